What follows belongs to an exercise in optimizing a design on an open flow for small area; a production flow would make more cautious choices. Only simulation tests tie the RTL to the original design; equivalence was not proved. Runs are listed by start time; runs that overlapped did not see each other's results, and the first one shown may already differ from the original design. The series may have gaps, and a smaller design here may also do less where the tests do not look.

==> flow/design.v <==
package tracker_pkg;
    typedef logic [10:0] h_pos_t;
    typedef logic [9:0]  v_pos_t;
    typedef logic [11:0] rgb_t;   
    localparam h_pos_t H_ACTIVE = 11'd1024;
    localparam h_pos_t H_FRONT  = 11'd24;
    localparam h_pos_t H_SYNC   = 11'd136;
    localparam h_pos_t H_BACK   = 11'd160;
    localparam h_pos_t H_TOTAL  = H_ACTIVE + H_FRONT + H_SYNC + H_BACK;   
    localparam v_pos_t V_ACTIVE = 10'd768;
    localparam v_pos_t V_FRONT  = 10'd3;
    localparam v_pos_t V_SYNC   = 10'd6;
    localparam v_pos_t V_BACK   = 10'd29;
    localparam v_pos_t V_TOTAL  = V_ACTIVE + V_FRONT + V_SYNC + V_BACK;   
    localparam h_pos_t CAM_H = 11'd640;
    localparam v_pos_t CAM_V = 10'd480;
    localparam h_pos_t BALL_H_LO   = 11'd20;
    localparam h_pos_t BALL_H_HI   = 11'd319;
    localparam h_pos_t TGT_H_LO    = 11'd320;
    localparam h_pos_t TGT_H_HI    = 11'd639;
    localparam v_pos_t REGION_V_LO = 10'd50;
    localparam v_pos_t REGION_V_HI = 10'd400;
    localparam v_pos_t DEADBAND = 10'd2;   
    localparam int SUM_BITS = 27;   
    typedef logic [SUM_BITS-1:0] sum_t;
    localparam int CNT_BITS = 17;
    typedef logic [CNT_BITS-1:0] count_t;
endpackage
`timescale 1ns/1ps
module centroid_accumulator #(
    parameter int W  = 26,   
    parameter int PW = 9,    
    parameter int QW = 9     
) (
    input  logic          clk_65mhz,
    input  logic          clear,
    input  logic          sample,
    input  logic [PW-1:0] pos,
    input  logic          div,
    input  logic [16:0]   cnt,
    input  logic [QW-1:0] qpos,
    output logic [QW-1:0] quo
);
    logic [W-1:0] s;
    logic [W-1:0] op;
    logic [W:0]   sum;
    logic         sub;
    logic         cap;
    assign sub = div && !(s[W-1] && s[W-2]);
    assign op  = sub ? {{(W-17){1'b1}}, ~cnt} : {{(W-PW){1'b0}}, sample ? pos : {PW{1'b0}}};
    assign sum = {1'b0, s} + {1'b0, op} + {{W{1'b0}}, sub};
    assign cap = sub && !sum[W];
    assign quo = s[QW-1:0];
    always_ff @(posedge clk_65mhz) begin
        if (clear)
            s <= '0;
        else if (cap)
            s <= {sum[W-1:QW], qpos};
        else
            s <= sum[W-1:0];
    end
endmodule
`timescale 1ns/1ps
module tracker_top #(
    parameter logic [3:0] R_LO       = 4'd8,
    parameter logic [3:0] R_HI       = 4'd15,
    parameter logic [3:0] G_LO       = 4'd0,
    parameter logic [3:0] G_HI       = 4'd5,
    parameter logic [3:0] B_LO       = 4'd0,
    parameter logic [3:0] B_HI       = 4'd5,
    parameter int         BOX_RADIUS = 15
) (
    input  logic                clk_65mhz,
    input  logic                rst_n,
    input  tracker_pkg::rgb_t   pixel_rgb,   
    input  logic                show_mask,
    input  logic                show_markers,
    output tracker_pkg::h_pos_t pixel_h,
    output tracker_pkg::v_pos_t pixel_v,
    output logic [3:0]          vga_r,
    output logic [3:0]          vga_g,
    output logic [3:0]          vga_b,
    output logic                vga_hs,
    output logic                vga_vs,
    output tracker_pkg::h_pos_t ball_h,
    output tracker_pkg::v_pos_t ball_v,
    output tracker_pkg::h_pos_t target_h,
    output tracker_pkg::v_pos_t target_v,
    output logic                result_valid,
    output logic                ball_low,
    output logic                ball_high,
    output logic                ball_centered
);
    logic [10:0] h;
    logic [9:0]  v;
    logic        started;   
    logic        h_end, v_end, v_zero;
    assign h_end  = h[10] & h[8] & (&h[5:0]);            
    assign v_end  = v[9] & v[8] & v[5] & v[2] & v[0];    
    assign v_zero = (v == 10'd0);
    always_ff @(posedge clk_65mhz or negedge rst_n) begin
        if (!rst_n) begin
            h       <= '0;
            v       <= '0;
            started <= 1'b0;
        end else begin
            h <= h_end ? 11'd0 : h + 11'd1;
            if (h_end) begin
                v <= v_end ? 10'd0 : v + 10'd1;
                if (v_end)
                    started <= 1'b1;
            end
        end
    end
    assign pixel_h = h;
    assign pixel_v = v;
    logic [11:0] rgb2;
    always_ff @(posedge clk_65mhz)
        rgb2 <= pixel_rgb;
    logic match;
    assign match = (rgb2[11:8] >= R_LO) && (rgb2[11:8] <= R_HI) &&
                   (rgb2[7:4]  >= G_LO) && (rgb2[7:4]  <= G_HI) &&
                   (rgb2[3:0]  >= B_LO) && (rgb2[3:0]  <= B_HI);
    logic rows, ball_hit, tgt_hit;
    assign rows     = (v >= 10'd50) && (v <= 10'd400);
    assign ball_hit = match && rows && (h >= 11'd22)  && (h <= 11'd321);
    assign tgt_hit  = match && rows && (h >= 11'd322) && (h <= 11'd641);
    logic [16:0] ball_n, tgt_n;
    logic        clear;
    assign clear = (h == 11'd29) && v_zero;
    always_ff @(posedge clk_65mhz) begin
        ball_n <= clear ? 17'd0 : ball_n + {16'd0, ball_hit};
        tgt_n  <= clear ? 17'd0 : tgt_n  + {16'd0, tgt_hit};
    end
    logic div_v, div_h;
    assign div_v = v[9];
    assign div_h = v[9] | (~v[9] & (&v[8:0]) & h[10] & h[8] & (&h[5:1]));
    logic [8:0] ball_hq, ball_vq, tgt_vq;
    logic [9:0] tgt_hq;
    centroid_accumulator #(.W(26), .PW(9), .QW(9)) acc_bh (
        .clk_65mhz, .clear, .sample(ball_hit), .pos(h[8:0]), .div(div_h), .cnt(ball_n),
        .qpos(h[8:0]), .quo(ball_hq));
    centroid_accumulator #(.W(26), .PW(9), .QW(9)) acc_bv (
        .clk_65mhz, .clear, .sample(ball_hit), .pos(v[8:0]), .div(div_v), .cnt(ball_n),
        .qpos(h[8:0]), .quo(ball_vq));
    centroid_accumulator #(.W(27), .PW(10), .QW(10)) acc_th (
        .clk_65mhz, .clear, .sample(tgt_hit), .pos(h[9:0]), .div(div_h), .cnt(tgt_n),
        .qpos(h[9:0]), .quo(tgt_hq));
    centroid_accumulator #(.W(26), .PW(9), .QW(9)) acc_tv (
        .clk_65mhz, .clear, .sample(tgt_hit), .pos(v[8:0]), .div(div_v), .cnt(tgt_n),
        .qpos(h[8:0]), .quo(tgt_vq));
    logic [8:0] bh, bv, tv;
    logic [9:0] th;
    logic       load;
    assign load = clear && started;
    always_ff @(posedge clk_65mhz or negedge rst_n) begin
        if (!rst_n) begin
            bh <= '0;
            bv <= '0;
            th <= '0;
            tv <= '0;
        end else if (load) begin
            bh <= ball_hq;
            bv <= ball_vq;
            th <= tgt_hq;
            tv <= tgt_vq;
        end
    end
    assign ball_h   = {2'b00, bh};
    assign ball_v   = {1'b0, bv};
    assign target_h = {1'b0, th};
    assign target_v = {1'b0, tv};
    logic below, above, shown;
    assign below  = ({1'b0, tv} + 10'd2) < {1'b0, bv};
    assign above  = ({1'b0, bv} + 10'd2) < {1'b0, tv};
    assign shown  = started || !v_zero || (h >= 11'd30);
    assign result_valid  = (h == 11'd30) && v_zero;
    assign ball_low      = below;
    assign ball_high     = above;
    assign ball_centered = shown && !below && !above;
    logic blank2, cam2, hit2;
    assign blank2 = (h >= 11'd1026) || (v >= 10'd768) || ((h < 11'd2) && (!v_zero || started));
    assign cam2   = (h <= 11'd641) && (v < 10'd480);
    assign hit2   = match && cam2 && (h != 11'd0);
    function automatic logic on_outline(input logic [10:0] hh, input logic [9:0] vv,
                                        input logic [10:0] ch, input logic [9:0] cv);
        logic [10:0] a;
        logic [9:0]  b;
        a = hh + 11'd13 - ch;   
        b = vv + 10'd15 - cv;
        on_outline = (a <= 11'd30) && (b <= 10'd30) &&
                     ((a == 11'd0) || (a == 11'd30) || (b == 10'd0) || (b == 10'd30));
    endfunction
    logic [11:0] px;
    always_comb begin
        if (show_mask && hit2)
            px = 12'h0F0;
        else if (show_markers && on_outline(h, v, ball_h, ball_v))
            px = 12'hF00;
        else if (show_markers && on_outline(h, v, target_h, target_v))
            px = 12'h00F;
        else
            px = cam2 ? rgb2 : 12'h000;
    end
    always_ff @(posedge clk_65mhz or negedge rst_n) begin
        if (!rst_n)
            {vga_r, vga_g, vga_b} <= '0;
        else
            {vga_r, vga_g, vga_b} <= blank2 ? 12'h000 : px;
    end
    assign vga_hs = !((h >= 11'd1051) && (h <= 11'd1186));
    assign vga_vs = !(((h >= 11'd3) && (v >= 10'd771) && (v <= 10'd776)) ||
                      ((h <  11'd3) && (v >= 10'd772) && (v <= 10'd777)));
endmodule
==> flow/run.sh <==
#!/bin/bash
# synth_recipe.tcl (not shown) runs the flow's synth.tcl, then flattens the netlist and writes it again
# the make line also repeats each setting of config.mk as NAME=value (left out here)
make -C /OpenROAD-flow-scripts/flow DESIGN_CONFIG=/design/flow/config.mk WORK_HOME=/design/flow/orfs CLKGATE_MAP_FILE= SYNTH_SCRIPT=/design/flow/synth_recipe.tcl finish
==> flow/config.mk <==
export PLATFORM = sky130hd
export DESIGN_NAME = tracker_top
export DESIGN_NICKNAME = tracker_top
export VERILOG_FILES = /design/flow/design.v
export SDC_FILE = /design/flow/constraint.sdc
export NUM_CORES = 4
export LEC_CHECK = 0
export CAP_MARGIN = 20
export CORE_MARGIN = 2
export CORE_UTILIZATION = 40
export SLEW_MARGIN = 20
==> flow/constraint.sdc <==
create_clock -name core_clock -period 10.0 [get_ports {clk_65mhz}]
set_input_delay 2.0000 -clock core_clock [delete_from_list [all_inputs] [get_ports {clk_65mhz}]]
set_output_delay 2.0000 -clock core_clock [all_outputs]
set_load 0.01 [all_outputs]
==> results of run 1 <==
[cell type report]
cell class | count | area, sq um
clock inverters | 11 | 105
clock buffers | 41 | 851
flip-flops and latches | 222 | 4800
repair buffers | 100 | 976
fillers | 3903 | 21200
inverters | 92 | 345
well taps | 525 | 657
multi-input cells | 1528 | 10500
[metrics by stage]
step	hold slack, ns	instances	worst slack [ns]	util	area [sq um]
global route	0.450	2519	3.65	0.462	18200
CTS	0.441	2518	4.19	0.462	18200
floorplan	0.410	1912	4.88	-	15900
global placement	0.418	2466	4.33	0.438	17300
finish	0.442	2519	4.02	0.462	18200
detailed placement	0.428	2466	4.21	0.438	17300
[cell usage in the layout, fill, tap and decap left out, types with 71 or more instances in the layout]
cell,Yosys,routed
sky130_fd_sc_hd__xor2_1,78,78
sky130_fd_sc_hd__a21oi_1,118,118
sky130_fd_sc_hd__nor2_1,243,241
sky130_fd_sc_hd__dfxtp_1,151,151
sky130_fd_sc_hd__dfrtp_1,71,71
sky130_fd_sc_hd__o21ai_0,132,132
sky130_fd_sc_hd__nand2_1,146,146
sky130_fd_sc_hd__ha_1,168,168
sky130_fd_sc_hd__inv_1,91,91
sky130_fd_sc_hd__xnor2_1,96,96
sky130_fd_sc_hd__clkdlybuf4s50_1,0,90
[Yosys cell counts (22+ instances only)]
cell type and instances:
sky130_fd_sc_hd__a21o_1 55, sky130_fd_sc_hd__dfrtp_1 71, sky130_fd_sc_hd__nand3_1 57, sky130_fd_sc_hd__nor2b_1 31, sky130_fd_sc_hd__o21a_1 23, sky130_fd_sc_hd__xor2_1 78, sky130_fd_sc_hd__nor3_1 45, sky130_fd_sc_hd__inv_1 91
sky130_fd_sc_hd__a21oi_1 118, sky130_fd_sc_hd__ha_1 168, sky130_fd_sc_hd__mux2_2 36, sky130_fd_sc_hd__nand2b_1 26, sky130_fd_sc_hd__xnor2_1 96, sky130_fd_sc_hd__nand4_1 22, sky130_fd_sc_hd__o21ai_0 132, sky130_fd_sc_hd__dfxtp_1 151
sky130_fd_sc_hd__clkbuf_1 51, sky130_fd_sc_hd__nand2_1 146, sky130_fd_sc_hd__nor2_1 243
[worst max-delay path, stage by stage, from the launching register on]
cell and delay [ns]:
sky130_fd_sc_hd__dfrtp_1 0.66, sky130_fd_sc_hd__clkinv_1 0.46, sky130_fd_sc_hd__ha_1 0.37, sky130_fd_sc_hd__o21ai_0 0.25, sky130_fd_sc_hd__a21o_1 0.20, sky130_fd_sc_hd__a2111oi_4 0.10
sky130_fd_sc_hd__buf_4 0.25, sky130_fd_sc_hd__nand2_1 0.07, sky130_fd_sc_hd__o21ai_0 0.10, sky130_fd_sc_hd__fa_1 0.46, sky130_fd_sc_hd__fa_1 0.44, sky130_fd_sc_hd__a211o_1 0.31
sky130_fd_sc_hd__o211ai_1 0.12, sky130_fd_sc_hd__a21oi_1 0.14, sky130_fd_sc_hd__a211o_1 0.38, sky130_fd_sc_hd__a221oi_1 0.31, sky130_fd_sc_hd__nor2b_1 0.13, sky130_fd_sc_hd__a41o_1 0.31
sky130_fd_sc_hd__a31oi_4 0.47, sky130_fd_sc_hd__mux2i_1 0.24, sky130_fd_sc_hd__nor2_1 0.06
[flip-flops by register name, indices dropped and copies added (netlist names)]
name,flops
rgb2,12
tgt_n,17
th,10
ball_n,17
acc_bv.s,26
acc_th.s,27
vga_r,4
bv,9
vga_b,4
bh,9
h,11
acc_tv.s,26
v,10
vga_g,4
acc_bh.s,26
tv,9
started,1
[worst paths after layout]
path / startpoint / depth (start not counted) / slack [ns] / end
min: rgb2[10]$_DFF_P_ / 2 / 0.44 / vga_r[2]$_DFF_PN0_
min reg2reg: rgb2[10]$_DFF_P_ / 2 / 0.44 / vga_r[2]$_DFF_PN0_
max: h[1]$_DFF_PN0_ / 20 / 4.02 / acc_bv.s[1]$_SDFF_PP0_
min in group asynchronous: rst_n / 1 / 1.35 / bv[7]$_DFFE_PN0P_
max reg2reg: h[1]$_DFF_PN0_ / 20 / 4.02 / acc_bv.s[1]$_SDFF_PP0_
max in group asynchronous: rst_n / 2 / 7.64 / th[1]$_DFFE_PN0P_
[routing by layer]
layer	share of wire	vias to the layer above
met5	0	-
met4	0.027	0
met3	0.061	73
met2	0.43	367
met1	0.48	6412
li1	-	6847
[cells by family after synthesis]
kind of cell / after synthesis / share of synthesized area
other cells: 1 / 0.000236
xor+xnor: 174 / 0.0959
flops: 222 / 0.302
buf+inv: 162 / 0.0400
fa+ha+maj: 180 / 0.147
compound gates: 470 / 0.189
simple gates: 644 / 0.188
mux: 55 / 0.0375
==> out/summary.txt, run 1 <==
YOSYS
----------------------------------------------------------------------------------
Number of storage elements in the synthesis netlist                            222
Yosys Warn Count                                                                 3
Yosys top cell area share                                                    0.190
Mapped Area                                                           15,900 sq um
Synth area leaders                                                    sky130_fd_sc_hd__dfxtp_1 19%, sky130_fd_sc_hd__ha_1 13%, sky130_fd_sc_hd__dfrtp_1 11%
Mean Syn Cell Area                                                      8.33 sq um
Leading area contributor after synthesis                              sky130_fd_sc_hd__dfxtp_1
Post-synthesis instance total                                                1,908
Main synth FF type                                                    sky130_fd_sc_hd__dfxtp_1
Seq/Total Area, Yosys                                                        0.302
Number of library cell types mapped by synthesis                                76
Share of flip-flops with an asynchronous set or reset                        0.320
Number of enable flip-flop cells after synthesis                                 0

CLOCK NETWORK
----------------------------------------------------------------------------------
Buffer cell driving the clock tree root                               sky130_fd_sc_hd__clkbuf_16
CTS hold repair buffers                                                          0
Gates resized, CTS repair                                                        0
Number of buffers added by the clock tree synthesis step                        28
Post-CTS repair timing setup buffer count                                        0
Clock tree from TritonCTS                                                    built
Clock transition at path regs                                              0.06 ns
Maximum count of clock buffers along a single path                               3
Number of clock sinks                                                          222
H-tree level count                                                               1
Clock latency on the worst-skew pair                                       0.56 ns

CRITICAL PATH
----------------------------------------------------------------------------------
Arr. time, crit path                                                       6.38 ns
Critical path class                                                        reg2reg
Crit path launch type                                                     register
Worst path required time                                                  10.41 ns
CP max FO                                                                       16
Crit. End Element                                                         register

FLOORPLANNING
----------------------------------------------------------------------------------
Initial standard-cell utilization of the core                                0.403
Area of the core                                                      39,500 sq um
Area of the die                                                       41,300 sq um
Number of standard-cell rows in the floorplan                                   73
Height of the die                                                           203 um
Die W                                                                       203 um
Total I/O pin count                                                             97

TIMING
----------------------------------------------------------------------------------
Fin Setup TNS                                                                 0 ns
Unrepaired setup endpoints after global routing                              false
Highest clock rate                                                         167 MHz
Number of pins with negative max-slew slack in the final report                  0
Final worst path period need                                               5.98 ns
Slew HR                                                                      0.267
Final count of hold timing violations                                            0
Slew @ Worst Pin                                                           1.10 ns
Final setup vio count                                                            0
Setup Skew                                                               0.0140 ns
Part of the cycle the worst path needs                                       0.598

ROUTE
----------------------------------------------------------------------------------
DR iter-0 viols                                                                698
Via count                                                                   13,700
Number of routed nets with antenna violations                                    0
Wire per inst                                                              17.7 um
Per-cell via count in the routed design                                       5.44
Total length of routed wires                                             44,600 um
DRC violations left                                                              0
Number of optimization iterations in the first detailed-route pass               7

GLOBAL ROUTING
----------------------------------------------------------------------------------
GR Layer Usage met2                                                          0.334
Met3 Usage GRT                                                              0.0360
Via count of the first global-routing pass                                  13,300
Grt ovf                                                                          0
Initial antenna violation count                                                  0
Total GRT Usage                                                              0.214
First-pass GRT wire length                                               71,400 um
Layer with the highest usage                                                  met2
Met1 Use GR                                                                  0.301
Maximum number of pins on one net before global-route repair                    71

WORST HOLD PATH
----------------------------------------------------------------------------------
Hold Path Class                                                            reg2reg

PLACE
----------------------------------------------------------------------------------
Placed wire-length estimate                                              33,400 um
Count of input and output buffers                                               91
GPL Wtd Cong                                                                 0.933

STATUS
----------------------------------------------------------------------------------
Outcome                                                   timing/DRC/antenna clean

CELLS AND AREA
----------------------------------------------------------------------------------
Net count of the finished layout                                             2,168
Antenna cell count                                                               0
Signed area change from the synthesized netlist to the final layout          14.8%
Layout cell share with drive strength beyond 1                              0.0612

FLOW RUN
----------------------------------------------------------------------------------
Number of max-cap violations                                                     0

Power of run 1 is not shown: the default activity estimate is doubtful for this run.
==> run 2: changes to the inputs <==
--- a/flow/design.v
+++ b/flow/design.v
@@ -37,19 +37,29 @@
     input  logic          sample,
     input  logic [PW-1:0] pos,
     input  logic          div,
-    input  logic [16:0]   cnt,
+    input  logic [16:0]   ncnt,   
     input  logic [QW-1:0] qpos,
     output logic [QW-1:0] quo
 );
     logic [W-1:0] s;
     logic [W-1:0] op;
-    logic [W:0]   sum;
+    logic [W-1:0] sum;
+    logic [W:0]   c;
     logic         sub;
     logic         cap;
     assign sub = div && !(s[W-1] && s[W-2]);
-    assign op  = sub ? {{(W-17){1'b1}}, ~cnt} : {{(W-PW){1'b0}}, sample ? pos : {PW{1'b0}}};
-    assign sum = {1'b0, s} + {1'b0, op} + {{W{1'b0}}, sub};
-    assign cap = sub && !sum[W];
+    assign c[0] = sub;
+    for (genvar i = 0; i < W; i++) begin : g_add
+        if (i < PW)
+            assign op[i] = sub ? ncnt[i] : (sample & pos[i]);
+        else if (i < 17)
+            assign op[i] = sub & ncnt[i];
+        else
+            assign op[i] = sub;
+        assign sum[i]   = s[i] ^ op[i] ^ c[i];
+        assign c[i+1]   = (s[i] & op[i]) | (c[i] & (s[i] ^ op[i]));
+    end
+    assign cap = sub && !c[W];
     assign quo = s[QW-1:0];
     always_ff @(posedge clk_65mhz) begin
         if (clear)
@@ -57,7 +67,49 @@
         else if (cap)
             s <= {sum[W-1:QW], qpos};
         else
-            s <= sum[W-1:0];
+            s <= sum;
+    end
+endmodule
+module rc_sub #(
+    parameter int W = 11
+) (
+    input  logic [W-1:0] a,
+    input  logic [W-1:0] b,
+    output logic [W-1:0] d
+);
+    logic [W:0] c;
+    assign c[0] = 1'b1;
+    for (genvar i = 0; i < W; i++) begin : g_sub
+        assign d[i]   = a[i] ^ ~b[i] ^ c[i];
+        assign c[i+1] = (a[i] & ~b[i]) | (c[i] & (a[i] ^ ~b[i]));
+    end
+endmodule
+module rc_inc #(
+    parameter int W = 11
+) (
+    input  logic [W-1:0] a,
+    input  logic          ci,
+    output logic [W-1:0] y
+);
+    logic [W:0] c;
+    assign c[0] = ci;
+    for (genvar i = 0; i < W; i++) begin : g_inc
+        assign y[i]   = a[i] ^ c[i];
+        assign c[i+1] = a[i] & c[i];
+    end
+endmodule
+module rc_dec #(
+    parameter int W = 17
+) (
+    input  logic [W-1:0] a,
+    input  logic          bi,
+    output logic [W-1:0] y
+);
+    logic [W:0] b;
+    assign b[0] = bi;
+    for (genvar i = 0; i < W; i++) begin : g_dec
+        assign y[i]   = a[i] ^ b[i];
+        assign b[i+1] = ~a[i] & b[i];
     end
 endmodule
 `timescale 1ns/1ps
@@ -98,15 +150,19 @@
     assign h_end  = h[10] & h[8] & (&h[5:0]);            
     assign v_end  = v[9] & v[8] & v[5] & v[2] & v[0];    
     assign v_zero = (v == 10'd0);
+    logic [10:0] h_inc;
+    logic [9:0]  v_inc;
+    rc_inc #(.W(11)) inc_h (.a(h), .ci(1'b1), .y(h_inc));
+    rc_inc #(.W(10)) inc_v (.a(v), .ci(1'b1), .y(v_inc));
     always_ff @(posedge clk_65mhz or negedge rst_n) begin
         if (!rst_n) begin
             h       <= '0;
             v       <= '0;
             started <= 1'b0;
         end else begin
-            h <= h_end ? 11'd0 : h + 11'd1;
+            h <= h_end ? 11'd0 : h_inc;
             if (h_end) begin
-                v <= v_end ? 10'd0 : v + 10'd1;
+                v <= v_end ? 10'd0 : v_inc;
                 if (v_end)
                     started <= 1'b1;
             end
@@ -125,12 +181,15 @@
     assign rows     = (v >= 10'd50) && (v <= 10'd400);
     assign ball_hit = match && rows && (h >= 11'd22)  && (h <= 11'd321);
     assign tgt_hit  = match && rows && (h >= 11'd322) && (h <= 11'd641);
-    logic [16:0] ball_n, tgt_n;
+    logic [16:0] ball_n, tgt_n;   
     logic        clear;
+    logic [16:0] ball_n_dec, tgt_n_dec;
+    rc_dec #(.W(17)) dec_bn (.a(ball_n), .bi(ball_hit), .y(ball_n_dec));
+    rc_dec #(.W(17)) dec_tn (.a(tgt_n),  .bi(tgt_hit),  .y(tgt_n_dec));
     assign clear = (h == 11'd29) && v_zero;
     always_ff @(posedge clk_65mhz) begin
-        ball_n <= clear ? 17'd0 : ball_n + {16'd0, ball_hit};
-        tgt_n  <= clear ? 17'd0 : tgt_n  + {16'd0, tgt_hit};
+        ball_n <= clear ? '1 : ball_n_dec;
+        tgt_n  <= clear ? '1 : tgt_n_dec;
     end
     logic div_v, div_h;
     assign div_v = v[9];
@@ -138,16 +197,16 @@
     logic [8:0] ball_hq, ball_vq, tgt_vq;
     logic [9:0] tgt_hq;
     centroid_accumulator #(.W(26), .PW(9), .QW(9)) acc_bh (
-        .clk_65mhz, .clear, .sample(ball_hit), .pos(h[8:0]), .div(div_h), .cnt(ball_n),
+        .clk_65mhz, .clear, .sample(ball_hit), .pos(h[8:0]), .div(div_h), .ncnt(ball_n),
         .qpos(h[8:0]), .quo(ball_hq));
     centroid_accumulator #(.W(26), .PW(9), .QW(9)) acc_bv (
-        .clk_65mhz, .clear, .sample(ball_hit), .pos(v[8:0]), .div(div_v), .cnt(ball_n),
+        .clk_65mhz, .clear, .sample(ball_hit), .pos(v[8:0]), .div(div_v), .ncnt(ball_n),
         .qpos(h[8:0]), .quo(ball_vq));
     centroid_accumulator #(.W(27), .PW(10), .QW(10)) acc_th (
-        .clk_65mhz, .clear, .sample(tgt_hit), .pos(h[9:0]), .div(div_h), .cnt(tgt_n),
+        .clk_65mhz, .clear, .sample(tgt_hit), .pos(h[9:0]), .div(div_h), .ncnt(tgt_n),
         .qpos(h[9:0]), .quo(tgt_hq));
     centroid_accumulator #(.W(26), .PW(9), .QW(9)) acc_tv (
-        .clk_65mhz, .clear, .sample(tgt_hit), .pos(v[8:0]), .div(div_v), .cnt(tgt_n),
+        .clk_65mhz, .clear, .sample(tgt_hit), .pos(v[8:0]), .div(div_v), .ncnt(tgt_n),
         .qpos(h[8:0]), .quo(tgt_vq));
     logic [8:0] bh, bv, tv;
     logic [9:0] th;
@@ -171,8 +230,10 @@
     assign target_h = {1'b0, th};
     assign target_v = {1'b0, tv};
     logic below, above, shown;
-    assign below  = ({1'b0, tv} + 10'd2) < {1'b0, bv};
-    assign above  = ({1'b0, bv} + 10'd2) < {1'b0, tv};
+    logic [9:0] dv;   
+    rc_sub #(.W(10)) sub_dv (.a({1'b0, bv}), .b({1'b0, tv}), .d(dv));
+    assign below = !dv[9] && (dv[8:2] != 7'd0 || dv[1:0] == 2'd3);   
+    assign above = dv[9] && !(&dv[8:1]);                               
     assign shown  = started || !v_zero || (h >= 11'd30);
     assign result_valid  = (h == 11'd30) && v_zero;
     assign ball_low      = below;
@@ -182,22 +243,27 @@
     assign blank2 = (h >= 11'd1026) || (v >= 10'd768) || ((h < 11'd2) && (!v_zero || started));
     assign cam2   = (h <= 11'd641) && (v < 10'd480);
     assign hit2   = match && cam2 && (h != 11'd0);
-    function automatic logic on_outline(input logic [10:0] hh, input logic [9:0] vv,
-                                        input logic [10:0] ch, input logic [9:0] cv);
-        logic [10:0] a;
-        logic [9:0]  b;
-        a = hh + 11'd13 - ch;   
-        b = vv + 10'd15 - cv;
-        on_outline = (a <= 11'd30) && (b <= 10'd30) &&
-                     ((a == 11'd0) || (a == 11'd30) || (b == 10'd0) || (b == 10'd30));
+    logic [10:0] ab, at;
+    logic [9:0]  bb, bt;
+    rc_sub #(.W(11)) sub_ab (.a(h), .b(ball_h),   .d(ab));
+    rc_sub #(.W(11)) sub_at (.a(h), .b(target_h), .d(at));
+    rc_sub #(.W(10)) sub_bb (.a(v), .b(ball_v),   .d(bb));
+    rc_sub #(.W(10)) sub_bt (.a(v), .b(target_v), .d(bt));
+    function automatic logic on_outline(input logic [10:0] a, input logic [9:0] b);
+        logic in_a, in_b, edge_a, edge_b;
+        in_a   = (a <= 11'd17) || (a >= 11'd2035);
+        in_b   = (b <= 10'd15) || (b >= 10'd1009);
+        edge_a = (a == 11'd17) || (a == 11'd2035);
+        edge_b = (b == 10'd15) || (b == 10'd1009);
+        on_outline = in_a && in_b && (edge_a || edge_b);
     endfunction
     logic [11:0] px;
     always_comb begin
         if (show_mask && hit2)
             px = 12'h0F0;
-        else if (show_markers && on_outline(h, v, ball_h, ball_v))
+        else if (show_markers && on_outline(ab, bb))
             px = 12'hF00;
-        else if (show_markers && on_outline(h, v, target_h, target_v))
+        else if (show_markers && on_outline(at, bt))
             px = 12'h00F;
         else
             px = cam2 ? rgb2 : 12'h000;
==> run 2 against run 1 <==
Compared with the run above: now fails the layout checks on setup timing; die area decreased by 20%; register-to-register slack got worse by 4.3 ns; global-route usage is 1.7 points lower; area after synthesis down 20%; worst setup slack worse by 4.3 ns; critical path type unchanged; clock skew barely moved; maximum frequency is 42% lower.
==> out/summary.txt, run 2 <==
WORST HOLD PATH
----------------------------------------------------------------------------------
Hold Path Class                                                            reg2reg

CELLS AND AREA
----------------------------------------------------------------------------------
Most common cell after layout, fill and taps aside                    sky130_fd_sc_hd__dfxtp_1
Layout cell share with drive strength beyond 1                               0.255
Final cell count without fillers                                             1,733
Most frequent cells in the layout                                     151 x sky130_fd_sc_hd__dfxtp_1, 138 x sky130_fd_sc_hd__inv_1, 102 x sky130_fd_sc_hd__fa_2, 93 x sky130_fd_sc_hd__buf_4, 90 x sky130_fd_sc_hd__clkdlybuf4s50_1
Utilization after layout                                                     0.509
Signed area change from the synthesized netlist to the final layout          26.3%
Register name with the most flops                                         acc_th.s
Flip-flop count of the largest register, all copies and words added             27
Number of fill cells in the layout                                           2,751
Antenna cell count                                                               0
Net count of the finished layout                                             1,532

CRITICAL PATH
----------------------------------------------------------------------------------
Arr. time, crit path                                                      10.65 ns
Library cell appearing most often on the critical path                sky130_fd_sc_hd__fa_2
Cell family with the largest share of critical-path delay              adder cells
Crit path largest cell delay                                               0.45 ns
Critical path class                                                        reg2reg
Crit. End Element                                                         register
Crit path launch type                                                     register
CP max FO                                                                       13
Number of buffers and inverters on the critical path                             7
Worst path required time                                                  10.39 ns
Critical Path Slowest Stage Cell                                      sky130_fd_sc_hd__or4_4

GLOBAL ROUTING
----------------------------------------------------------------------------------
Grt ovf                                                                          0
Via count of the first global-routing pass                                   9,072
Layer with the highest usage                                                  met2
Initial antenna violation count                                                  0
GR Layer Usage met2                                                          0.336
First-pass GRT wire length                                               50,800 um
Met3 Usage GRT                                                              0.0291
Maximum number of pins on one net before global-route repair                    86
Total GRT Usage                                                              0.197
Met1 Use GR                                                                  0.261

PLACE
----------------------------------------------------------------------------------
GPL Wtd Cong                                                                 0.868
Count of placed standard cells including taps                                1,677
Placed wire-length estimate                                              23,700 um
Post-Place Worst Slack                                                   -0.276 ns
Count of input and output buffers                                               91

TIMING
----------------------------------------------------------------------------------
Slew HR                                                                      0.361
Post-layout worst setup margin                                           -0.264 ns
Final worst path period need                                              10.26 ns
Final setup vio count                                                           37
Number of pins with negative max-slew slack in the final report                  0
Setup Skew                                                               0.0143 ns
Part of the cycle the worst path needs                                        1.03
Final count of hold timing violations                                            0
Highest clock rate                                                        97.4 MHz
Slew @ Worst Pin                                                          0.959 ns
Fin Setup TNS                                                             -6.00 ns
Unrepaired setup endpoints after global routing                               true

CLOCK NETWORK
----------------------------------------------------------------------------------
Number of buffers added by the clock tree synthesis step                        26
Clock tree from TritonCTS                                                    built
CTS hold repair buffers                                                          0
Maximum count of clock buffers along a single path                               3
H-tree level count                                                               1
Clock latency on the worst-skew pair                                       0.53 ns
Clock transition at path regs                                              0.06 ns
Number of clock sinks                                                          222
Buffer cell driving the clock tree root                               sky130_fd_sc_hd__clkbuf_16

FLOORPLANNING
----------------------------------------------------------------------------------
Area of the core                                                      31,400 sq um
Total I/O pin count                                                             97
Height of the die                                                           182 um
Area of the die                                                       33,100 sq um
Number of standard-cell rows in the floorplan                                   65
Initial standard-cell utilization of the core                                0.403
Die W                                                                       182 um

YOSYS
----------------------------------------------------------------------------------
Number of storage elements in the synthesis netlist                            222
Number of library cell types mapped by synthesis                                77
Main synth FF type                                                    sky130_fd_sc_hd__dfxtp_1
Post-synthesis instance total                                                1,145
Most used standard cell by instance count after synthesis             sky130_fd_sc_hd__dfxtp_1
Mapped Area                                                           12,700 sq um
Mean Syn Cell Area                                                      11.1 sq um
Share of flip-flops with an asynchronous set or reset                        0.320
Seq/Total Area, Yosys                                                        0.379
Yosys Warn Count                                                                 3
Synth area leaders                                                    sky130_fd_sc_hd__dfxtp_1 24%, sky130_fd_sc_hd__fa_1 23%, sky130_fd_sc_hd__dfrtp_1 14%
Leading area contributor after synthesis                              sky130_fd_sc_hd__dfxtp_1
Most frequent cells after synthesis                                   151 x sky130_fd_sc_hd__dfxtp_1, 146 x sky130_fd_sc_hd__fa_1, 146 x sky130_fd_sc_hd__inv_1
Yosys top cell area share                                                    0.239
Number of enable flip-flop cells after synthesis                                 0

ROUTE
----------------------------------------------------------------------------------
Number of optimization iterations in the first detailed-route pass               5
Via count                                                                    8,736
Per-cell via count in the routed design                                       5.04
DRC violations left                                                              0
Wire per inst                                                              18.2 um
Number of routed nets with antenna violations                                    0
Total length of routed wires                                             31,600 um
DR iter-0 viols                                                                426

STATUS
----------------------------------------------------------------------------------
Outcome                                                               finished with violations
List of failed layout checks                                          setup timing

FLOW RUN
----------------------------------------------------------------------------------
Number of max-cap violations                                                     0

-- run 2: kinds of logic after synthesis --
| kind of cell | synth area share |
|---|---|
| AND/OR/NAND/NOR | 0.130 |
| flip-flops | 0.379 |
| buffers and inverters | 0.0690 |
| adder cells (fa/ha/maj) | 0.289 |
| AO/OA/AOI/OAI | 0.0878 |
| multiplexers | 0.0375 |
| XOR/XNOR | 0.00692 |
| other | 0.000296 |
-- run 2: cell type report --
class | count | area, sq um | share of cell area
clock buffers | 41 | 798 | 0.0499
clock inverters | 7 | 85.1 | 0.00532
inverters | 149 | 559 | 0.0350
multi-input cells | 725 | 7560 | 0.473
flip-flops and latches | 222 | 4810 | 0.301
well taps | 402 | 503 | 0.0315
repair buffers | 187 | 1670 | 0.104
-- run 2: final timing paths --
path | start | end | slack (ns) | cells past startpoint
worst min register to register | rgb2[4]$_DFF_P_ | vga_g[0]$_DFF_PN0_ | 0.45 | 2
worst max-delay path | v[3]$_DFFE_PN0P_ | acc_bh.s[7]$_SDFF_PP0_ | -0.26 | 41
worst min-delay path | rgb2[4]$_DFF_P_ | vga_g[0]$_DFF_PN0_ | 0.45 | 2
max in group asynchronous | rst_n | h[4]$_DFF_PN0_ | 7.70 | 1
worst max register to register | v[3]$_DFFE_PN0P_ | acc_bh.s[7]$_SDFF_PP0_ | -0.26 | 41
min in group asynchronous | rst_n | vga_r[0]$_DFF_PN0_ | 1.62 | 1
-- run 2: timing repair --
| item | in CTS | in global routing |
|---|---|---|
| endpoints found under the setup margin | 40 | 43 |
| pin swaps | 13 | 13 |
| cloned | 5 | 0 |
| gates resized for setup | 18 | 23 |
| setup buffers | 1 | 2 |
| endpoints found under the hold margin | 0 | 0 |
-- run 2: worst min-delay path: cells and delay by family, from the launching register on --
kind               cells  cell delay (ns)
and+or+nand+nor        1             0.06
DFF                    1             0.30
AOI/OAI and AO/OA      1             0.06
-- run 2: layer usage --
layer,vias to the layer above,share of wire
met1,4383,0.45
met5,-,0
met3,57,0.043
met4,0,0.028
met2,206,0.48
li1,4090,-
-- run 2: stage by stage --
step,area (sq um),hold slack [ns]
after floorplan,13100,0.420
after global placement,14900,0.446
after detailed placement,14900,0.439
after CTS,15900,0.452
after global routing,16000,0.478
final,16000,0.452
Power of run 2 is not shown: the default activity estimate is doubtful for this run.
==> run 3: changes to the inputs <==
--- a/flow/config.mk
+++ b/flow/config.mk
@@ -7,5 +7,6 @@
 export LEC_CHECK = 0
 export CAP_MARGIN = 20
 export CORE_MARGIN = 2
-export CORE_UTILIZATION = 40
+export CORE_UTILIZATION = 60
+export CTS_BUF_LIST = sky130_fd_sc_hd__clkbuf_4
 export SLEW_MARGIN = 20
==> run 3 against run 2 <==
Compared with the run above: the layout still fails its checks (setup timing); final area fell by 0.71%; worst setup slack better by 0.0086 ns; critical endpoint is now acc_bv.s[7]$_SDFF_PP0_; via count increased by 4.1%; final cell count shrank 3.5%; register-to-register slack about the same; core utilization up 25 points; hold slack worse by 0.017 ns; routed wire length is 0.33% lower; clock skew grew 0.029 ns; maximum frequency about the same.
==> out/summary.txt, run 3 <==
CRITICAL PATH
-----------------------------------------------------------------------------------------------------------------
End of the worst register-to-register path                                                           acc_bv.s[7]$_SDFF_PP0_
CP max FO                                                                                                       6
Crit. End Element                                                                                        register
Library cell appearing most often on the critical path                                               sky130_fd_sc_hd__fa_2
Critical path class                                                                                       reg2reg
Critical Path Slowest Stage Cell                                                                     sky130_fd_sc_hd__dfrtp_2
Worst path required time                                                                                 10.61 ns
Worst reg2reg startpoint                                                                             h[5]$_DFF_PN0_
Crit path largest cell delay                                                                              0.46 ns
Crit path launch type                                                                                    register
Arr. time, crit path                                                                                     10.87 ns
R2R cell count                                                                                                 39
Register-to-Register Setup Slack                                                                         -0.25 ns

STATUS
-----------------------------------------------------------------------------------------------------------------
Outcome                                                                                              finished with violations
List of failed layout checks                                                                         setup timing

ROUTE
-----------------------------------------------------------------------------------------------------------------
DRC violations left                                                                                             0
Via count                                                                                                   9,091
Number of routed nets with antenna violations                                                                   0
DR iter-0 viols                                                                                               380
Number of optimization iterations in the first detailed-route pass                                              4
Wire per inst                                                                                             18.8 um
Per-cell via count in the routed design                                                                      5.44
Total length of routed wires                                                                            31,400 um

YOSYS
-----------------------------------------------------------------------------------------------------------------
Main synth FF type                                                                                   sky130_fd_sc_hd__dfxtp_1
Arithmetic-cell share of the synthesized area counting full adders, half adders and majority gates          0.289
Seq/Total Area, Yosys                                                                                       0.379
XOR/XNOR Fraction of Synth Area                                                                           0.00692
Synth area leaders                                                                                   sky130_fd_sc_hd__dfxtp_1 24%, sky130_fd_sc_hd__fa_1 23%, sky130_fd_sc_hd__dfrtp_1 14%
Number of storage elements in the synthesis netlist                                                           222
Fraction of the mapped netlist area in simple logic gates                                                   0.130
Yosys Warn Count                                                                                                3
Mean Syn Cell Area                                                                                     11.1 sq um
Post-synthesis instance total                                                                               1,145
Leading area contributor after synthesis                                                             sky130_fd_sc_hd__dfxtp_1
Main combinational cell family by area after synthesis                                                adder cells
Most frequent cells after synthesis                                                                  151 x sky130_fd_sc_hd__dfxtp_1, 146 x sky130_fd_sc_hd__fa_1, 146 x sky130_fd_sc_hd__inv_1
Yosys top cell area share                                                                                   0.239
Number of library cell types mapped by synthesis                                                               77
Mapped Area                                                                                          12,700 sq um
Compound-gate portion of the synthesized area                                                              0.0878
Multiplexer share of the synthesized area                                                                  0.0375
Number of enable flip-flop cells after synthesis                                                                0
Most used standard cell by instance count after synthesis                                            sky130_fd_sc_hd__dfxtp_1
Share of flip-flops with an asynchronous set or reset                                                       0.320

TIMING
-----------------------------------------------------------------------------------------------------------------
Slew @ Worst Pin                                                                                         0.979 ns
Slew HR                                                                                                     0.347
Number of pins with negative max-slew slack in the final report                                                 0
Post-layout worst setup margin                                                                          -0.255 ns
Final setup vio count                                                                                          37
Final worst path period need                                                                             10.25 ns
Highest clock rate                                                                                       97.5 MHz
Setup Skew                                                                                              0.0428 ns
Unrepaired setup endpoints after global routing                                                              true
Part of the cycle the worst path needs                                                                       1.03
Final count of hold timing violations                                                                           0

PLACE
-----------------------------------------------------------------------------------------------------------------
Placed wire-length estimate                                                                             23,100 um
Count of input and output buffers                                                                              91
Post-placement cell area                                                                             14,700 sq um
Count of placed standard cells including taps                                                               1,553
GPL Wtd Cong                                                                                                0.911

WORST HOLD PATH
-----------------------------------------------------------------------------------------------------------------
Hold Path Origin                                                                                     rgb2[0]$_DFF_P_
Hold Crit Endpoint                                                                                   vga_b[0]$_DFF_PN0_
Hold Path Cell Cnt                                                                                              2
Hold Path Class                                                                                           reg2reg

FLOORPLANNING
-----------------------------------------------------------------------------------------------------------------
Initial standard-cell utilization of the core                                                               0.606
Total I/O pin count                                                                                            97
Area of the die                                                                                      22,300 sq um
Height of the die                                                                                          149 um
Number of standard-cell rows in the floorplan                                                                  53
Area of the core                                                                                     20,900 sq um
Die W                                                                                                      149 um

GLOBAL ROUTING
-----------------------------------------------------------------------------------------------------------------
Met1 Use GR                                                                                                 0.376
GR Layer Usage met2                                                                                         0.497
First-pass GRT wire length                                                                              50,200 um
Total GRT Usage                                                                                             0.294
Grt ovf                                                                                                         0
Maximum number of pins on one net before global-route repair                                                   86
Initial antenna violation count                                                                                 1
Layer with the highest usage                                                                                 met2
Met3 Usage GRT                                                                                             0.0505
Via count of the first global-routing pass                                                                  9,692

CELLS AND AREA
-----------------------------------------------------------------------------------------------------------------
Most common cell after layout, fill and taps aside                                                   sky130_fd_sc_hd__dfxtp_1
Net count of the finished layout                                                                            1,572
Layout cell share with drive strength beyond 1                                                              0.302
Flip-flop count of the largest register, all copies and words added                                            27
Signed area change from the synthesized netlist to the final layout                                         25.4%
Final Cell Area                                                                                      15,900 sq um
Final cell count without fillers                                                                            1,672
Most frequent cells in the layout                                                                    151 x sky130_fd_sc_hd__dfxtp_1, 130 x sky130_fd_sc_hd__inv_1, 103 x sky130_fd_sc_hd__fa_2, 98 x sky130_fd_sc_hd__buf_4, 90 x sky130_fd_sc_hd__clkdlybuf4s50_1
Register name with the most flops                                                                        acc_th.s
Number of fill cells in the layout                                                                          1,525

CLOCK NETWORK
-----------------------------------------------------------------------------------------------------------------
Clock tree from TritonCTS                                                                                   built
Maximum count of clock buffers along a single path                                                              3
Number of buffers added by the clock tree synthesis step                                                       56
CTS hold repair buffers                                                                                         0
Clock transition at path regs                                                                             0.07 ns
Buffer cell driving the clock tree root                                                              sky130_fd_sc_hd__clkbuf_4
Number of clock sinks                                                                                         222
H-tree level count                                                                                              2
Clock latency on the worst-skew pair                                                                      0.71 ns

FLOW RUN
-----------------------------------------------------------------------------------------------------------------
Number of max-cap violations                                                                                    0

==> run 3: through the flow <==
stage	setup TNS [ns]	hold slack, ns	util	setup WS, ns
finish	-5.52	0.436	0.760	-0.255
global route	-16.62	0.471	0.760	-0.517
CTS	-7.26	0.436	0.750	-0.250
detailed placement	-10.16	0.431	0.705	-0.394
global placement	-5.50	0.442	0.705	-0.289
floorplan	-5.45	0.420	-	-0.298
==> run 3: per-layer routing <==
layer / wire length (um) / share of wire
met1: 13000 / 0.41
met2: 15700 / 0.50
met3: 1520 / 0.048
met4: 1280 / 0.041
met5: 0 / 0
==> run 3: cell families after synthesis <==
kind of cell / count (synthesis)
simple gates: 315
xor+xnor: 10
fa+ha+maj: 205
flops: 222
buf+inv: 207
compound gates: 140
mux: 45
other cells: 1
==> run 3: how the worst max path moves through the flow <==
| stage | startpoint | endpoint | slack [ns] | cells after the start |
|---|---|---|---|---|
| finish | h[5]$_DFF_PN0_ | acc_bv.s[7]$_SDFF_PP0_ | -0.25 | 39 |
| global route | h[5]$_DFF_PN0_ | acc_bv.s[7]$_SDFF_PP0_ | -0.52 | 39 |
| CTS | v[3]$_DFFE_PN0P_ | acc_bv.s[6]$_SDFF_PP0_ | -0.25 | 38 |
| detailed placement | h[4]$_DFF_PN0_ | acc_bv.s[6]$_SDFF_PP0_ | -0.39 | 38 |
| global placement | h[4]$_DFF_PN0_ | acc_bv.s[6]$_SDFF_PP0_ | -0.29 | 38 |
| floorplan | v[3]$_DFFE_PN0P_ | acc_bv.s[6]$_SDFF_PP0_ | -0.30 | 41 |
==> run 3: final cells by class <==
cell class,count,area (sq um),area share
diodes,1,2.50,0.000158
clock buffers,86,646,0.0407
clock inverters,17,103,0.00646
inverters,149,559,0.0352
multi-input cells,725,7640,0.481
flip-flops and latches,222,4810,0.303
well taps,275,344,0.0217
repair buffers,197,1770,0.112
==> run 3: worst max-delay path: cells and delay by family, from the launching register on <==
family / cells / cell delay [ns]
adder cells (fa/ha/maj): 26 / 8.04
AND/OR/NAND/NOR: 5 / 0.77
AO/OA/AOI/OAI: 4 / 0.62
flip-flops: 1 / 0.46
buffers and inverters: 4 / 0.28
==> run 3: what timing repair did <==
item,CTS,global route
setup buffers,5,4
gates cloned,5,1
setup endpoints to repair,41,42
pin swaps,17,20
resized for setup,31,39
Power of run 3 is not shown: the default activity estimate is doubtful for this run.
==> run 4: changes to the inputs <==
--- a/flow/design.v
+++ b/flow/design.v
@@ -37,35 +37,46 @@
     input  logic          sample,
     input  logic [PW-1:0] pos,
     input  logic          div,
-    input  logic [16:0]   ncnt,   
+    input  logic          step,
+    input  logic [16:0]   cnt,
     input  logic [QW-1:0] qpos,
     output logic [QW-1:0] quo
 );
+    localparam int K = 13;
     logic [W-1:0] s;
     logic [W-1:0] op;
     logic [W-1:0] sum;
     logic [W:0]   c;
+    logic         cr;     
+    logic         done;   
     logic         sub;
     logic         cap;
-    assign sub = div && !(s[W-1] && s[W-2]);
+    assign done = s[W-1] && s[W-2];
+    assign sub  = div && step && !done;
+    assign cap  = div && step && done && s[W-3];
     assign c[0] = sub;
     for (genvar i = 0; i < W; i++) begin : g_add
         if (i < PW)
-            assign op[i] = sub ? ncnt[i] : (sample & pos[i]);
+            assign op[i] = sub ? ~cnt[i] : (sample & pos[i]);
         else if (i < 17)
-            assign op[i] = sub & ncnt[i];
+            assign op[i] = sub & ~cnt[i];
         else
             assign op[i] = sub;
-        assign sum[i]   = s[i] ^ op[i] ^ c[i];
-        assign c[i+1]   = (s[i] & op[i]) | (c[i] & (s[i] ^ op[i]));
-    end
-    assign cap = sub && !c[W];
+        if (i == K) begin : g_cut
+            assign sum[i] = s[i] ^ op[i] ^ cr;
+            assign c[i+1] = (s[i] & op[i]) | (cr & (s[i] ^ op[i]));
+        end else begin : g_rc
+            assign sum[i] = s[i] ^ op[i] ^ c[i];
+            assign c[i+1] = (s[i] & op[i]) | (c[i] & (s[i] ^ op[i]));
+        end
+    end
     assign quo = s[QW-1:0];
     always_ff @(posedge clk_65mhz) begin
+        cr <= !clear && c[K];
         if (clear)
             s <= '0;
         else if (cap)
-            s <= {sum[W-1:QW], qpos};
+            s <= {sum[W-1:W-2], 1'b0, sum[W-4:QW], qpos};
         else
             s <= sum;
     end
@@ -96,20 +107,6 @@
     for (genvar i = 0; i < W; i++) begin : g_inc
         assign y[i]   = a[i] ^ c[i];
         assign c[i+1] = a[i] & c[i];
-    end
-endmodule
-module rc_dec #(
-    parameter int W = 17
-) (
-    input  logic [W-1:0] a,
-    input  logic          bi,
-    output logic [W-1:0] y
-);
-    logic [W:0] b;
-    assign b[0] = bi;
-    for (genvar i = 0; i < W; i++) begin : g_dec
-        assign y[i]   = a[i] ^ b[i];
-        assign b[i+1] = ~a[i] & b[i];
     end
 endmodule
 `timescale 1ns/1ps
@@ -181,33 +178,35 @@
     assign rows     = (v >= 10'd50) && (v <= 10'd400);
     assign ball_hit = match && rows && (h >= 11'd22)  && (h <= 11'd321);
     assign tgt_hit  = match && rows && (h >= 11'd322) && (h <= 11'd641);
-    logic [16:0] ball_n, tgt_n;   
+    logic [16:0] ball_n, tgt_n;
     logic        clear;
-    logic [16:0] ball_n_dec, tgt_n_dec;
-    rc_dec #(.W(17)) dec_bn (.a(ball_n), .bi(ball_hit), .y(ball_n_dec));
-    rc_dec #(.W(17)) dec_tn (.a(tgt_n),  .bi(tgt_hit),  .y(tgt_n_dec));
+    logic [16:0] ball_n_inc, tgt_n_inc;
+    rc_inc #(.W(17)) inc_bn (.a(ball_n), .ci(ball_hit), .y(ball_n_inc));
+    rc_inc #(.W(17)) inc_tn (.a(tgt_n),  .ci(tgt_hit),  .y(tgt_n_inc));
     assign clear = (h == 11'd29) && v_zero;
     always_ff @(posedge clk_65mhz) begin
-        ball_n <= clear ? '1 : ball_n_dec;
-        tgt_n  <= clear ? '1 : tgt_n_dec;
-    end
-    logic div_v, div_h;
-    assign div_v = v[9];
-    assign div_h = v[9] | (~v[9] & (&v[8:0]) & h[10] & h[8] & (&h[5:1]));
+        ball_n <= clear ? 17'd0 : ball_n_inc;
+        tgt_n  <= clear ? 17'd0 : tgt_n_inc;
+    end
+    logic line511, div_v, div_h, step;
+    assign line511 = ~v[9] & (&v[8:0]);
+    assign div_v   = v[9] | (line511 & h[10] & h[8] & (&h[5:1]));   
+    assign div_h   = v[9] | (line511 & h[10] & h[8] & (&h[5:3]) & (h[2] | h[1]));   
+    assign step    = ~h[0];
     logic [8:0] ball_hq, ball_vq, tgt_vq;
     logic [9:0] tgt_hq;
     centroid_accumulator #(.W(26), .PW(9), .QW(9)) acc_bh (
-        .clk_65mhz, .clear, .sample(ball_hit), .pos(h[8:0]), .div(div_h), .ncnt(ball_n),
-        .qpos(h[8:0]), .quo(ball_hq));
+        .clk_65mhz, .clear, .sample(ball_hit), .pos(h[8:0]), .div(div_h), .step, .cnt(ball_n),
+        .qpos(h[9:1]), .quo(ball_hq));
     centroid_accumulator #(.W(26), .PW(9), .QW(9)) acc_bv (
-        .clk_65mhz, .clear, .sample(ball_hit), .pos(v[8:0]), .div(div_v), .ncnt(ball_n),
-        .qpos(h[8:0]), .quo(ball_vq));
+        .clk_65mhz, .clear, .sample(ball_hit), .pos(v[8:0]), .div(div_v), .step, .cnt(ball_n),
+        .qpos(h[9:1]), .quo(ball_vq));
     centroid_accumulator #(.W(27), .PW(10), .QW(10)) acc_th (
-        .clk_65mhz, .clear, .sample(tgt_hit), .pos(h[9:0]), .div(div_h), .ncnt(tgt_n),
-        .qpos(h[9:0]), .quo(tgt_hq));
+        .clk_65mhz, .clear, .sample(tgt_hit), .pos(h[9:0]), .div(div_h), .step, .cnt(tgt_n),
+        .qpos(h[10:1]), .quo(tgt_hq));
     centroid_accumulator #(.W(26), .PW(9), .QW(9)) acc_tv (
-        .clk_65mhz, .clear, .sample(tgt_hit), .pos(v[8:0]), .div(div_v), .ncnt(tgt_n),
-        .qpos(h[8:0]), .quo(tgt_vq));
+        .clk_65mhz, .clear, .sample(tgt_hit), .pos(v[8:0]), .div(div_v), .step, .cnt(tgt_n),
+        .qpos(h[9:1]), .quo(tgt_vq));
     logic [8:0] bh, bv, tv;
     logic [9:0] th;
     logic       load;
--- a/flow/config.mk
+++ b/flow/config.mk
@@ -7,6 +7,5 @@
 export LEC_CHECK = 0
 export CAP_MARGIN = 20
 export CORE_MARGIN = 2
-export CORE_UTILIZATION = 60
-export CTS_BUF_LIST = sky130_fd_sc_hd__clkbuf_4
+export CORE_UTILIZATION = 40
 export SLEW_MARGIN = 20
==> run 4 against run 3 <==
Compared with the run above: now clean on timing, DRC and antenna; via count decreased by 5.6%; sequential share of layout area rose by 2.4 points; sequential cell count grew 4; synthesized cell count is 1.4% higher; critical path depth is 17 lower; area after synthesis grew 1.6%; count of clock-buffer cells in the layout decreased by 51; final cell count shrank 0.66%; critical endpoint is now acc_th.s[26]$_SDFF_PP0_; largest cell class unchanged.
==> out/summary.txt, run 4 <==
ROUTE
----------------------------------------------------------------------------------
DRC violations left                                                              0
Uppermost signal routing layer after detailed routing                         met4
Total length of routed wires                                             32,300 um
Via count                                                                    8,585
Metal3 WL                                                                  1760 um
DR iter-0 viols                                                                387
Wire per inst                                                              19.4 um
Number of optimization iterations in the first detailed-route pass               5
Number of routed nets with antenna violations                                    0
Met1 wire length                                                         13,900 um
Per-cell via count in the routed design                                       5.17
Met2 routed wirelength                                                   15,500 um

YOSYS
----------------------------------------------------------------------------------
Share of flip-flops with an asynchronous set or reset                        0.314
Number of storage elements in the synthesis netlist                            226
Seq/Total Area, Yosys                                                        0.379
Mean Syn Cell Area                                                      11.1 sq um
Main synth FF type                                                    sky130_fd_sc_hd__dfxtp_1
Most frequent cells after synthesis                                   155 x sky130_fd_sc_hd__dfxtp_1, 142 x sky130_fd_sc_hd__fa_1, 107 x sky130_fd_sc_hd__inv_1
Leading area contributor after synthesis                              sky130_fd_sc_hd__dfxtp_1
Post-synthesis instance total                                                1,161
Mapped Area                                                           12,900 sq um
Most used standard cell by instance count after synthesis             sky130_fd_sc_hd__dfxtp_1
Number of enable flip-flop cells after synthesis                                 0
Yosys Warn Count                                                                 3
Number of library cell types mapped by synthesis                                75
Synth area leaders                                                    sky130_fd_sc_hd__dfxtp_1 24%, sky130_fd_sc_hd__fa_1 22%, sky130_fd_sc_hd__dfrtp_1 14%
Yosys top cell area share                                                    0.241

FLOW RUN
----------------------------------------------------------------------------------
Number of max-cap violations                                                     0

TIMING
----------------------------------------------------------------------------------
Worst hold slack                                                          0.439 ns
Final worst path period need                                               8.34 ns
Highest clock rate                                                         120 MHz
Setup Skew                                                               0.0136 ns
Slew HR                                                                      0.387
Final setup vio count                                                            0
Fin Setup TNS                                                                 0 ns
Part of the cycle the worst path needs                                       0.834
Unrepaired setup endpoints after global routing                              false
Number of pins with negative max-slew slack in the final report                  0
Final count of hold timing violations                                            0
Slew @ Worst Pin                                                          0.920 ns

CRITICAL PATH
----------------------------------------------------------------------------------
Beginning of the critical path                                        v[9]$_DFFE_PN0P_
Arr. time, crit path                                                       8.75 ns
Critical Path Slowest Stage Cell                                      sky130_fd_sc_hd__dfrtp_1
Library cell appearing most often on the critical path                sky130_fd_sc_hd__fa_1
Crit path cell chain                                                  nand4b_1 -> nor4_4 -> a21oi_1 -> nor2_1 -> nand2_1 -> buf_4 -> nor2_1 -> fa_1 -> fa_1 -> fa_1 -> fa_1 -> fa_1 -> fa_1 -> fa_1 -> fa_1 -> fa_1 -> fa_1 -> fa_1 -> fa_1 -> fa_1 -> nor2b_1 -> mux2_2
CP max FO                                                                       19
Register-to-Register Setup Slack                                           1.66 ns
End of the worst register-to-register path                            acc_th.s[26]$_SDFF_PP0_
Worst setup endpoint                                                  acc_th.s[26]$_SDFF_PP0_
Crit path launch type                                                     register
Critical path class                                                        reg2reg
Crit path largest cell delay                                               0.74 ns
Worst path required time                                                  10.41 ns
Worst reg2reg startpoint                                              v[9]$_DFFE_PN0P_
Crit. End Element                                                         register
R2R cell count                                                                  22

CELLS AND AREA
----------------------------------------------------------------------------------
Utilization after layout                                                     0.472
Antenna cell count                                                               0
Most common cell after layout, fill and taps aside                    sky130_fd_sc_hd__dfxtp_1
Signed area change from the synthesized netlist to the final layout          16.2%
Most frequent cells in the layout                                     155 x sky130_fd_sc_hd__dfxtp_1, 142 x sky130_fd_sc_hd__fa_1, 107 x sky130_fd_sc_hd__inv_1, 99 x sky130_fd_sc_hd__nor2b_1, 95 x sky130_fd_sc_hd__nor2_1
Register name with the most flops                                         acc_th.s
Layout cell share with drive strength beyond 1                               0.102
Flip-flop count of the largest register, all copies and words added             27
Net count of the finished layout                                             1,457

CLOCK NETWORK
----------------------------------------------------------------------------------
Post-CTS repair timing setup buffer count                                        0
CTS hold repair buffers                                                          0
Number of clock sinks                                                          226
Clock transition at path regs                                              0.06 ns
H-tree level count                                                               1
Clock latency on the worst-skew pair                                       0.53 ns
Clock tree from TritonCTS                                                    built
Maximum count of clock buffers along a single path                               3
Gates resized, CTS repair                                                        0
Number of buffers added by the clock tree synthesis step                        27
Buffer cell driving the clock tree root                               sky130_fd_sc_hd__clkbuf_16

FLOORPLANNING
----------------------------------------------------------------------------------
Initial standard-cell utilization of the core                                0.407
Area of the core                                                      31,600 sq um
Total I/O pin count                                                             97
Area of the die                                                       33,600 sq um
Die W                                                                       183 um
Number of standard-cell rows in the floorplan                                   65
Height of the die                                                           183 um

PLACE
----------------------------------------------------------------------------------
Count of input and output buffers                                               91
GPL Wtd Cong                                                                 0.872
Placed wire-length estimate                                              24,100 um

GLOBAL ROUTING
----------------------------------------------------------------------------------
Initial antenna violation count                                                  0
First-pass GRT wire length                                               51,400 um
Grt ovf                                                                          0
Total GRT Usage                                                              0.199
Maximum number of pins on one net before global-route repair                    76
Via count of the first global-routing pass                                   8,952

WORST HOLD PATH
----------------------------------------------------------------------------------
Hold Path Class                                                            reg2reg

STATUS
----------------------------------------------------------------------------------
Outcome                                                   timing/DRC/antenna clean

[run 4: changes by cell type after synthesis, moves of 26 or more]
cell,delta
sky130_fd_sc_hd__a211oi_2,+26
sky130_fd_sc_hd__nor2b_1,+99
sky130_fd_sc_hd__inv_1,-39
sky130_fd_sc_hd__and2_1,-56
sky130_fd_sc_hd__a211oi_1,-36
sky130_fd_sc_hd__a2bb2oi_1,+27
[run 4: cells by family (layout without fill, tap and decap cells)]
kind of cell,Yosys count,after routing,share of synthesized area
simple gates,364,364,0.154
flops,226,226,0.379
fa+ha+maj,201,201,0.278
buf+inv,168,262,0.0582
compound gates,158,158,0.0955
mux,32,32,0.0269
xor+xnor,11,11,0.00749
other cells,1,5,0.000291
[run 4: final cells by class]
cell class                 count  area (sq um)
inverter                     107           402
multi-input combinational    771          7260
fill                        2900         16700
timing repair buffer         107          1030
clock buffer                  35           747
clock inverter                13           125
sequential                   226          4880
tap                          402           503
[run 4: worst min path at each step]
stage	cells after the start	slack (ns)	endpoint	start
after CTS	2	0.45	vga_b[0]$_DFF_PN0_	rgb2[0]$_DFF_P_
after detailed placement	2	0.44	vga_b[0]$_DFF_PN0_	rgb2[0]$_DFF_P_
final	2	0.44	vga_b[0]$_DFF_PN0_	rgb2[0]$_DFF_P_
after global routing	2	0.47	th[5]$_DFFE_PN0P_	acc_th.s[5]$_SDFF_PP0_
after global placement	2	0.43	vga_g[0]$_DFF_PN0_	rgb2[4]$_DFF_P_
after floorplan	2	0.42	vga_g[0]$_DFF_PN0_	rgb2[4]$_DFF_P_
[run 4: critical path, delay by kind of cell, from the launching register on]
kind	cells	cell delay, ns
flip-flops	1	0.74
multiplexers	1	0.28
buffers and inverters	1	0.23
AND/OR/NAND/NOR	6	0.77
adder cells (fa/ha/maj)	13	5.87
AO/OA/AOI/OAI	1	0.31
[run 4: metrics by stage]
stage                     instance area (sq um)  setup WS [ns]  cells
after floorplan                           12900           1.95   1165
after global placement                    14100           1.78   1613
after detailed placement                  14100           1.63   1613
after CTS                                 14900           1.61   1661
after global routing                      14900           1.28   1661
final                                     14900           1.66   1661
[run 4: layer usage]
metal,GRT usage,vias to the layer above
met5,0,-
met4,0.0714,0
met3,0.0314,66
met2,0.339,229
met1,0.257,4302
li1,-,3988
Power of run 4 is not shown: the default activity estimate is doubtful for this run.
==> run 5: changes to the inputs <==
--- a/flow/config.mk
+++ b/flow/config.mk
@@ -7,5 +7,6 @@
 export LEC_CHECK = 0
 export CAP_MARGIN = 20
 export CORE_MARGIN = 2
-export CORE_UTILIZATION = 40
+export CORE_UTILIZATION = 60
+export CTS_BUF_LIST = sky130_fd_sc_hd__clkbuf_4
 export SLEW_MARGIN = 20
==> run 5 against run 4 <==
Compared with the run above: clock skew up 0.046 ns; global-route usage is 8.3 points higher; count of clock-buffer cells in the layout up 63; sequential share of layout area rose by 0.56 points; critical path type unchanged; critical endpoint unchanged; highest routed layer unchanged.
==> out/summary.txt, run 5 <==
ROUTE
-----------------------------------------------------------------------------------------------------------------
Number of routed nets with antenna violations                                                                   0
Per-cell via count in the routed design                                                                      5.54
Total length of routed wires                                                                            30,200 um
Wire per inst                                                                                             18.9 um
DRC violations left                                                                                             0
Number of optimization iterations in the first detailed-route pass                                              7
Via count                                                                                                   8,835
DR iter-0 viols                                                                                               583

YOSYS
-----------------------------------------------------------------------------------------------------------------
Yosys top cell area share                                                                                   0.241
Compound-gate portion of the synthesized area                                                              0.0955
Synth area leaders                                                                                   sky130_fd_sc_hd__dfxtp_1 24%, sky130_fd_sc_hd__fa_1 22%, sky130_fd_sc_hd__dfrtp_1 14%
Most frequent cells after synthesis                                                                  155 x sky130_fd_sc_hd__dfxtp_1, 142 x sky130_fd_sc_hd__fa_1, 107 x sky130_fd_sc_hd__inv_1
Main combinational cell family by area after synthesis                                                adder cells
Main synth FF type                                                                                   sky130_fd_sc_hd__dfxtp_1
Most used standard cell by instance count after synthesis                                            sky130_fd_sc_hd__dfxtp_1
Number of library cell types mapped by synthesis                                                               75
XOR/XNOR Fraction of Synth Area                                                                           0.00749
Share of flip-flops with an asynchronous set or reset                                                       0.314
Multiplexer share of the synthesized area                                                                  0.0269
Seq/Total Area, Yosys                                                                                       0.379
Arithmetic-cell share of the synthesized area counting full adders, half adders and majority gates          0.278
Number of storage elements in the synthesis netlist                                                           226
Fraction of the mapped netlist area in simple logic gates                                                   0.154
Post-synthesis instance total                                                                               1,161
Number of enable flip-flop cells after synthesis                                                                0
Leading area contributor after synthesis                                                             sky130_fd_sc_hd__dfxtp_1
Yosys Warn Count                                                                                                3
Mean Syn Cell Area                                                                                     11.1 sq um
Mapped Area                                                                                          12,900 sq um

CLOCK NETWORK
-----------------------------------------------------------------------------------------------------------------
H-tree level count                                                                                              2
Number of clock sinks                                                                                         226
Post-CTS repair timing setup buffer count                                                                       0
Buffer cell driving the clock tree root                                                              sky130_fd_sc_hd__clkbuf_4
Gates resized, CTS repair                                                                                       0
Number of buffers added by the clock tree synthesis step                                                       61
Clock latency on the worst-skew pair                                                                      0.73 ns
Maximum count of clock buffers along a single path                                                              3
CTS hold repair buffers                                                                                         0
Clock transition at path regs                                                                             0.07 ns
Clock tree from TritonCTS                                                                                   built

CRITICAL PATH
-----------------------------------------------------------------------------------------------------------------
Crit. End Element                                                                                        register
Register-to-Register Setup Slack                                                                          1.68 ns
Worst path required time                                                                                 10.60 ns
Crit path largest cell delay                                                                              0.48 ns
Critical path class                                                                                       reg2reg
Critical Path Slowest Stage Cell                                                                     sky130_fd_sc_hd__dfrtp_1
Beginning of the critical path                                                                       v[0]$_DFFE_PN0P_
Worst reg2reg startpoint                                                                             v[0]$_DFFE_PN0P_
Worst setup endpoint                                                                                 acc_th.s[26]$_SDFF_PP0_
End of the worst register-to-register path                                                           acc_th.s[26]$_SDFF_PP0_
CP max FO                                                                                                      19
Crit path cell chain                                                                                 ha_1 -> nand3_1 -> nor4_4 -> a21oi_1 -> nor2_1 -> nand2_1 -> buf_4 -> nor2_1 -> fa_1 -> fa_1 -> fa_1 -> fa_1 -> fa_1 -> fa_1 -> fa_1 -> fa_1 -> fa_1 -> fa_1 -> fa_1 -> fa_1 -> fa_1 -> nor2b_1 -> mux2_2
R2R cell count                                                                                                 23
Library cell appearing most often on the critical path                                               sky130_fd_sc_hd__fa_1
Number of buffers and inverters on the critical path                                                            1
Arr. time, crit path                                                                                      8.92 ns
Cell family with the largest share of critical-path delay                                             adder cells
Total number of cells along the worst setup path                                                               23
Crit path launch type                                                                                    register

CELLS AND AREA
-----------------------------------------------------------------------------------------------------------------
Utilization after layout                                                                                    0.699
Layout cell share with drive strength beyond 1                                                              0.139
Flip-flop count of the largest register, all copies and words added                                            27
Signed area change from the synthesized netlist to the final layout                                         14.2%
Final Cell Area                                                                                      14,700 sq um
Most frequent cells in the layout                                                                    155 x sky130_fd_sc_hd__dfxtp_1, 142 x sky130_fd_sc_hd__fa_1, 107 x sky130_fd_sc_hd__inv_1, 99 x sky130_fd_sc_hd__nor2b_1, 98 x sky130_fd_sc_hd__clkbuf_4
Most common cell after layout, fill and taps aside                                                   sky130_fd_sc_hd__dfxtp_1
Net count of the finished layout                                                                            1,487
Register name with the most flops                                                                        acc_th.s
Number of fill cells in the layout                                                                          1,570

TIMING
-----------------------------------------------------------------------------------------------------------------
Final worst path period need                                                                              8.32 ns
Final setup vio count                                                                                           0
Final count of hold timing violations                                                                           0
Fin Setup TNS                                                                                                0 ns
Slew @ Worst Pin                                                                                         0.982 ns
Part of the cycle the worst path needs                                                                      0.832
Setup Skew                                                                                              0.0597 ns
Unrepaired setup endpoints after global routing                                                             false
Highest clock rate                                                                                        120 MHz
Number of pins with negative max-slew slack in the final report                                                 0
Post-layout worst setup margin                                                                            1.68 ns
Slew HR                                                                                                     0.345

GLOBAL ROUTING
-----------------------------------------------------------------------------------------------------------------
Initial antenna violation count                                                                                 1
Total GRT Usage                                                                                             0.282
Via count of the first global-routing pass                                                                  8,855
Grt ovf                                                                                                         0
Maximum number of pins on one net before global-route repair                                                   79
First-pass GRT wire length                                                                              48,700 um

FLOORPLANNING
-----------------------------------------------------------------------------------------------------------------
Number of standard-cell rows in the floorplan                                                                  53
Initial standard-cell utilization of the core                                                               0.612
Area of the core                                                                                     21,000 sq um
Area of the die                                                                                      22,600 sq um
Height of the die                                                                                          150 um
Total I/O pin count                                                                                            97
Die W                                                                                                      150 um

PLACE
-----------------------------------------------------------------------------------------------------------------
Post-Place Worst Slack                                                                                    1.64 ns
Post-placement cell area                                                                             13,900 sq um
Count of input and output buffers                                                                              91
Placed wire-length estimate                                                                             22,000 um
GPL Wtd Cong                                                                                                0.935

WORST HOLD PATH
-----------------------------------------------------------------------------------------------------------------
Hold Path Class                                                                                           reg2reg

FLOW RUN
-----------------------------------------------------------------------------------------------------------------
Number of max-cap violations                                                                                    0

STATUS
-----------------------------------------------------------------------------------------------------------------
Outcome                                                                                  timing/DRC/antenna clean

run 5: changes by cell type in the layout (fill, tap and decap cells not counted), moves of 2 or more:
cell	delta
sky130_fd_sc_hd__clkbuf_4	+98
sky130_fd_sc_hd__clkbuf_16	-28
sky130_fd_sc_hd__clkinv_1	+11
sky130_fd_sc_hd__clkinv_2	-7
sky130_fd_sc_hd__bufinv_16	-2
sky130_fd_sc_hd__clkbuf_1	-5
sky130_fd_sc_hd__buf_4	-4
sky130_fd_sc_hd__clkbuf_8	-2
run 5: cell families (layout without fill, tap and decap cells):
| family | Yosys count | count (layout) |
|---|---|---|
| XOR/XNOR | 11 | 11 |
| AO/OA/AOI/OAI | 158 | 158 |
| adder cells (fa/ha/maj) | 201 | 201 |
| other | 1 | 6 |
| multiplexers | 32 | 32 |
| AND/OR/NAND/NOR | 364 | 364 |
| buffers and inverters | 168 | 322 |
| flip-flops | 226 | 226 |
run 5: worst min-delay path by stage:
stage                               start                  to  slack (ns)  cells after the start
after CTS                 rgb2[4]$_DFF_P_  vga_g[0]$_DFF_PN0_        0.43                      2
final                     rgb2[4]$_DFF_P_  vga_g[0]$_DFF_PN0_        0.43                      2
after global routing      rgb2[4]$_DFF_P_  vga_g[0]$_DFF_PN0_        0.46                      2
after detailed placement  rgb2[4]$_DFF_P_  vga_g[0]$_DFF_PN0_        0.43                      2
after global placement    rgb2[0]$_DFF_P_  vga_b[0]$_DFF_PN0_        0.43                      2
after floorplan           rgb2[4]$_DFF_P_  vga_g[0]$_DFF_PN0_        0.42                      2
run 5: area by class of cell:
cell class	instances	area [sq um]	share of cell area
multi-input cells	771	7260	0.494
flip-flops and latches	226	4880	0.332
clock inverters	14	63.8	0.00434
repair buffers	103	998	0.0680
well taps	275	344	0.0234
diodes	1	2.50	0.000170
inverters	107	402	0.0273
clock buffers	98	736	0.0501
run 5: tightest hold or removal path, cell delays in order (launching register included):
cell	delay [ns]
sky130_fd_sc_hd__dfxtp_1	0.30
sky130_fd_sc_hd__nand2_1	0.05
sky130_fd_sc_hd__o31ai_1	0.06
run 5: through the flow:
| step | hold slack (ns) | cells |
|---|---|---|
| after floorplan | 0.415 | 1165 |
| after global placement | 0.426 | 1482 |
| after detailed placement | 0.433 | 1482 |
| after CTS | 0.434 | 1594 |
| after global routing | 0.456 | 1595 |
| final | 0.428 | 1595 |
run 5: per-layer routing:
metal	GRT usage	vias up	share of wire
met4	0.0986	0	0.030
met3	0.0482	60	0.059
met5	0	-	0
met2	0.440	258	0.46
li1	-	4096	-
met1	0.402	4421	0.45
Power of run 5 is not shown: the default activity estimate is doubtful for this run.
==> run 6: changes to the inputs <==
==> flow/flow/run.sh (new file) <==
#!/bin/bash
# The standard layout, with two changes: the port buffers use the smallest
# buffer cell, and the clock tree clusters up to 16 flip-flops per leaf buffer
# without dummy loads. Each tool's output goes to a log in this folder
# (make's in flow.log; ORFS's per-step logs under orfs/logs/).
set -euo pipefail
export BUFFER_PORTS_ARGS="-buffer_cell sky130_fd_sc_hd__buf_1"
export CTS_ARGS="-sink_clustering_enable -repair_clock_nets -dont_use_dummy_load -buf_list sky130_fd_sc_hd__clkbuf_8 -sink_clustering_size 16 -sink_clustering_max_diameter 80"
bash standard.sh > flow.log 2>&1
==> flow/standard.sh (new file) <==
#!/bin/bash
# synth_recipe.tcl (not shown) runs the flow's synth.tcl, then flattens the netlist and writes it again
# the make line also repeats each setting of config.mk as NAME=value (left out here)
make -C /OpenROAD-flow-scripts/flow DESIGN_CONFIG=/design/flow/config.mk WORK_HOME=/design/flow/orfs CLKGATE_MAP_FILE= SYNTH_SCRIPT=/design/flow/synth_recipe.tcl "${@:-finish}"
--- a/flow/config.mk
+++ b/flow/config.mk
@@ -7,6 +7,5 @@
 export LEC_CHECK = 0
 export CAP_MARGIN = 20
 export CORE_MARGIN = 2
-export CORE_UTILIZATION = 60
-export CTS_BUF_LIST = sky130_fd_sc_hd__clkbuf_4
+export CORE_UTILIZATION = 70
 export SLEW_MARGIN = 20
removed: flow/run.sh
==> run 6 against run 5 <==
Compared with the run above: clock skew down 0.020 ns; critical endpoint unchanged; still clean on timing, DRC and antenna; global-route usage up 2.1 points; area after synthesis unchanged.
==> out/summary.txt, run 6 <==
ROUTE
----------------------------------------------------------------------------------
Number of optimization iterations in the first detailed-route pass               5
DRC violations left                                                              0
Total length of routed wires                                             28,500 um
Per-cell via count in the routed design                                       5.87
DR iter-0 viols                                                                574
Wire per inst                                                              19.6 um
Number of routed nets with antenna violations                                    0
Via count                                                                    8,530

CELLS AND AREA
----------------------------------------------------------------------------------
Register name with the most flops                                         acc_th.s
Final Cell Area                                                       13,500 sq um
Most common cell after layout, fill and taps aside                    sky130_fd_sc_hd__dfxtp_1
Sequential cell area                                                    4880 sq um
Net count of the finished layout                                             1,444
Layout cell share with drive strength beyond 1                              0.0808
Number of fill cells in the layout                                           1,279
Antenna cell count                                                               0
Multi-input gate area in the final layout                               7260 sq um
Most frequent cells in the layout                                     155 x sky130_fd_sc_hd__dfxtp_1, 142 x sky130_fd_sc_hd__fa_1, 107 x sky130_fd_sc_hd__inv_1, 99 x sky130_fd_sc_hd__nor2b_1, 95 x sky130_fd_sc_hd__nor2_1
Signed area change from the synthesized netlist to the final layout          4.97%
Flip-flop count of the largest register, all copies and words added             27

YOSYS
----------------------------------------------------------------------------------
Number of enable flip-flop cells after synthesis                                 0
Post-synthesis instance total                                                1,161
Yosys top cell area share                                                    0.241
Number of library cell types mapped by synthesis                                75
Share of flip-flops with an asynchronous set or reset                        0.314
Leading area contributor after synthesis                              sky130_fd_sc_hd__dfxtp_1
Seq/Total Area, Yosys                                                        0.379
Synth area leaders                                                    sky130_fd_sc_hd__dfxtp_1 24%, sky130_fd_sc_hd__fa_1 22%, sky130_fd_sc_hd__dfrtp_1 14%
Number of storage elements in the synthesis netlist                            226
Mean Syn Cell Area                                                      11.1 sq um
Yosys Warn Count                                                                 3
Most used standard cell by instance count after synthesis             sky130_fd_sc_hd__dfxtp_1
Main synth FF type                                                    sky130_fd_sc_hd__dfxtp_1
Mapped Area                                                           12,900 sq um
Most frequent cells after synthesis                                   155 x sky130_fd_sc_hd__dfxtp_1, 142 x sky130_fd_sc_hd__fa_1, 107 x sky130_fd_sc_hd__inv_1

CLOCK NETWORK
----------------------------------------------------------------------------------
Gates resized, CTS repair                                                        0
Clock transition at path regs                                              0.10 ns
Post-CTS repair timing setup buffer count                                        0
Clock latency on the worst-skew pair                                       0.53 ns
Number of buffers added by the clock tree synthesis step                        18
Clock tree from TritonCTS                                                    built
Number of clock sinks                                                          226
Buffer cell driving the clock tree root                               sky130_fd_sc_hd__clkbuf_8
CTS hold repair buffers                                                          0
Maximum count of clock buffers along a single path                               3
H-tree level count                                                               1

TIMING
----------------------------------------------------------------------------------
Final setup vio count                                                            0
Slew @ Worst Pin                                                          0.985 ns
Final worst path period need                                               8.37 ns
Final count of hold timing violations                                            0
Highest clock rate                                                         119 MHz
Setup Skew                                                               0.0394 ns
Fin Setup TNS                                                                 0 ns
Part of the cycle the worst path needs                                       0.837
Number of pins with negative max-slew slack in the final report                  0
Slew HR                                                                      0.343
Post-layout worst setup margin                                             1.63 ns
Unrepaired setup endpoints after global routing                              false

FLOORPLANNING
----------------------------------------------------------------------------------
Die W                                                                       140 um
Number of standard-cell rows in the floorplan                                   49
Area of the core                                                      18,000 sq um
Total I/O pin count                                                             97
Initial standard-cell utilization of the core                                0.714
Area of the die                                                       19,500 sq um
Height of the die                                                           140 um

CRITICAL PATH
----------------------------------------------------------------------------------
Crit path launch type                                                     register
Critical path class                                                        reg2reg
Worst path required time                                                  10.41 ns
Crit. End Element                                                         register
CP max FO                                                                       19
Arr. time, crit path                                                       8.78 ns

PLACE
----------------------------------------------------------------------------------
Count of input and output buffers                                               91
Post-placement cell area                                              13,300 sq um
Post-Place Worst Slack                                                     1.67 ns
Placed wire-length estimate                                              21,300 um
GPL Wtd Cong                                                                 0.924

GLOBAL ROUTING
----------------------------------------------------------------------------------
Grt ovf                                                                          0
Via count of the first global-routing pass                                   8,599
First-pass GRT wire length                                               46,500 um
Total GRT Usage                                                              0.303
Initial antenna violation count                                                  0
Maximum number of pins on one net before global-route repair                   104

STATUS
----------------------------------------------------------------------------------
Outcome                                                   timing/DRC/antenna clean

FLOW RUN
----------------------------------------------------------------------------------
Number of max-cap violations                                                     0

WORST HOLD PATH
----------------------------------------------------------------------------------
Hold Path Class                                                            reg2reg

[run 6: cell counts after synthesis]
Identical to the previous run, type by type.
[run 6: final timing paths]
| kind | startpoint | endpoint | slack (ns) | cells after the start |
|---|---|---|---|---|
| max | v[9]$_DFFE_PN0P_ | acc_th.s[26]$_SDFF_PP0_ | 1.63 | 22 |
| min | rgb2[0]$_DFF_P_ | vga_b[0]$_DFF_PN0_ | 0.45 | 2 |
| max reg2reg | v[9]$_DFFE_PN0P_ | acc_th.s[26]$_SDFF_PP0_ | 1.63 | 22 |
| min reg2reg | rgb2[0]$_DFF_P_ | vga_b[0]$_DFF_PN0_ | 0.45 | 2 |
| max in group asynchronous | rst_n | vga_b[2]$_DFF_PN0_ | 7.72 | 1 |
| min in group asynchronous | rst_n | tv[7]$_DFFE_PN0P_ | 1.59 | 1 |
[run 6: cells by family after synthesis]
logic type | count (synthesis) | synth area share
buffers and inverters | 168 | 0.0582
AND/OR/NAND/NOR | 364 | 0.154
AO/OA/AOI/OAI | 158 | 0.0955
adder cells (fa/ha/maj) | 201 | 0.278
multiplexers | 32 | 0.0269
other | 1 | 0.000291
XOR/XNOR | 11 | 0.00749
flip-flops | 226 | 0.379
[run 6: layout make-up]
| class | instances | area share |
|---|---|---|
| repair buffers | 103 | 0.0319 |
| flip-flops and latches | 226 | 0.361 |
| clock buffers | 18 | 0.0183 |
| multi-input cells | 771 | 0.537 |
| well taps | 229 | 0.0212 |
| inverters | 107 | 0.0297 |
[run 6: through the flow]
step           instances   util  hold slack, ns
2_1_floorplan       1165      -           0.415
3_3_place_gp        1434  0.735           0.427
3_5_place_dp        1436  0.735           0.435
4_1_cts             1454  0.749           0.457
5_1_grt             1454  0.749           0.487
6_report            1454  0.749           0.446
[run 6: per-layer routing]
metal / up-vias / GRT usage / part of all wire
met2: 291 / 0.472 / 0.46
met5: - / 0 / 0
met1: 4243 / 0.444 / 0.43
met4: 0 / 0.115 / 0.040
met3: 63 / 0.0365 / 0.064
li1: 3933 / - / -
[run 6: worst max-delay path, stage by stage, from the launching register on]
cell                       delay, ns
sky130_fd_sc_hd__dfrtp_1        0.70
sky130_fd_sc_hd__nand4b_1       0.23
sky130_fd_sc_hd__nor4_4         0.08
sky130_fd_sc_hd__a21oi_1        0.32
sky130_fd_sc_hd__nor2_1         0.14
sky130_fd_sc_hd__nand2_1        0.09
sky130_fd_sc_hd__buf_4          0.25
sky130_fd_sc_hd__nor2_1         0.10
sky130_fd_sc_hd__fa_1           0.45
sky130_fd_sc_hd__fa_1           0.42
sky130_fd_sc_hd__fa_1           0.43
sky130_fd_sc_hd__fa_1           0.45
sky130_fd_sc_hd__fa_1           0.47
sky130_fd_sc_hd__fa_1           0.46
sky130_fd_sc_hd__fa_1           0.46
sky130_fd_sc_hd__fa_1           0.46
sky130_fd_sc_hd__fa_1           0.46
sky130_fd_sc_hd__fa_1           0.46
sky130_fd_sc_hd__fa_1           0.49
sky130_fd_sc_hd__fa_1           0.46
sky130_fd_sc_hd__fa_1           0.44
sky130_fd_sc_hd__nor2b_1        0.14
sky130_fd_sc_hd__mux2_2         0.29
Power of run 6 is not shown: the default activity estimate is doubtful for this run.
==> run 7: changes to the inputs <==
--- a/flow/design.v
+++ b/flow/design.v
@@ -192,6 +192,8 @@
     assign line511 = ~v[9] & (&v[8:0]);
     assign div_v   = v[9] | (line511 & h[10] & h[8] & (&h[5:1]));   
     assign div_h   = v[9] | (line511 & h[10] & h[8] & (&h[5:3]) & (h[2] | h[1]));   
+    logic div_th;
+    assign div_th  = v[9] & ((v[8:0] != 9'd0) | h[10] | h[9] | ((&h[8:3]) & (h[2] | h[1])));
     assign step    = ~h[0];
     logic [8:0] ball_hq, ball_vq, tgt_vq;
     logic [9:0] tgt_hq;
@@ -201,8 +203,8 @@
     centroid_accumulator #(.W(26), .PW(9), .QW(9)) acc_bv (
         .clk_65mhz, .clear, .sample(ball_hit), .pos(v[8:0]), .div(div_v), .step, .cnt(ball_n),
         .qpos(h[9:1]), .quo(ball_vq));
-    centroid_accumulator #(.W(27), .PW(10), .QW(10)) acc_th (
-        .clk_65mhz, .clear, .sample(tgt_hit), .pos(h[9:0]), .div(div_h), .step, .cnt(tgt_n),
+    centroid_accumulator #(.W(26), .PW(9), .QW(10)) acc_th (
+        .clk_65mhz, .clear, .sample(tgt_hit), .pos({h[9], h[7:0]}), .div(div_th), .step, .cnt(tgt_n),
         .qpos(h[10:1]), .quo(tgt_hq));
     centroid_accumulator #(.W(26), .PW(9), .QW(9)) acc_tv (
         .clk_65mhz, .clear, .sample(tgt_hit), .pos(v[8:0]), .div(div_v), .step, .cnt(tgt_n),
==> run 7 against run 6 <==
Compared with the run above: first-iteration DRC count up 3.7%; non-clock buffer count up 1; via count about the same; global-route usage about the same; register-to-register slack better by 0.28 ns; largest cell class unchanged; die area down 0.36%; routed wire length down 0.73%; core utilization up 0.26 points; critical path depth down 3.
==> out/summary.txt, run 7 <==
ROUTE
----------------------------------------------------------------------------------
Per-cell via count in the routed design                                       5.90
Uppermost signal routing layer after detailed routing                         met4
Met1 wire length                                                         12,200 um
Number of optimization iterations in the first detailed-route pass               5
DR iter-0 viols                                                                595
Met2 routed wirelength                                                   12,900 um
Total length of routed wires                                             28,300 um
Metal3 WL                                                                  2000 um
Via count                                                                    8,537
DRC violations left                                                              0
Number of routed nets with antenna violations                                    0
Wire per inst                                                              19.6 um

YOSYS
----------------------------------------------------------------------------------
Yosys Warn Count                                                                 3
Most frequent cells after synthesis                                   154 x sky130_fd_sc_hd__dfxtp_1, 141 x sky130_fd_sc_hd__fa_1, 114 x sky130_fd_sc_hd__nor2b_1
Mean Syn Cell Area                                                      11.1 sq um
Number of library cell types mapped by synthesis                                73
Main synth FF type                                                    sky130_fd_sc_hd__dfxtp_1
Number of enable flip-flop cells after synthesis                                 0
Post-synthesis instance total                                                1,151
Share of flip-flops with an asynchronous set or reset                        0.316
Yosys top cell area share                                                    0.241
Leading area contributor after synthesis                              sky130_fd_sc_hd__dfxtp_1
Seq/Total Area, Yosys                                                        0.379
Synth area leaders                                                    sky130_fd_sc_hd__dfxtp_1 24%, sky130_fd_sc_hd__fa_1 22%, sky130_fd_sc_hd__dfrtp_1 14%
Number of storage elements in the synthesis netlist                            225
Most used standard cell by instance count after synthesis             sky130_fd_sc_hd__dfxtp_1
Mapped Area                                                           12,800 sq um

TIMING
----------------------------------------------------------------------------------
Fin Setup TNS                                                                 0 ns
Final worst path period need                                               8.09 ns
Highest clock rate                                                         124 MHz
Slew HR                                                                      0.298
Post-layout worst setup margin                                             1.91 ns
Setup Skew                                                               0.0649 ns
Final setup vio count                                                            0
Number of pins with negative max-slew slack in the final report                  0
Slew @ Worst Pin                                                           1.04 ns
Part of the cycle the worst path needs                                       0.809
Final count of hold timing violations                                            0
Unrepaired setup endpoints after global routing                              false

CRITICAL PATH
----------------------------------------------------------------------------------
Worst reg2reg startpoint                                              h[0]$_DFF_PN0_
Worst path required time                                                  10.37 ns
Crit. End Element                                                         register
Critical path class                                                        reg2reg
CP max FO                                                                       19
Beginning of the critical path                                        h[0]$_DFF_PN0_
Crit path launch type                                                     register
Arr. time, crit path                                                       8.47 ns

CELLS AND AREA
----------------------------------------------------------------------------------
Signed area change from the synthesized netlist to the final layout          5.37%
Most common cell after layout, fill and taps aside                    sky130_fd_sc_hd__dfxtp_1
Layout cell share with drive strength beyond 1                              0.0656
Most frequent cells in the layout                                     154 x sky130_fd_sc_hd__dfxtp_1, 141 x sky130_fd_sc_hd__fa_1, 114 x sky130_fd_sc_hd__nor2b_1, 109 x sky130_fd_sc_hd__inv_1, 104 x sky130_fd_sc_hd__nor2_1
Antenna cell count                                                               0
Final cell count without fillers                                             1,448
Net count of the finished layout                                             1,438

CLOCK NETWORK
----------------------------------------------------------------------------------
Number of clock sinks                                                          225
CTS hold repair buffers                                                          0
Number of buffers added by the clock tree synthesis step                        18
Post-CTS repair timing setup buffer count                                        0
Gates resized, CTS repair                                                        0
H-tree level count                                                               1
Maximum count of clock buffers along a single path                               3
Clock tree from TritonCTS                                                    built
Buffer cell driving the clock tree root                               sky130_fd_sc_hd__clkbuf_8
Clock transition at path regs                                              0.11 ns
Clock latency on the worst-skew pair                                       0.54 ns

GLOBAL ROUTING
----------------------------------------------------------------------------------
First-pass GRT wire length                                               46,700 um
Total GRT Usage                                                              0.303
Maximum number of pins on one net before global-route repair                    76
Via count of the first global-routing pass                                   8,785
Grt ovf                                                                          0
Initial antenna violation count                                                  0

FLOORPLANNING
----------------------------------------------------------------------------------
Die W                                                                       139 um
Initial standard-cell utilization of the core                                0.714
Area of the core                                                      18,000 sq um
Number of standard-cell rows in the floorplan                                   49
Area of the die                                                       19,400 sq um
Height of the die                                                           139 um
Total I/O pin count                                                             97

WORST HOLD PATH
----------------------------------------------------------------------------------
Hold Path Class                                                            reg2reg
Hold Path Origin                                                      rgb2[0]$_DFF_P_

FLOW RUN
----------------------------------------------------------------------------------
Number of max-cap violations                                                     0

PLACE
----------------------------------------------------------------------------------
Count of input and output buffers                                               91
GPL Wtd Cong                                                                 0.922
Count of placed standard cells including taps                                1,430
Placed wire-length estimate                                              20,800 um
Post-Place Worst Slack                                                     1.98 ns

STATUS
----------------------------------------------------------------------------------
Outcome                                                   timing/DRC/antenna clean

==> run 7: cell count changes in the layout (fill, tap and decap cells not counted), moves of 8 or more <==
cell                        change
sky130_fd_sc_hd__a211oi_2      -26
sky130_fd_sc_hd__nor2b_1       +15
sky130_fd_sc_hd__nand4_1       +11
sky130_fd_sc_hd__nand2_1       -38
sky130_fd_sc_hd__and2_1         -8
sky130_fd_sc_hd__nand4b_1       -9
sky130_fd_sc_hd__o21ai_1       -18
sky130_fd_sc_hd__nor2_1         +9
sky130_fd_sc_hd__a211oi_1      +19
sky130_fd_sc_hd__o21ai_0        -9
sky130_fd_sc_hd__a2bb2oi_1     -20
sky130_fd_sc_hd__a21oi_1       +12
sky130_fd_sc_hd__mux2i_1       +25
==> run 7: metrics by stage <==
step	cell area [sq um]	util	hold slack, ns
final	13500	0.752	0.460
after global routing	13500	0.752	0.493
after CTS	13500	0.752	0.464
after detailed placement	13300	0.738	0.443
after global placement	13300	0.738	0.442
after floorplan	12800	-	0.415
==> run 7: layer usage <==
| metal | global-route usage | vias up |
|---|---|---|
| met5 | 0 | - |
| met4 | 0.110 | 0 |
| met3 | 0.0547 | 81 |
| met2 | 0.470 | 336 |
| met1 | 0.436 | 4213 |
| li1 | - | 3907 |
==> run 7: worst paths after layout <==
| kind | endpoint | slack (ns) | cells after the start |
|---|---|---|---|
| max in group asynchronous | bv[1]$_DFFE_PN0P_ | 7.63 | 2 |
| min in group asynchronous | th[6]$_DFFE_PN0P_ | 1.69 | 2 |
| hold / removal | vga_b[0]$_DFF_PN0_ | 0.46 | 2 |
| setup reg to reg | acc_th.s[25]$_SDFF_PP0_ | 1.91 | 19 |
| setup / recovery | acc_th.s[25]$_SDFF_PP0_ | 1.91 | 19 |
| hold reg to reg | vga_b[0]$_DFF_PN0_ | 0.46 | 2 |
==> run 7: cell families (layout without fill, tap and decap cells) <==
group                    Yosys count  count (layout)  synth area share
buffers and inverters            168             232            0.0560
adder cells (fa/ha/maj)          201             201             0.279
AO/OA/AOI/OAI                    129             129            0.0709
XOR/XNOR                          11              11           0.00752
flip-flops                       225             225             0.379
other                              1               5          0.000293
AND/OR/NAND/NOR                  355             355             0.157
multiplexers                      61              61            0.0501
==> run 7: cell type report <==
type	instances	area (sq um)
multi-input cells	762	7260
fillers	1308	4460
inverters	110	413
flip-flops and latches	225	4860
well taps	229	287
clock buffers	18	248
repair buffers	104	438
==> run 7: critical path, cell delays in order, from the launching register on <==
cell and delay [ns]:
sky130_fd_sc_hd__dfrtp_1 0.85, sky130_fd_sc_hd__clkinv_1 0.56, sky130_fd_sc_hd__o211ai_1 0.41, sky130_fd_sc_hd__a21o_1 0.51
sky130_fd_sc_hd__or2_2 0.23, sky130_fd_sc_hd__fa_1 0.17, sky130_fd_sc_hd__inv_1 0.05, sky130_fd_sc_hd__fa_1 0.41
sky130_fd_sc_hd__fa_1 0.42, sky130_fd_sc_hd__fa_1 0.43, sky130_fd_sc_hd__fa_1 0.46, sky130_fd_sc_hd__fa_1 0.46
sky130_fd_sc_hd__fa_1 0.46, sky130_fd_sc_hd__fa_1 0.46, sky130_fd_sc_hd__fa_1 0.48, sky130_fd_sc_hd__fa_1 0.46
sky130_fd_sc_hd__fa_1 0.46, sky130_fd_sc_hd__fa_1 0.44, sky130_fd_sc_hd__xor2_1 0.15, sky130_fd_sc_hd__nor2_1 0.05
Power of run 7 is not shown: the default activity estimate is doubtful for this run.

[port drivers added, routing unchanged]
In the flow no input, the clock included, has a driving cell. The finished layouts below were timed again as built, in two steps. Step 1, drivers: a clkbuf_16 drives clk_65mhz and a buf_2 each remaining input, both assumed. Step 2 moves the port delays by t, midway between the first and last clock arrival at a register: inputs arrive t later, outputs are due t later. That takes back most of the time a late clock gives input paths. Three values: ideal, step 1, step 2; two values: the first two.
run	t (ns)	setup slack, ns	worst setup path after step 2	worst register clock-pin slew, ns
run 1	0.610	4.023 / 4.023 / 4.023	register to register	0.06 / 0.06
run 2	0.576	-0.264 / -0.264 / -0.264	register to register	0.06 / 0.06
run 3	0.732	-0.255 / -0.255 / -0.255	register to register	0.08 / 0.08
run 4	0.579	1.661 / 1.661 / 1.661	register to register	0.07 / 0.07
run 5	0.743	1.680 / 1.656 / 1.680	register to register	0.07 / 0.07
run 6	0.553	1.626 / 1.626 / 1.626	register to register	0.11 / 0.11
run 7	0.550	1.905 / 1.905 / 1.905	register to register	0.11 / 0.11
